Background: an optimization exercise with open tools, aiming at small area, a short achievable clock period and few clock cycles per item. Do not read the settings as production practice.
Function was checked by simulation only, so behaviour that the tests miss may differ from the original.
Runs are listed by start time; runs that overlapped did not see each other's results, and the first one shown may already differ from the original design.
Some runs may be left out. An edit can pass the tests and still lose a function that they never use.
Power figures rest on the tool's default switching activity, not on a simulated workload.

`design/flow/run.sh`:
```
#!/bin/bash
# synth_recipe.tcl (not shown) runs the flow's synth.tcl, then flattens the netlist and writes it again
# the make line also repeats each setting of config.mk as NAME=value (left out here)
make -C /OpenROAD-flow-scripts/flow DESIGN_CONFIG=/design/flow/config.mk WORK_HOME=/design/flow/orfs CLKGATE_MAP_FILE= SYNTH_SCRIPT=/design/flow/synth_recipe.tcl finish
```
`design/flow/design.v`:
```
`default_nettype none
module sha512_round
(
	input  wire logic             clk,
	input  wire logic [6:0]       c,          
	input  wire logic             adv,        
	input  wire logic             t_en,       
	input  wire logic             do_ff,      
	input  wire logic             ld_iv,      
	input  wire logic             ffp,        
	input  wire logic             hc_en,      
	input  wire logic             blk_first,  
	input  wire logic             blk_last,   
	input  wire logic             w_shift,    
	input  wire logic             w_sched,    
	input  wire logic [63:0]      in_word,    
	input  wire logic [2:0]       rd_idx,
	output logic      [63:0]      rd_data
);
	localparam int WordW = 64;
	localparam logic [8*WordW-1:0] IV_FLAT = {
		64'h6a09e667f3bcc908, 64'hbb67ae8584caa73b, 64'h3c6ef372fe94f82b,
		64'ha54ff53a5f1d36f1, 64'h510e527fade682d1, 64'h9b05688c2b3e6c1f,
		64'h1f83d9abfb41bd6b, 64'h5be0cd19137e2179};
	localparam logic [80*WordW-1:0] K_FLAT = {
		64'h428a2f98d728ae22, 64'h7137449123ef65cd, 64'hb5c0fbcfec4d3b2f, 64'he9b5dba58189dbbc,
		64'h3956c25bf348b538, 64'h59f111f1b605d019, 64'h923f82a4af194f9b, 64'hab1c5ed5da6d8118,
		64'hd807aa98a3030242, 64'h12835b0145706fbe, 64'h243185be4ee4b28c, 64'h550c7dc3d5ffb4e2,
		64'h72be5d74f27b896f, 64'h80deb1fe3b1696b1, 64'h9bdc06a725c71235, 64'hc19bf174cf692694,
		64'he49b69c19ef14ad2, 64'hefbe4786384f25e3, 64'h0fc19dc68b8cd5b5, 64'h240ca1cc77ac9c65,
		64'h2de92c6f592b0275, 64'h4a7484aa6ea6e483, 64'h5cb0a9dcbd41fbd4, 64'h76f988da831153b5,
		64'h983e5152ee66dfab, 64'ha831c66d2db43210, 64'hb00327c898fb213f, 64'hbf597fc7beef0ee4,
		64'hc6e00bf33da88fc2, 64'hd5a79147930aa725, 64'h06ca6351e003826f, 64'h142929670a0e6e70,
		64'h27b70a8546d22ffc, 64'h2e1b21385c26c926, 64'h4d2c6dfc5ac42aed, 64'h53380d139d95b3df,
		64'h650a73548baf63de, 64'h766a0abb3c77b2a8, 64'h81c2c92e47edaee6, 64'h92722c851482353b,
		64'ha2bfe8a14cf10364, 64'ha81a664bbc423001, 64'hc24b8b70d0f89791, 64'hc76c51a30654be30,
		64'hd192e819d6ef5218, 64'hd69906245565a910, 64'hf40e35855771202a, 64'h106aa07032bbd1b8,
		64'h19a4c116b8d2d0c8, 64'h1e376c085141ab53, 64'h2748774cdf8eeb99, 64'h34b0bcb5e19b48a8,
		64'h391c0cb3c5c95a63, 64'h4ed8aa4ae3418acb, 64'h5b9cca4f7763e373, 64'h682e6ff3d6b2b8a3,
		64'h748f82ee5defb2fc, 64'h78a5636f43172f60, 64'h84c87814a1f0ab72, 64'h8cc702081a6439ec,
		64'h90befffa23631e28, 64'ha4506cebde82bde9, 64'hbef9a3f7b2c67915, 64'hc67178f2e372532b,
		64'hca273eceea26619c, 64'hd186b8c721c0c207, 64'heada7dd6cde0eb1e, 64'hf57d4f7fee6ed178,
		64'h06f067aa72176fba, 64'h0a637dc5a2c898a6, 64'h113f9804bef90dae, 64'h1b710b35131c471b,
		64'h28db77f523047d84, 64'h32caab7b40c72493, 64'h3c9ebe0a15c9bebc, 64'h431d67c49c100d4c,
		64'h4cc5d4becb3e42b6, 64'h597f299cfc657e2a, 64'h5fcb6fab3ad6faec, 64'h6c44198c4a475817};
	function automatic logic [WordW-1:0] rotr(input logic [WordW-1:0] x, input int n);
		rotr = (x >> n) | (x << (WordW - n));
	endfunction
	function automatic logic [WordW-1:0] iv(input int i);
		iv = IV_FLAT[(7 - i)*WordW +: WordW];
	endfunction
	logic [WordW-1:0] v_q [8];    
	logic [WordW-1:0] hc_q [8];   
	logic [WordW-1:0] w_q [16];   
	logic [WordW-1:0] t_q;        
	logic [WordW-1:0] s0, s1, ch, mj, a_n, e_n, w_new, k_c, h_sel, t_d;
	logic [WordW-1:0] iv_a, iv_e, add_a, add_e, sum_a, sum_e;
	always_comb begin
		s1 = rotr(v_q[4], 14) ^ rotr(v_q[4], 18) ^ rotr(v_q[4], 41);
		ch = (v_q[4] & v_q[5]) ^ (~v_q[4] & v_q[6]);
		s0 = rotr(v_q[0], 28) ^ rotr(v_q[0], 34) ^ rotr(v_q[0], 39);
		mj = (v_q[0] & v_q[1]) ^ (v_q[0] & v_q[2]) ^ (v_q[1] & v_q[2]);
		a_n = t_q + s1 + ch + s0 + mj;
		e_n = v_q[3] + t_q + s1 + ch;
	end
	always_comb begin
		w_new = (rotr(w_q[14], 19) ^ rotr(w_q[14], 61) ^ (w_q[14] >> 6)) + w_q[9]
			+ (rotr(w_q[1], 1) ^ rotr(w_q[1], 8) ^ (w_q[1] >> 7)) + w_q[0];
	end
	always_comb begin
		k_c = (c < 7'd80) ? K_FLAT[(7'd79 - c)*WordW +: WordW] : '0;
		if (c != 7'd0) h_sel = v_q[6];
		else if (!ffp) h_sel = v_q[7];
		else if (blk_last) h_sel = iv(7);
		else h_sel = hc_q[6];
		t_d = h_sel + k_c + w_q[15];
	end
	always_comb begin
		case (c[1:0])
			2'd2: begin iv_a = iv(3); iv_e = iv(7); end    
			2'd3: begin iv_a = iv(2); iv_e = iv(6); end    
			2'd0: begin iv_a = iv(1); iv_e = iv(5); end    
			default: begin iv_a = iv(0); iv_e = iv(4); end  
		endcase
		if (c == 7'd0) begin iv_a = iv(0); iv_e = iv(4); end
		add_a = blk_first ? iv_a : hc_q[3];
		add_e = blk_first ? iv_e : hc_q[7];
		sum_a = v_q[0] + add_a;
		sum_e = v_q[4] + add_e;
	end
	assign rd_data = hc_q[rd_idx];
	always_ff @(posedge clk) begin
		if (w_shift) begin
			for (int i = 0; i < 15; i++) w_q[i] <= w_q[i + 1];
			w_q[15] <= w_sched ? w_new : in_word;
		end
		if (t_en) t_q <= t_d;
		if (hc_en) begin
			hc_q[0] <= sum_a; hc_q[1] <= hc_q[0]; hc_q[2] <= hc_q[1]; hc_q[3] <= hc_q[2];
			hc_q[4] <= sum_e; hc_q[5] <= hc_q[4]; hc_q[6] <= hc_q[5]; hc_q[7] <= hc_q[6];
		end
		if (adv) begin
			v_q[7] <= v_q[6]; v_q[6] <= v_q[5]; v_q[5] <= v_q[4];
			v_q[4] <= e_n;
			v_q[3] <= v_q[2]; v_q[2] <= v_q[1]; v_q[1] <= v_q[0];
			v_q[0] <= a_n;
		end else if ((do_ff && blk_last) || ld_iv) begin
			for (int i = 0; i < 8; i++) v_q[i] <= iv(i);
		end else if (do_ff) begin
			v_q[0] <= sum_a; v_q[1] <= hc_q[0]; v_q[2] <= hc_q[1]; v_q[3] <= hc_q[2];
			v_q[4] <= sum_e; v_q[5] <= hc_q[4]; v_q[6] <= hc_q[5]; v_q[7] <= hc_q[6];
		end
	end
endmodule
`default_nettype wire
`default_nettype none
module sha512_hash_top
(
	input  wire logic        clk,
	input  wire logic        arst_n,
	input  wire logic        s_axis_tvalid,
	output logic             s_axis_tready,
	input  wire logic [63:0] s_axis_tdata,   
	input  wire logic [3:0]  s_axis_tuser,   
	input  wire logic        s_axis_tlast,   
	output logic             m_axis_tvalid,
	input  wire logic        m_axis_tready,
	output logic [63:0]      m_axis_tdata,   
	output logic [2:0]       m_axis_tuser,   
	output logic             m_axis_tlast    
);
	logic [6:0] c_q;          
	logic ffp_q;              
	logic ldiv_q;             
	logic w0_q;               
	logic blk_first_q;        
	logic blk_last_q;         
	logic nxt_first_q;        
	logic msg_start_q;        
	logic [3:0] wib_q;        
	logic [57:0] wcnt_q;      
	logic [2:0] rem_q;        
	logic pad_q;              
	logic need80_q;           
	logic len_room_q;         
	logic opend_q;            
	logic [2:0] oidx_q;
	logic [3:0] nb;
	logic [63:0] keep, mark, in_word, len_bits;
	logic take_w0, start_ok, in_slot, avail, take, acc, adv, start, do_ff, len_word;
	logic w_shift, w_sched, t_en, hc_en, ld_iv;
	assign nb = (!s_axis_tlast || s_axis_tuser > 4'd8) ? 4'd8 : s_axis_tuser;
	assign len_bits = {wcnt_q, rem_q, 3'b000};
	assign len_word = pad_q && !need80_q && len_room_q && wib_q == 4'd15;
	always_comb begin
		keep = (nb == 4'd0) ? 64'd0 : ~(64'hFFFF_FFFF_FFFF_FFFF >> {nb, 3'b000});
		mark = (nb == 4'd8) ? 64'd0 : (64'h80 << (7'd56 - {nb, 3'b000}));
		if (!pad_q) in_word = (s_axis_tdata & keep) | mark;
		else if (need80_q) in_word = 64'h8000_0000_0000_0000;
		else if (len_word) in_word = len_bits;
		else in_word = 64'd0;
	end
	always_comb begin
		take_w0 = !w0_q && (c_q == 7'd0 || c_q == 7'd79 || c_q == 7'd80);
		start_ok = (c_q == 7'd0) && w0_q;
		in_slot = (c_q >= 7'd1 && c_q <= 7'd14) || start_ok || take_w0;
		avail = pad_q || s_axis_tvalid;
		take = in_slot && avail;
		s_axis_tready = in_slot && !pad_q;
		acc = s_axis_tvalid && s_axis_tready;
		start = start_ok && avail;
		do_ff = (c_q == 7'd0) && ffp_q;
		adv = (c_q != 7'd0) && !(c_q <= 7'd14 && !avail) && !(c_q == 7'd78 && opend_q);
		w_sched = (c_q >= 7'd15 && c_q <= 7'd78);
		w_shift = take || (adv && w_sched);
		t_en = adv || start;
		hc_en = (adv && c_q >= 7'd78) || do_ff;
		ld_iv = (c_q == 7'd0) && !ffp_q && ldiv_q;
	end
	sha512_round u_round (
		.clk(clk), .c(c_q), .adv(adv), .t_en(t_en), .do_ff(do_ff), .ld_iv(ld_iv),
		.ffp(ffp_q), .hc_en(hc_en), .blk_first(blk_first_q), .blk_last(blk_last_q),
		.w_shift(w_shift), .w_sched(w_sched), .in_word(in_word),
		.rd_idx(oidx_q), .rd_data(m_axis_tdata)
	);
	always_ff @(posedge clk or negedge arst_n) begin
		if (!arst_n) begin
			c_q <= '0;
			ffp_q <= 1'b0;
			ldiv_q <= 1'b1;
			w0_q <= 1'b0;
			blk_first_q <= 1'b0;
			blk_last_q <= 1'b0;
			nxt_first_q <= 1'b0;
			msg_start_q <= 1'b1;
			wib_q <= '0;
			wcnt_q <= '0;
			rem_q <= '0;
			pad_q <= 1'b0;
			need80_q <= 1'b0;
			len_room_q <= 1'b0;
			opend_q <= 1'b0;
			oidx_q <= '0;
		end else begin
			if (ld_iv) ldiv_q <= 1'b0;
			if (start) begin
				c_q <= 7'd1;
				w0_q <= 1'b0;
				blk_first_q <= nxt_first_q;
			end else if (adv) begin
				if (c_q == 7'd80) begin
					c_q <= 7'd0;
					ffp_q <= 1'b1;
				end else begin
					c_q <= c_q + 7'd1;
				end
			end
			if (do_ff) begin
				ffp_q <= 1'b0;
				if (blk_last_q) opend_q <= 1'b1;
			end
			if (take) begin
				wib_q <= wib_q + 4'd1;
				if (wib_q == 4'd0) begin
					w0_q <= 1'b1;
					nxt_first_q <= msg_start_q;
					msg_start_q <= 1'b0;
				end
				if (wib_q == 4'd15) blk_last_q <= len_word;
				if (!pad_q) begin
					wcnt_q <= wcnt_q + 58'(nb[3]);
					if (s_axis_tlast) begin
						pad_q <= 1'b1;
						rem_q <= nb[2:0];
						need80_q <= (nb == 4'd8);
						len_room_q <= (wib_q != 4'd14);
					end
				end else begin
					need80_q <= 1'b0;
					if (need80_q) begin
						len_room_q <= (wib_q != 4'd14);
					end else if (wib_q == 4'd15) begin
						if (len_room_q) begin
							pad_q <= 1'b0;
							msg_start_q <= 1'b1;
							wcnt_q <= '0;
						end else begin
							len_room_q <= 1'b1;
						end
					end
				end
			end
			if (opend_q && m_axis_tready) begin
				oidx_q <= oidx_q + 3'd1;
				if (oidx_q == 3'd7) opend_q <= 1'b0;
			end
		end
	end
	assign m_axis_tvalid = opend_q;
	assign m_axis_tuser = oidx_q;
	assign m_axis_tlast = (oidx_q == 3'd7);
endmodule
`default_nettype wire
```
`design/flow/constraint.sdc`:
```
create_clock -name core_clock -period 16.0 [get_ports {clk}]
set_input_delay 3.2000 -clock core_clock [delete_from_list [all_inputs] [get_ports {clk}]]
set_output_delay 3.2000 -clock core_clock [all_outputs]
set_load 0.01 [all_outputs]
```
`design/flow/config.mk`:
```
export PLATFORM = sky130hd
export DESIGN_NAME = sha512_hash_top
export DESIGN_NICKNAME = sha512_hash_top
export VERILOG_FILES = /design/flow/design.v
export SDC_FILE = /design/flow/constraint.sdc
export NUM_CORES = 4
export LEC_CHECK = 0
export CAP_MARGIN = 20
export CORE_MARGIN = 2
export CORE_UTILIZATION = 30
export SETUP_SLACK_MARGIN = 0.3
export SLEW_MARGIN = 20
```
==> run summary, run 1 <==
* Status: no timing/DRC/antenna violations
* Buf/Inv on CP at 4
* Xor/xnor cell area share of the yosys netlist at 0.0639
* Synth Cell Area at between 100000 and 150000 sq um
* Die Area at approximately 430000 sq um
* Layout area overhead at 12.6%
* Vias at 95200
* Multiplexer area fraction after synthesis at 0.0166
* Startpoint types: flip-flop
* Final clock period utilization by the worst path at 0.545
* Min Tclk post-route at 8710 ps
* Clock Sink Count at about 2200
* Io pins at approximately 140
* Compound-cell area share of the yosys netlist at 0.142
* Cts repair resizes at 0
* Number of enable flip-flop cells after synthesis at ~2100
* Setup Crit Path Kind: flip-flop to output pin
* Initial antenna violation count at 35
* Placement row count at between 200 and 250
* DRC viols at 0
* Cell with the most instances after synthesis: edfxtp_1
* Final setup skew at between 90 and 100 ps
* Simple-gate share of the synthesized area at 0.0969
* Worst-path maximum fanout at 50
* Core Region at roughly 420000 sq um
* Layout net count at between 10000 and 15000
* Post-synth net total at roughly 12000
* Root buffer cell: clkbuf_16
* WL final at 516000 um
* Final GP Congestion at 1.04
* Critical path's largest stage delay at ~760 ps
* Hold Slack at ~410 ps
* Largest net degree at the start of global routing at between 150 and 200
* GRT overflow at 0
* Average size of a mapped cell at 11.2 sq um
* Drt first pass iters at 9
* Clk buf depth at 4
* Placed Area at approximately 130000 sq um
* Final setup viols at 0
* Least-Margin Pin Slew at 1260 ps
* Yosys reg bits at between 2000 and 2500
* ANT nets after route at 0
* Synth Flop Type: edfxtp_1
* CTS tree: done
* CP delay by family, top: buffers and inverters
* Yosys top cell area share at 0.500
* Synth cell types at 101
* Drt initial violations at ~14000
* CP max-delay cell: buf_4
* RSZ-0062 raised after global routing: false
* Share of post-route cells with drive strength above 1 at 0.0721
* # Post-CTS Setup Buffers at 0
* Via density at 5.56
* Max Fclk at 115 MHz
* Drt wl/cell at 30.1 um
* Crit. End Element: output pin
* Syn Inst Count at 11400
* Fin area at 143000 sq um
* Number of global-route vias before repair at around 90000
* Crit path cell chain: inv_1, ha_2, buf_4, nor2_1, nand2_4, buf_4, nor2_1, a41oi_1, clkdlybuf4s50_1
* Die width at 654 um
* Adder-cell area share of the yosys netlist at 0.122
* Synth async-reset ratio at 0.0391
* Largest family of logic cells by synthesized area: compound AO/OA/AOI/OAI gates
* Max Slew Vio Count at 0
* Largest area contributor in the netlist: edfxtp_1
* Worst endpoint required time at around 13000 ps
* GRT Overall Usage at 0.234
* CTS Buf Count at between 200 and 250
* H-tree Lvls at 4
* Initial cell density of the core at 0.302
* Worst Hold Class: flip-flop to flip-flop
* Die Y at approximately 650 um
* Worst skew pair latency at 1010 ps
* Slew headroom at 0.152
* CP arrival at around 5500 ps
* Top cells by area, synth: edfxtp_1 50%, fa_1 8.0%, xnor2_1 4.5%
* First-pass GRT wire length at approximately 710000 um
* Seq/Total Area, Yosys at 0.517
* Ys Warns at 5
* CTS Hold Bufs at 0
* MaxCap Viol Count at 0
* Final Hold Fails at 0
* Dpl hpwl at ~380000 um
* CTS clock-pin slew for the worst setup and hold paths at about 80 ps
* Synth cell count leaders: 2112 x edfxtp_1, 1459 x nand2_1, 857 x o21ai_0
* Port buffer count at 142
## routing by layer
metal  vias to the layer above  share of wire  GRT usage
met4                        28          0.064      0.124
met3                      1137           0.10     0.0525
met5                         -        0.00037          0
met2                      5700           0.42      0.344
met1                     47700           0.41      0.321
li1                      40600              -          -
## area by class of cell
class,count,area (sq um)
clock inverters,147,2000
clock buffers,277,6050
multi-input cells,7763,56200
repair buffers,366,3220
inverters,716,2690
diodes,18,45.0
well taps,5640,7060
flip-flops and latches,2198,65600
fillers,41900,278000
## metrics by stage
| step | setup TNS (ps) | worst slack, ps | std cells | utilization |
|---|---|---|---|---|
| final | 0 | 7290 | 17100 | 0.340 |
| after global routing | 0 | 7220 | 17100 | 0.340 |
| after CTS | 0 | 7260 | 17100 | 0.340 |
| after detailed placement | 0 | 7630 | 16700 | 0.320 |
| after global placement | 0 | 7650 | 16700 | 0.320 |
| after floorplan | -4957040 | -4840 | 11400 | - |
## worst paths after layout
check | start | end | slack [ps] | depth (start not counted)
max reg2reg | c_q[4] | u_round.t_q[57] | 7650 | 23
max in group asynchronous | arst_n | blk_first_q | 12270 | 2
min in group asynchronous | arst_n | wcnt_q[28] | 2310 | 1
min | u_round.w_q[13][9] | u_round.w_q[12][9] | 410 | 0
min reg2reg | u_round.w_q[13][9] | u_round.w_q[12][9] | 410 | 0
max | oidx_q[1] | m_axis_tdata[62] | 7290 | 9
## sequential cells by signal, summed over array words and instances (netlist names), 3 cells and up
register	flops
oidx_q	3
u_round.v_q	512
u_round.hc_q	512
u_round.t_q	64
c_q	7
rem_q	3
wib_q	4
wcnt_q	58
u_round.w_q	1024
## cell usage in the layout (no fill, tap or decap), types with 28 or more instances in the layout
cell / n
a211oi_1: 54
o22ai_1: 88
mux2i_1: 67
o21bai_1: 80
o21a_1: 74
a21o_1: 249
nor3_1: 72
and3_1: 60
clkinv_1: 34
dfrtp_1: 76
ha_1: 394
mux2_2: 127
a221oi_1: 97
nand2_1: 1451
clkbuf_1: 39
o21ai_0: 844
or3_1: 32
a222oi_1: 65
a22o_1: 28
nor2_1: 597
bufinv_16: 42
maj3_1: 33
nor2b_1: 64
and2_1: 28
buf_4: 213
a41oi_1: 84
inv_1: 712
nand4_1: 70
clkdlybuf4s50_1: 141
o211ai_1: 43
fa_1: 506
xnor2_1: 645
a21oi_1: 761
nand3_1: 296
a31oi_1: 82
nand2b_1: 61
clkbuf_16: 233
a22oi_1: 28
edfxtp_1: 2112
xor2_1: 281
## kinds of logic (layout without fill, tap and decap cells)
group / after synthesis / in the layout
AO/OA/AOI/OAI: 2860 / 2860
other: 0 / 18
adder cells (fa/ha/maj): 939 / 939
flip-flops: 2198 / 2198
buffers and inverters: 1412 / 1506
XOR/XNOR: 926 / 926
multiplexers: 194 / 194
AND/OR/NAND/NOR: 2844 / 2844
Testbench counts, summed over its fixed seeds: cycles 54,836, blocks 676.
Power of run 1 is left out: the tool's default activity adds up to more than one toggle a clock period on the data nets, which glitch-free logic cannot reach.
==> inputs of run 2 (changes only) <==
--- a/design/flow/design.v
+++ b/design/flow/design.v
@@ -8,3 +8,2 @@
 	input  wire logic             do_ff,      
-	input  wire logic             ld_iv,      
 	input  wire logic             ffp,        
@@ -13,3 +12,3 @@
 	input  wire logic             blk_last,   
-	input  wire logic             w_shift,    
+	input  wire logic             rot,        
 	input  wire logic             w_sched,    
@@ -56,2 +55,3 @@
 	logic [WordW-1:0] s0, s1, ch, mj, a_n, e_n, w_new, k_c, h_sel, t_d;
+	logic [WordW-1:0] p1s, p1c, p2s, p2c, p3s, p3c, p4s, p4c;
 	logic [WordW-1:0] iv_a, iv_e, add_a, add_e, sum_a, sum_e;
@@ -62,4 +62,12 @@
 		mj = (v_q[0] & v_q[1]) ^ (v_q[0] & v_q[2]) ^ (v_q[1] & v_q[2]);
-		a_n = t_q + s1 + ch + s0 + mj;
-		e_n = v_q[3] + t_q + s1 + ch;
+		p1s = t_q ^ s1 ^ ch;
+		p1c = ((t_q & s1) | (t_q & ch) | (s1 & ch)) << 1;
+		p2s = p1s ^ p1c ^ s0;
+		p2c = ((p1s & p1c) | (p1s & s0) | (p1c & s0)) << 1;
+		p3s = p2s ^ p2c ^ mj;
+		p3c = ((p2s & p2c) | (p2s & mj) | (p2c & mj)) << 1;
+		p4s = p1s ^ p1c ^ v_q[3];
+		p4c = ((p1s & p1c) | (p1s & v_q[3]) | (p1c & v_q[3])) << 1;
+		a_n = p3s + p3c;
+		e_n = p4s + p4c;
 	end
@@ -71,4 +79,3 @@
 		k_c = (c < 7'd80) ? K_FLAT[(7'd79 - c)*WordW +: WordW] : '0;
-		if (c != 7'd0) h_sel = v_q[6];
-		else if (!ffp) h_sel = v_q[7];
+		if (c != 7'd0 || !ffp) h_sel = v_q[6];
 		else if (blk_last) h_sel = iv(7);
@@ -92,6 +99,6 @@
 	always_ff @(posedge clk) begin
-		if (w_shift) begin
-			for (int i = 0; i < 15; i++) w_q[i] <= w_q[i + 1];
-			w_q[15] <= w_sched ? w_new : in_word;
-		end
+		for (int i = 0; i < 15; i++) w_q[i] <= w_q[i + 1];
+		if (rot) w_q[15] <= w_q[0];
+		else if (w_sched) w_q[15] <= w_new;
+		else w_q[15] <= in_word;
 		if (t_en) t_q <= t_d;
@@ -106,3 +113,3 @@
 			v_q[0] <= a_n;
-		end else if ((do_ff && blk_last) || ld_iv) begin
+		end else if (do_ff && blk_last) begin
 			for (int i = 0; i < 8; i++) v_q[i] <= iv(i);
@@ -111,2 +118,5 @@
 			v_q[4] <= sum_e; v_q[5] <= hc_q[4]; v_q[6] <= hc_q[5]; v_q[7] <= hc_q[6];
+		end else begin
+			for (int i = 1; i < 8; i++) v_q[i] <= v_q[i - 1];
+			v_q[0] <= v_q[7];
 		end
@@ -133,3 +143,5 @@
 	logic ffp_q;              
-	logic ldiv_q;             
+	logic nodig_q;            
+	logic [3:0] rc_q;         
+	logic [2:0] ph_q;         
 	logic w0_q;               
@@ -149,4 +161,4 @@
 	logic [63:0] keep, mark, in_word, len_bits;
-	logic take_w0, start_ok, in_slot, avail, take, acc, adv, start, do_ff, len_word;
-	logic w_shift, w_sched, t_en, hc_en, ld_iv;
+	logic w0_slot, start_ok, in_slot, avail, take, acc, adv, start, do_ff, len_word;
+	logic rot, w_sched, t_en, hc_en;
 	assign nb = (!s_axis_tlast || s_axis_tuser > 4'd8) ? 4'd8 : s_axis_tuser;
@@ -163,5 +175,6 @@
 	always_comb begin
-		take_w0 = !w0_q && (c_q == 7'd0 || c_q == 7'd79 || c_q == 7'd80);
-		start_ok = (c_q == 7'd0) && w0_q;
-		in_slot = (c_q >= 7'd1 && c_q <= 7'd14) || start_ok || take_w0;
+		do_ff = (c_q == 7'd0) && ffp_q;
+		w0_slot = !w0_q && ((c_q == 7'd80) || (c_q == 7'd0 && !ffp_q && ph_q == 3'd7));
+		start_ok = (c_q == 7'd0) && w0_q && (rc_q == 4'd0);
+		in_slot = (c_q >= 7'd1 && c_q <= 7'd14 && rc_q == 4'd0) || start_ok || w0_slot;
 		avail = pad_q || s_axis_tvalid;
@@ -171,14 +184,15 @@
 		start = start_ok && avail;
-		do_ff = (c_q == 7'd0) && ffp_q;
-		adv = (c_q != 7'd0) && !(c_q <= 7'd14 && !avail) && !(c_q == 7'd78 && opend_q);
+		rot = (rc_q != 4'd0)
+			|| (c_q >= 7'd1 && c_q <= 7'd14 && !avail)
+			|| (c_q == 7'd78 && opend_q)
+			|| (start_ok && !avail);
+		adv = (c_q != 7'd0) && !rot;
 		w_sched = (c_q >= 7'd15 && c_q <= 7'd78);
-		w_shift = take || (adv && w_sched);
 		t_en = adv || start;
 		hc_en = (adv && c_q >= 7'd78) || do_ff;
-		ld_iv = (c_q == 7'd0) && !ffp_q && ldiv_q;
 	end
 	sha512_round u_round (
-		.clk(clk), .c(c_q), .adv(adv), .t_en(t_en), .do_ff(do_ff), .ld_iv(ld_iv),
+		.clk(clk), .c(c_q), .adv(adv), .t_en(t_en), .do_ff(do_ff),
 		.ffp(ffp_q), .hc_en(hc_en), .blk_first(blk_first_q), .blk_last(blk_last_q),
-		.w_shift(w_shift), .w_sched(w_sched), .in_word(in_word),
+		.rot(rot), .w_sched(w_sched), .in_word(in_word),
 		.rd_idx(oidx_q), .rd_data(m_axis_tdata)
@@ -188,7 +202,9 @@
 			c_q <= '0;
-			ffp_q <= 1'b0;
-			ldiv_q <= 1'b1;
+			ffp_q <= 1'b1;
+			nodig_q <= 1'b1;
+			rc_q <= '0;
+			ph_q <= '0;
 			w0_q <= 1'b0;
 			blk_first_q <= 1'b0;
-			blk_last_q <= 1'b0;
+			blk_last_q <= 1'b1;
 			nxt_first_q <= 1'b0;
@@ -204,3 +220,4 @@
 		end else begin
-			if (ld_iv) ldiv_q <= 1'b0;
+			if (rot) rc_q <= rc_q + 4'd1;
+			ph_q <= do_ff ? 3'd1 : ph_q + 3'd1;
 			if (start) begin
@@ -219,3 +236,4 @@
 				ffp_q <= 1'b0;
-				if (blk_last_q) opend_q <= 1'b1;
+				nodig_q <= 1'b0;
+				if (blk_last_q && !nodig_q) opend_q <= 1'b1;
 			end
==> design/flow/flow/run.sh (new file) <==
#!/bin/bash
# The standard layout, with timing repair aiming at a larger setup slack
# than the default margin so that the achieved period comes out shorter.
# The clock period and constraints stay the design's own.
set -uo pipefail
MARGIN=10
sed -e "s/SETUP_SLACK_MARGIN=[0-9.]*/SETUP_SLACK_MARGIN=${MARGIN}/" standard.sh > standard_margin.sh
bash standard_margin.sh > make_flow.log 2>&1
==> design/flow/standard.sh (new file) <==
#!/bin/bash
# synth_recipe.tcl (not shown) runs the flow's synth.tcl, then flattens the netlist and writes it again
# the make line also repeats each setting of config.mk as NAME=value (left out here)
make -C /OpenROAD-flow-scripts/flow DESIGN_CONFIG=/design/flow/config.mk WORK_HOME=/design/flow/orfs CLKGATE_MAP_FILE= SYNTH_SCRIPT=/design/flow/synth_recipe.tcl "${@:-finish}"
removed: design/flow/run.sh
==> run summary, run 2 <==
* Synth Flop Type: dfxtp_1
* RSZ-0062 raised after global routing: true
* Final GP Congestion at between 1 and 1.5
* Dpl hpwl at 380000 um
* Drt first pass iters at 10
* Post-Route Utilization at 0.366
* Core Region at 369000 sq um
* Compound-cell area share of the yosys netlist at 0.167
* Root buffer cell: clkbuf_16
* H-tree Lvls at 4
* Drt wl/cell at 32.4 um
* Placed Area at ~120000 sq um
* CTS Buf Count at 229
* Synth async-reset ratio at 0.0422
* Biggest regs: u_round.w_q x1024, u_round.hc_q x512, u_round.v_q x512
* Xor/xnor cell area share of the yosys netlist at 0.0729
* Post-synth net total at between 10000 and 15000
* Final setup skew at 130 ps
* Fin area at roughly 130000 sq um
* Die width at 613 um
* Port buffer count at about 140
* MaxCap Viol Count at 0
* Finished Layout Cells at around 17000
* Worst endpoint required time at ~13000 ps
* Number of enable flip-flop cells after synthesis at around 580
* Ys Warns at 5
* Syn Inst Count at 11200
* GRT overflow at 0
* Worst Hold Class: flip-flop to flip-flop
* Biggest register: u_round.w_q
* Max Slew Vio Count at 0
* Commonest non-fill, non-tap cell in the layout: dfxtp_1
* CP delay by family, top: buffers and inverters
* Via density at 5.68
* First-pass GRT wire length at 723000 um
* Yosys top cell area share at 0.276
* Synth Cell Area at ~110000 sq um
* Cell with the most instances after synthesis: dfxtp_1
* Clock Sink Count at about 2200
* CP arrival at between 3000 and 4000 ps
* Worst skew pair latency at 990 ps
* Placement row count at 223
* CP max-delay cell: dfrtp_2
* Drt initial violations at approximately 13000
* Synth cell types at roughly 100
* Simple-gate share of the synthesized area at 0.116
* Average size of a mapped cell at ~9.9 sq um
* GRT Overall Usage at 0.274
* ANT nets after route at 0
* Multiplexer area fraction after synthesis at 0.0193
* Number of global-route vias before repair at 88300
* Placed cells at approximately 16000
* Buf/Inv on CP at 5
* Largest net degree at the start of global routing at about 150
* Layout net count at around 12000
* Crit path cell chain: ha_4, ha_4, nor3_4, buf_6, nand2_8, buf_16, buf_16, buf_16, a41oi_4, buf_2
* Slew headroom at 0.153
* Least-Margin Pin Slew at between 1000 and 1500 ps
* Largest area contributor in the netlist: dfxtp_1
* Final Hold Fails at 0
* Layout area overhead at 21.3%
* Die Area at ~380000 sq um
* CP most frequent cell: buf_16
* Max Fclk at around 150 MHz
* Clk buf depth at 4
* WL final at between 500000 and 600000 um
* Final setup viols at 0
* Commonest non-fill, non-tap cells in the layout: 1496 x dfxtp_1, 1412 x nand2_1, 866 x o21ai_0, 670 x xnor2_1, 656 x a21oi_1
* Synth cell count leaders: 1536 x dfxtp_1, 1467 x nand2_1, 940 x o21ai_0
* Adder-cell area share of the yosys netlist at 0.130
* CTS clock-pin slew for the worst setup and hold paths at approximately 70 ps
* Status: no timing/DRC/antenna violations
* Share of post-route cells with drive strength above 1 at 0.150
* Final clock period utilization by the worst path at 0.404
* CTS Hold Bufs at 0
* Worst-path maximum fanout at 7
* DRC viols at 0
* Io pins at ~140
* Initial cell density of the core at 0.301
* Startpoint types: flip-flop
* Min Tclk post-route at between 6000 and 7000 ps
* Vias at ~94000
* CTS tree: done
* Die Y at between 600 and 700 um
* Seq/Total Area, Yosys at 0.453
* Top cells by area, synth: dfxtp_1 28%, edfxtp_1 16%, fa_1 8.0%
* Max reg flops at 1024
* Largest family of logic cells by synthesized area: compound AO/OA/AOI/OAI gates
* Initial antenna violation count at 42
* Setup Crit Path Kind: flip-flop to output pin
* Yosys reg bits at between 2000 and 2500
* Fillers at 36600
* TNS Setup at 0 ps
* Crit. End Element: output pin
* Critical path's largest stage delay at roughly 440 ps
==> run 2: per-layer routing <==
layer	global-route usage	vias up	share of wire	wire, um
met1	0.342	46600	0.38	205000
met4	0.177	24	0.085	45800
met3	0.0744	1624	0.11	60500
li1	-	40000	-	-
met5	0	-	0.00028	153
met2	0.416	6060	0.42	228000
==> run 2: cell families after synthesis <==
group	Yosys count
AOI/OAI and AO/OA	2922
xor gates and xnor gates	925
adders and majority gates	905
buffers and inverters	1216
DFF	2205
muxes	197
and+or+nand+nor	2871
==> run 2: path summary, 6_finish.rpt <==
kind	from	slack (ps)	cells after the start	end
max	oidx_q[0]	9540	10	m_axis_tdata[25]
min in group asynchronous	arst_n	2340	1	wcnt_q[37]
min reg2reg	u_round.w_q[4][44]	220	0	u_round.w_q[3][44]
max in group asynchronous	arst_n	12090	2	c_q[2]
min	u_round.w_q[4][44]	220	0	u_round.w_q[3][44]
max reg2reg	c_q[4]	9780	25	u_round.t_q[60]
==> run 2: layout make-up <==
type | instances | area (sq um) | area share
multi-input combinational | 7826 | 59900 | 0.444
tap | 4950 | 6190 | 0.0459
antenna | 22 | 55.1 | 0.000408
clock inverter | 110 | 1150 | 0.00849
clock buffer | 321 | 6690 | 0.0496
sequential | 2205 | 50500 | 0.374
inverter | 482 | 1860 | 0.0138
timing repair buffer | 700 | 8630 | 0.0639
==> run 2: stage by stage <==
step           hold slack (ps)  setup WS, ps
2_1_floorplan              310          7810
3_3_place_gp               309          7920
3_5_place_dp               312          7930
4_1_cts                    224          9550
5_1_grt                    239          9530
6_report                   223          9540
==> run 2: timing repair <==
item / 4_1_cts / 5_1_grt
pin swaps: 144 / 180
gates cloned: 54 / 16
setup endpoints to repair: 503 / 355
resized for setup: 932 / 384
setup buffers: 168 / 120
hold endpoints to repair: 0 / 0
Testbench counts for the RTL of run 2, summed over its fixed seeds: cycles 54,884, blocks 676.
Power of run 2 is left out for the same reason.
==> inputs of run 3 (changes only) <==
--- a/design/flow/design.v
+++ b/design/flow/design.v
@@ -5,2 +5,4 @@
 	input  wire logic [6:0]       c,          
+	input  wire logic             cz,         
+	input  wire logic [1:0]       ffk,        
 	input  wire logic             adv,        
@@ -12,2 +14,3 @@
 	input  wire logic             blk_last,   
+	input  wire logic             nxt_first,  
 	input  wire logic             rot,        
@@ -15,2 +18,4 @@
 	input  wire logic [63:0]      in_word,    
+	input  wire logic             o_first,    
+	input  wire logic             o_next,     
 	input  wire logic [2:0]       rd_idx,
@@ -23,23 +28,23 @@
 		64'h1f83d9abfb41bd6b, 64'h5be0cd19137e2179};
-	localparam logic [80*WordW-1:0] K_FLAT = {
-		64'h428a2f98d728ae22, 64'h7137449123ef65cd, 64'hb5c0fbcfec4d3b2f, 64'he9b5dba58189dbbc,
-		64'h3956c25bf348b538, 64'h59f111f1b605d019, 64'h923f82a4af194f9b, 64'hab1c5ed5da6d8118,
-		64'hd807aa98a3030242, 64'h12835b0145706fbe, 64'h243185be4ee4b28c, 64'h550c7dc3d5ffb4e2,
-		64'h72be5d74f27b896f, 64'h80deb1fe3b1696b1, 64'h9bdc06a725c71235, 64'hc19bf174cf692694,
-		64'he49b69c19ef14ad2, 64'hefbe4786384f25e3, 64'h0fc19dc68b8cd5b5, 64'h240ca1cc77ac9c65,
-		64'h2de92c6f592b0275, 64'h4a7484aa6ea6e483, 64'h5cb0a9dcbd41fbd4, 64'h76f988da831153b5,
-		64'h983e5152ee66dfab, 64'ha831c66d2db43210, 64'hb00327c898fb213f, 64'hbf597fc7beef0ee4,
-		64'hc6e00bf33da88fc2, 64'hd5a79147930aa725, 64'h06ca6351e003826f, 64'h142929670a0e6e70,
-		64'h27b70a8546d22ffc, 64'h2e1b21385c26c926, 64'h4d2c6dfc5ac42aed, 64'h53380d139d95b3df,
-		64'h650a73548baf63de, 64'h766a0abb3c77b2a8, 64'h81c2c92e47edaee6, 64'h92722c851482353b,
-		64'ha2bfe8a14cf10364, 64'ha81a664bbc423001, 64'hc24b8b70d0f89791, 64'hc76c51a30654be30,
-		64'hd192e819d6ef5218, 64'hd69906245565a910, 64'hf40e35855771202a, 64'h106aa07032bbd1b8,
-		64'h19a4c116b8d2d0c8, 64'h1e376c085141ab53, 64'h2748774cdf8eeb99, 64'h34b0bcb5e19b48a8,
-		64'h391c0cb3c5c95a63, 64'h4ed8aa4ae3418acb, 64'h5b9cca4f7763e373, 64'h682e6ff3d6b2b8a3,
-		64'h748f82ee5defb2fc, 64'h78a5636f43172f60, 64'h84c87814a1f0ab72, 64'h8cc702081a6439ec,
-		64'h90befffa23631e28, 64'ha4506cebde82bde9, 64'hbef9a3f7b2c67915, 64'hc67178f2e372532b,
-		64'hca273eceea26619c, 64'hd186b8c721c0c207, 64'heada7dd6cde0eb1e, 64'hf57d4f7fee6ed178,
-		64'h06f067aa72176fba, 64'h0a637dc5a2c898a6, 64'h113f9804bef90dae, 64'h1b710b35131c471b,
-		64'h28db77f523047d84, 64'h32caab7b40c72493, 64'h3c9ebe0a15c9bebc, 64'h431d67c49c100d4c,
-		64'h4cc5d4becb3e42b6, 64'h597f299cfc657e2a, 64'h5fcb6fab3ad6faec, 64'h6c44198c4a475817};
+	localparam logic [80*WordW-1:0] K_REV = {
+		64'h6c44198c4a475817, 64'h5fcb6fab3ad6faec, 64'h597f299cfc657e2a, 64'h4cc5d4becb3e42b6,
+		64'h431d67c49c100d4c, 64'h3c9ebe0a15c9bebc, 64'h32caab7b40c72493, 64'h28db77f523047d84,
+		64'h1b710b35131c471b, 64'h113f9804bef90dae, 64'h0a637dc5a2c898a6, 64'h06f067aa72176fba,
+		64'hf57d4f7fee6ed178, 64'heada7dd6cde0eb1e, 64'hd186b8c721c0c207, 64'hca273eceea26619c,
+		64'hc67178f2e372532b, 64'hbef9a3f7b2c67915, 64'ha4506cebde82bde9, 64'h90befffa23631e28,
+		64'h8cc702081a6439ec, 64'h84c87814a1f0ab72, 64'h78a5636f43172f60, 64'h748f82ee5defb2fc,
+		64'h682e6ff3d6b2b8a3, 64'h5b9cca4f7763e373, 64'h4ed8aa4ae3418acb, 64'h391c0cb3c5c95a63,
+		64'h34b0bcb5e19b48a8, 64'h2748774cdf8eeb99, 64'h1e376c085141ab53, 64'h19a4c116b8d2d0c8,
+		64'h106aa07032bbd1b8, 64'hf40e35855771202a, 64'hd69906245565a910, 64'hd192e819d6ef5218,
+		64'hc76c51a30654be30, 64'hc24b8b70d0f89791, 64'ha81a664bbc423001, 64'ha2bfe8a14cf10364,
+		64'h92722c851482353b, 64'h81c2c92e47edaee6, 64'h766a0abb3c77b2a8, 64'h650a73548baf63de,
+		64'h53380d139d95b3df, 64'h4d2c6dfc5ac42aed, 64'h2e1b21385c26c926, 64'h27b70a8546d22ffc,
+		64'h142929670a0e6e70, 64'h06ca6351e003826f, 64'hd5a79147930aa725, 64'hc6e00bf33da88fc2,
+		64'hbf597fc7beef0ee4, 64'hb00327c898fb213f, 64'ha831c66d2db43210, 64'h983e5152ee66dfab,
+		64'h76f988da831153b5, 64'h5cb0a9dcbd41fbd4, 64'h4a7484aa6ea6e483, 64'h2de92c6f592b0275,
+		64'h240ca1cc77ac9c65, 64'h0fc19dc68b8cd5b5, 64'hefbe4786384f25e3, 64'he49b69c19ef14ad2,
+		64'hc19bf174cf692694, 64'h9bdc06a725c71235, 64'h80deb1fe3b1696b1, 64'h72be5d74f27b896f,
+		64'h550c7dc3d5ffb4e2, 64'h243185be4ee4b28c, 64'h12835b0145706fbe, 64'hd807aa98a3030242,
+		64'hab1c5ed5da6d8118, 64'h923f82a4af194f9b, 64'h59f111f1b605d019, 64'h3956c25bf348b538,
+		64'he9b5dba58189dbbc, 64'hb5c0fbcfec4d3b2f, 64'h7137449123ef65cd, 64'h428a2f98d728ae22};
 	function automatic logic [WordW-1:0] rotr(input logic [WordW-1:0] x, input int n);
@@ -50,3 +55,3 @@
 	endfunction
-	logic [WordW-1:0] v_q [8];    
+	logic [WordW-1:0] v_q [7];    
 	logic [WordW-1:0] hc_q [8];   
@@ -78,6 +83,7 @@
 	always_comb begin
-		k_c = (c < 7'd80) ? K_FLAT[(7'd79 - c)*WordW +: WordW] : '0;
-		if (c != 7'd0 || !ffp) h_sel = v_q[6];
-		else if (blk_last) h_sel = iv(7);
-		else h_sel = hc_q[6];
+		k_c = (c < 7'd80) ? K_REV[c*WordW +: WordW] : '0;
+		if (!cz) h_sel = v_q[6];
+		else if (nxt_first) h_sel = iv(7);
+		else if (ffp) h_sel = hc_q[6];
+		else h_sel = hc_q[7];
 		t_d = h_sel + k_c + w_q[15];
@@ -85,9 +91,8 @@
 	always_comb begin
-		case (c[1:0])
-			2'd2: begin iv_a = iv(3); iv_e = iv(7); end    
-			2'd3: begin iv_a = iv(2); iv_e = iv(6); end    
-			2'd0: begin iv_a = iv(1); iv_e = iv(5); end    
+		case (ffk)
+			2'd3: begin iv_a = iv(3); iv_e = iv(7); end    
+			2'd2: begin iv_a = iv(2); iv_e = iv(6); end    
+			2'd1: begin iv_a = iv(1); iv_e = iv(5); end    
 			default: begin iv_a = iv(0); iv_e = iv(4); end  
 		endcase
-		if (c == 7'd0) begin iv_a = iv(0); iv_e = iv(4); end
 		add_a = blk_first ? iv_a : hc_q[3];
@@ -97,3 +102,10 @@
 	end
-	assign rd_data = hc_q[rd_idx];
+	logic [WordW-1:0] o_q;
+	logic [2:0] rd_nxt;
+	assign rd_nxt = rd_idx + 3'd1;
+	always_ff @(posedge clk) begin
+		if (o_first) o_q <= sum_a;
+		else if (o_next) o_q <= hc_q[rd_nxt];
+	end
+	assign rd_data = o_q;
 	always_ff @(posedge clk) begin
@@ -109,3 +121,3 @@
 		if (adv) begin
-			v_q[7] <= v_q[6]; v_q[6] <= v_q[5]; v_q[5] <= v_q[4];
+			v_q[6] <= v_q[5]; v_q[5] <= v_q[4];
 			v_q[4] <= e_n;
@@ -114,9 +126,9 @@
 		end else if (do_ff && blk_last) begin
-			for (int i = 0; i < 8; i++) v_q[i] <= iv(i);
+			for (int i = 0; i < 7; i++) v_q[i] <= iv(i);
 		end else if (do_ff) begin
 			v_q[0] <= sum_a; v_q[1] <= hc_q[0]; v_q[2] <= hc_q[1]; v_q[3] <= hc_q[2];
-			v_q[4] <= sum_e; v_q[5] <= hc_q[4]; v_q[6] <= hc_q[5]; v_q[7] <= hc_q[6];
+			v_q[4] <= sum_e; v_q[5] <= hc_q[4]; v_q[6] <= hc_q[5];
 		end else begin
-			for (int i = 1; i < 8; i++) v_q[i] <= v_q[i - 1];
-			v_q[0] <= v_q[7];
+			for (int i = 1; i < 7; i++) v_q[i] <= v_q[i - 1];
+			v_q[0] <= v_q[6];
 		end
@@ -144,3 +156,11 @@
 	logic nodig_q;            
-	logic [3:0] rc_q;         
+	logic [6:0] rc_q;         
+	logic rs_q;               
+	logic cz_q;               
+	logic c1_14_q;            
+	logic c78_q;              
+	logic c80_q;              
+	logic csch_q;             
+	logic cff_q;              
+	logic [1:0] ffk_q;        
 	logic [2:0] ph_q;         
@@ -159,2 +179,8 @@
 	logic [2:0] oidx_q;
+	logic rdy_q;              
+	logic tlast_q;            
+	logic [6:0] c_d;
+	logic ffp_d, w0_d, pad_d, in_slot_d;
+	logic [6:0] rc_d;
+	logic [2:0] ph_d, oidx_d;
 	logic [3:0] nb;
@@ -175,24 +201,57 @@
 	always_comb begin
-		do_ff = (c_q == 7'd0) && ffp_q;
-		w0_slot = !w0_q && ((c_q == 7'd80) || (c_q == 7'd0 && !ffp_q && ph_q == 3'd7));
-		start_ok = (c_q == 7'd0) && w0_q && (rc_q == 4'd0);
-		in_slot = (c_q >= 7'd1 && c_q <= 7'd14 && rc_q == 4'd0) || start_ok || w0_slot;
+		do_ff = cz_q && ffp_q;
+		w0_slot = !w0_q && (c80_q || (cz_q && !ffp_q && ph_q == 3'd6));
+		start_ok = cz_q && w0_q && !rs_q;
+		in_slot = (c1_14_q && !rs_q) || start_ok || w0_slot;
 		avail = pad_q || s_axis_tvalid;
 		take = in_slot && avail;
-		s_axis_tready = in_slot && !pad_q;
-		acc = s_axis_tvalid && s_axis_tready;
+		acc = s_axis_tvalid && in_slot && !pad_q;
 		start = start_ok && avail;
-		rot = (rc_q != 4'd0)
-			|| (c_q >= 7'd1 && c_q <= 7'd14 && !avail)
-			|| (c_q == 7'd78 && opend_q)
+		rot = rs_q
+			|| (c1_14_q && !avail)
+			|| (c78_q && opend_q)
 			|| (start_ok && !avail);
-		adv = (c_q != 7'd0) && !rot;
-		w_sched = (c_q >= 7'd15 && c_q <= 7'd78);
+		adv = !cz_q && !rot;
+		w_sched = csch_q;
 		t_en = adv || start;
-		hc_en = (adv && c_q >= 7'd78) || do_ff;
+		hc_en = (adv && cff_q) || do_ff;
+	end
+	always_comb begin
+		c_d = c_q;
+		ffp_d = ffp_q;
+		w0_d = w0_q;
+		rc_d = rot ? ((rc_q == 7'd111) ? 7'd0 : rc_q + 7'd1) : rc_q;
+		ph_d = do_ff ? 3'd1 : ((ph_q == 3'd6) ? 3'd0 : ph_q + 3'd1);
+		pad_d = pad_q;
+		if (start) begin
+			c_d = 7'd1;
+			w0_d = 1'b0;
+		end else if (adv) begin
+			if (c80_q) begin
+				c_d = 7'd0;
+				ffp_d = 1'b1;
+			end else begin
+				c_d = c_q + 7'd1;
+			end
+		end
+		if (do_ff) ffp_d = 1'b0;
+		if (take && wib_q == 4'd0) w0_d = 1'b1;
+		if (take) begin
+			if (!pad_q) begin
+				if (s_axis_tlast) pad_d = 1'b1;
+			end else if (!need80_q && wib_q == 4'd15 && len_room_q) begin
+				pad_d = 1'b0;
+			end
+		end
+		in_slot_d = (c_d >= 7'd1 && c_d <= 7'd14 && rc_d == 7'd0)
+			|| (c_d == 7'd0 && w0_d && rc_d == 7'd0)
+			|| (!w0_d && ((c_d == 7'd80) || (c_d == 7'd0 && !ffp_d && ph_d == 3'd6)));
+		oidx_d = (opend_q && m_axis_tready) ? oidx_q + 3'd1 : oidx_q;
 	end
 	sha512_round u_round (
-		.clk(clk), .c(c_q), .adv(adv), .t_en(t_en), .do_ff(do_ff),
-		.ffp(ffp_q), .hc_en(hc_en), .blk_first(blk_first_q), .blk_last(blk_last_q),
+		.clk(clk), .c(c_q), .cz(cz_q), .ffk(ffk_q), .adv(adv), .t_en(t_en), .do_ff(do_ff),
+		.ffp(ffp_q), .hc_en(hc_en), .blk_first(blk_first_q), .blk_last(blk_last_q), .nxt_first(nxt_first_q),
 		.rot(rot), .w_sched(w_sched), .in_word(in_word),
+		.o_first(do_ff && blk_last_q && !nodig_q),
+		.o_next(opend_q && m_axis_tready && oidx_q != 3'd7),
 		.rd_idx(oidx_q), .rd_data(m_axis_tdata)
@@ -205,2 +264,10 @@
 			rc_q <= '0;
+			rs_q <= 1'b0;
+			cz_q <= 1'b1;
+			c1_14_q <= 1'b0;
+			c78_q <= 1'b0;
+			c80_q <= 1'b0;
+			csch_q <= 1'b0;
+			cff_q <= 1'b0;
+			ffk_q <= 2'd0;
 			ph_q <= '0;
@@ -219,19 +286,24 @@
 			oidx_q <= '0;
+			rdy_q <= 1'b0;
+			tlast_q <= 1'b0;
 		end else begin
-			if (rot) rc_q <= rc_q + 4'd1;
-			ph_q <= do_ff ? 3'd1 : ph_q + 3'd1;
-			if (start) begin
-				c_q <= 7'd1;
-				w0_q <= 1'b0;
-				blk_first_q <= nxt_first_q;
-			end else if (adv) begin
-				if (c_q == 7'd80) begin
-					c_q <= 7'd0;
-					ffp_q <= 1'b1;
-				end else begin
-					c_q <= c_q + 7'd1;
-				end
-			end
+			c_q <= c_d;
+			ffp_q <= ffp_d;
+			w0_q <= w0_d;
+			rc_q <= rc_d;
+			rs_q <= (rc_d != 7'd0);
+			cz_q <= (c_d == 7'd0);
+			c1_14_q <= (c_d >= 7'd1 && c_d <= 7'd14);
+			c78_q <= (c_d == 7'd78);
+			c80_q <= (c_d == 7'd80);
+			csch_q <= (c_d >= 7'd15 && c_d <= 7'd78);
+			cff_q <= (c_d >= 7'd78);
+			ffk_q <= (c_d == 7'd78) ? 2'd3 : (c_d == 7'd79) ? 2'd2 : (c_d == 7'd80) ? 2'd1 : 2'd0;
+			ph_q <= ph_d;
+			pad_q <= pad_d;
+			rdy_q <= in_slot_d && !pad_d;
+			oidx_q <= oidx_d;
+			tlast_q <= (oidx_d == 3'd7);
+			if (start) blk_first_q <= nxt_first_q;
 			if (do_ff) begin
-				ffp_q <= 1'b0;
 				nodig_q <= 1'b0;
@@ -242,3 +314,2 @@
 				if (wib_q == 4'd0) begin
-					w0_q <= 1'b1;
 					nxt_first_q <= msg_start_q;
@@ -250,3 +321,2 @@
 					if (s_axis_tlast) begin
-						pad_q <= 1'b1;
 						rem_q <= nb[2:0];
@@ -261,3 +331,2 @@
 						if (len_room_q) begin
-							pad_q <= 1'b0;
 							msg_start_q <= 1'b1;
@@ -270,6 +339,3 @@
 			end
-			if (opend_q && m_axis_tready) begin
-				oidx_q <= oidx_q + 3'd1;
-				if (oidx_q == 3'd7) opend_q <= 1'b0;
-			end
+			if (opend_q && m_axis_tready && oidx_q == 3'd7) opend_q <= 1'b0;
 		end
@@ -278,3 +344,4 @@
 	assign m_axis_tuser = oidx_q;
-	assign m_axis_tlast = (oidx_q == 3'd7);
+	assign m_axis_tlast = tlast_q;
+	assign s_axis_tready = rdy_q;
 endmodule
--- a/design/flow/flow/run.sh
+++ b/design/flow/flow/run.sh
@@ -5,3 +5,3 @@
 set -uo pipefail
-MARGIN=10
+MARGIN=10.3
 sed -e "s/SETUP_SLACK_MARGIN=[0-9.]*/SETUP_SLACK_MARGIN=${MARGIN}/" standard.sh > standard_margin.sh
--- a/design/flow/config.mk
+++ b/design/flow/config.mk
@@ -9,3 +9,3 @@
 export CORE_MARGIN = 2
-export CORE_UTILIZATION = 30
+export CORE_UTILIZATION = 50
 export SETUP_SLACK_MARGIN = 0.3
==> run summary, run 3 <==
* Status: no timing/DRC/antenna violations
* WL final at ~510000 um
* Die width at 481 um
* Largest area contributor in the netlist: dfxtp_1
* Crit path cell chain: buf_4, buf_8, nor2_2, nor3_1, a31oi_1, o21ai_0, a21oi_1, o21ai_0, buf_4, fa_1, ha_1, a21oi_1, o21ai_0, nor3_2, o21ai_4, and2_4, a31oi_4, nand2b_4, o22a_1, nand3b_1, a31oi_2, o21ai_1, xnor2_1
* Top cells by area, synth: dfxtp_1 26%, edfxtp_1 17%, fa_1 7.8%
* TNS Setup at 0 ps
* Number of enable flip-flop cells after synthesis at 640
* H-tree Lvls at 4
* Layout net count at between 10000 and 15000
* Placement row count at roughly 180
* CTS clock-pin slew for the worst setup and hold paths at roughly 60 ps
* Max Slew Vio Count at 0
* Worst ir drop on vdd at between 0.0002 and 0.00025 V
* Drt initial violations at ~14000
* Worst r2r src: c_q[3]
* Layout area overhead at 17.5%
* CTS tree: done
* Worst endpoint required time at 16600 ps
* Startpoint types: flip-flop
* Die Y at slightly below 500 um
* Initial cell density of the core at 0.501
* Largest net degree at the start of global routing at about 180
* Compound-cell area share of the yosys netlist at 0.167
* Hold Path Depth at 0
* Register Area at a little over 50000 sq um
* CP max-delay cell: dfrtp_4
* Final clock period utilization by the worst path at 0.361
* Xor/xnor cell area share of the yosys netlist at 0.0706
* CP most frequent cell: o21ai_0
* Min Tclk post-route at around 5800 ps
* Yosys top cell area share at 0.259
* Placed Area at between 100000 and 150000 sq um
* Max reg flops at a little over 1000
* Slew headroom at 0.0854
* Clock Sink Count at roughly 2200
* Worst-path maximum fanout at 16
* Final setup skew at approximately 110 ps
* Initial antenna violation count at 43
* Fin area at ~130000 sq um
* Hold Path Sink: u_round.w_q[6][28]
* GRT Overall Usage at 0.431
* Hold Crit Start: u_round.w_q[7][28]
* Commonest non-fill, non-tap cells in the layout: 1391 x dfxtp_1, 1188 x nand2_1, 900 x inv_1, 824 x o21ai_0, 692 x a21oi_1
* Synth async-reset ratio at 0.0482
* RSZ-0062 raised after global routing: true
* Ys Warns at 5
* Share of post-route cells with drive strength above 1 at 0.149
* DRC viols at 0
* CP delay by family, top: compound AO/OA/AOI/OAI gates
* Worst reg-to-reg setup slack at 10220 ps
* Worst Hold Class: flip-flop to flip-flop
* Synth cell types at between 100 and 150
* CTS Buf Count at between 200 and 250
* Synth cell count leaders: 1472 x dfxtp_1, 1255 x nand2_1, 947 x inv_1
* Crit. End Element: flip-flop
* Io pins at roughly 140
* Vias at 96600
* Worst setup startpoint: c_q[3]
* MaxCap Viol Count at 0
* Synth Cell Area at ~110000 sq um
* Yosys reg bits at ~2200
* Biggest register: u_round.w_q
* Multiplexer area fraction after synthesis at 0.0185
* Post-synth net total at approximately 13000
* Number of global-route vias before repair at 91900
* Largest family of logic cells by synthesized area: compound AO/OA/AOI/OAI gates
* Commonest non-fill, non-tap cell in the layout: dfxtp_1
* Leak at approximately 56 nW
* R2r endpoint: u_round.t_q[63]
* First-pass GRT wire length at about 700000 um
* Adder-cell area share of the yosys netlist at 0.129
* Final GP Congestion at approximately 1.1
* Drt wl/cell at 34.5 um
* Synth Flop Type: dfxtp_1
* Core Region at ~230000 sq um
* Worst skew pair latency at between 900 and 1000 ps
* Cell Pwr Density at roughly 100 nW/um^2
* CTS Hold Bufs at 0
* Syn Inst Count at ~12000
* Die Area at 231000 sq um
* Cell with the most instances after synthesis: dfxtp_1
* Root buffer cell: clkbuf_16
* Via density at about 6.5
* R2R cell count at 23
* Post-Route Utilization at 0.589
* CP arrival at approximately 6400 ps
* ANT nets after route at 0
* Final setup viols at 0
* Least-Margin Pin Slew at around 1400 ps
* GRT overflow at 0
* Buf/Inv on CP at 3
* Clk buf depth at 3
* Simple-gate share of the synthesized area at 0.109
* Fillers at roughly 19000
* Critical path's largest stage delay at 580 ps
* Seq/Total Area, Yosys at 0.452
* Setup Crit Path Kind: flip-flop to flip-flop
* Max Fclk at around 170 MHz
* Final Hold Fails at 0
* Average size of a mapped cell at 9.79 sq um
* Biggest regs: u_round.w_q x1024, u_round.hc_q x512, u_round.v_q x448
* Area of the multi-input gates at 60700 sq um
* Dpl hpwl at around 380000 um
* Drt first pass iters at 7
* Port buffer count at roughly 140
run 3: cell types whose count changed in the layout (fill, tap and decap cells not counted), sizes merged, moves of 60 or more:
cell and change:
a41oi -69, dfxtp -64, o21ai -60, buf -163, nand2 -215, clkdlybuf4s50 +63, inv +464, nand3 +68
a22oi +88, a21oi +83, edfxtp +64
run 3: final cells by class:
type                       count  share of cell area
clock buffer                 307              0.0483
timing repair buffer         577              0.0442
inverter                     952              0.0271
multi-input combinational   7739               0.454
clock inverter               117              0.0112
sequential                  2219               0.386
tap                         3009              0.0282
antenna                       22            0.000412
run 3: where the power goes:
part	leakage, nW	total (W)	internal (W)	switching, W
combinational	32.4	0.00215	0.000681	0.00147
clock	3.86	0.00563	0.00317	0.00246
sequential	19.7	0.00594	0.00590	0.0000398
run 3: what timing repair did:
| item | CTS | global route |
|---|---|---|
| hold endpoints to repair | 0 | 0 |
| endpoints found under the setup margin | 521 | 118 |
| setup buffers | 106 | 132 |
| pin swaps | 92 | 215 |
| cloned | 14 | 6 |
| gates resized for setup | 681 | 513 |
run 3: cells by family (layout without fill, tap and decap cells):
kind of cell	count (synthesis)	in the layout
xor gates and xnor gates	917	917
and+or+nand+nor	2712	2713
DFF	2219	2219
other	0	22
buffers and inverters	1657	1953
AOI/OAI and AO/OA	3005	3005
adders and majority gates	915	915
muxes	189	189
run 3: worst max path at each step:
| stage | slack (ps) | cells past startpoint | endpoint |
|---|---|---|---|
| 2_1_floorplan | 9560 | 8 | u_round.hc_q[0][0] |
| 3_3_place_gp | 7710 | 25 | u_round.t_q[60] |
| 3_5_place_dp | 7710 | 25 | u_round.t_q[60] |
| 4_1_cts | 10140 | 24 | u_round.t_q[60] |
| 5_1_grt | 10130 | 27 | u_round.t_q[63] |
| 6_report | 10220 | 23 | u_round.t_q[63] |
run 3: worst reg2reg max path, cell delays in order, from the launching register on:
cell and delay (ps):
dfrtp_4 580, buf_4 220, buf_8 180, nor2_2 430, nor3_1 180, a31oi_1 380
o21ai_0 150, a21oi_1 180, o21ai_0 130, buf_4 210, fa_1 460, ha_1 390
a21oi_1 150, o21ai_0 120, nor3_2 240, o21ai_4 130, and2_4 190, a31oi_4 180
nand2b_4 130, o22a_1 260, nand3b_1 190, a31oi_2 210, o21ai_1 90, xnor2_1 130
run 3: stage by stage:
step / setup slack, ps / std cells / hold slack (ps) / total power, W
finish: 10220 / 14900 / 294 / 0.0137
global route: 10130 / 14900 / 296 / 0.0140
CTS: 10140 / 14800 / 290 / 0.0136
detailed placement: 7710 / 14200 / 312 / 0.00805
global placement: 7710 / 14200 / 309 / 0.00804
floorplan: 9560 / 11600 / 310 / 0.00714
run 3: routing by layer:
metal / up-vias / wire length, um / track usage
li1: 40500 / - / -
met1: 48100 / 201000 / 0.573
met2: 6450 / 212000 / 0.616
met3: 1570 / 60300 / 0.118
met4: 18 / 41600 / 0.278
met5: - / 113 / 0
Testbench counts for the RTL of run 3, summed over its fixed seeds: cycles 54,876, blocks 676.
==> inputs of run 4 (changes only) <==
--- a/design/flow/design.v
+++ b/design/flow/design.v
@@ -10,2 +10,4 @@
 	input  wire logic             do_ff,      
+	input  wire logic             v_iv,       
+	input  wire logic [3:0]       hp,         
 	input  wire logic             ffp,        
@@ -56,3 +58,3 @@
 	logic [WordW-1:0] v_q [7];    
-	logic [WordW-1:0] hc_q [8];   
+	logic [WordW-1:0] hc_q [9];   
 	logic [WordW-1:0] w_q [16];   
@@ -86,4 +88,3 @@
 		else if (nxt_first) h_sel = iv(7);
-		else if (ffp) h_sel = hc_q[6];
-		else h_sel = hc_q[7];
+		else h_sel = hc_q[1];
 		t_d = h_sel + k_c + w_q[15];
@@ -103,7 +104,11 @@
 	logic [WordW-1:0] o_q;
-	logic [2:0] rd_nxt;
-	assign rd_nxt = rd_idx + 3'd1;
+	logic [4:0] rd_sum;
+	logic [3:0] rd_pos;
+	always_comb begin
+		rd_sum = 5'(rd_idx) + 5'd1 + 5'(hp);
+		rd_pos = (rd_sum >= 5'd9) ? 4'(rd_sum - 5'd9) : rd_sum[3:0];
+	end
 	always_ff @(posedge clk) begin
 		if (o_first) o_q <= sum_a;
-		else if (o_next) o_q <= hc_q[rd_nxt];
+		else if (o_next) o_q <= hc_q[rd_pos];
 	end
@@ -116,5 +121,7 @@
 		if (t_en) t_q <= t_d;
+		hc_q[0] <= hc_q[8];
+		for (int i = 1; i < 9; i++) hc_q[i] <= hc_q[i - 1];
 		if (hc_en) begin
-			hc_q[0] <= sum_a; hc_q[1] <= hc_q[0]; hc_q[2] <= hc_q[1]; hc_q[3] <= hc_q[2];
-			hc_q[4] <= sum_e; hc_q[5] <= hc_q[4]; hc_q[6] <= hc_q[5]; hc_q[7] <= hc_q[6];
+			hc_q[4] <= sum_a;
+			hc_q[8] <= sum_e;
 		end
@@ -125,7 +132,7 @@
 			v_q[0] <= a_n;
-		end else if (do_ff && blk_last) begin
+		end else if (v_iv) begin
 			for (int i = 0; i < 7; i++) v_q[i] <= iv(i);
 		end else if (do_ff) begin
-			v_q[0] <= sum_a; v_q[1] <= hc_q[0]; v_q[2] <= hc_q[1]; v_q[3] <= hc_q[2];
-			v_q[4] <= sum_e; v_q[5] <= hc_q[4]; v_q[6] <= hc_q[5];
+			v_q[0] <= sum_a; v_q[1] <= hc_q[4]; v_q[2] <= hc_q[5]; v_q[3] <= hc_q[6];
+			v_q[4] <= sum_e; v_q[5] <= hc_q[8]; v_q[6] <= hc_q[0];
 		end else begin
@@ -156,3 +163,3 @@
 	logic nodig_q;            
-	logic [6:0] rc_q;         
+	logic [9:0] rc_q;         
 	logic rs_q;               
@@ -165,3 +172,4 @@
 	logic [1:0] ffk_q;        
-	logic [2:0] ph_q;         
+	logic [5:0] ph_q;         
+	logic [3:0] hp_q;         
 	logic w0_q;               
@@ -183,4 +191,6 @@
 	logic ffp_d, w0_d, pad_d, in_slot_d;
-	logic [6:0] rc_d;
-	logic [2:0] ph_d, oidx_d;
+	logic [9:0] rc_d;
+	logic [5:0] ph_d;
+	logic [2:0] oidx_d;
+	logic msg_start_d, v_iv;
 	logic [3:0] nb;
@@ -202,3 +212,3 @@
 		do_ff = cz_q && ffp_q;
-		w0_slot = !w0_q && (c80_q || (cz_q && !ffp_q && ph_q == 3'd6));
+		w0_slot = !w0_q && (c80_q || (cz_q && !ffp_q && (msg_start_q || ph_q == 6'd62)));
 		start_ok = cz_q && w0_q && !rs_q;
@@ -222,4 +232,7 @@
 		w0_d = w0_q;
-		rc_d = rot ? ((rc_q == 7'd111) ? 7'd0 : rc_q + 7'd1) : rc_q;
-		ph_d = do_ff ? 3'd1 : ((ph_q == 3'd6) ? 3'd0 : ph_q + 3'd1);
+		rc_d = rot ? ((rc_q == 10'd1007) ? 10'd0 : rc_q + 10'd1) : rc_q;
+		ph_d = do_ff ? 6'd1 : ((ph_q == 6'd62) ? 6'd0 : ph_q + 6'd1);
+		msg_start_d = msg_start_q;
+		if (take && wib_q == 4'd0) msg_start_d = 1'b0;
+		if (take && len_word) msg_start_d = 1'b1;
 		pad_d = pad_q;
@@ -245,5 +258,6 @@
 		end
-		in_slot_d = (c_d >= 7'd1 && c_d <= 7'd14 && rc_d == 7'd0)
-			|| (c_d == 7'd0 && w0_d && rc_d == 7'd0)
-			|| (!w0_d && ((c_d == 7'd80) || (c_d == 7'd0 && !ffp_d && ph_d == 3'd6)));
+		in_slot_d = (c_d >= 7'd1 && c_d <= 7'd14 && rc_d == 10'd0)
+			|| (c_d == 7'd0 && w0_d && rc_d == 10'd0)
+			|| (!w0_d && ((c_d == 7'd80) || (c_d == 7'd0 && !ffp_d && (msg_start_d || ph_d == 6'd62))));
+		v_iv = (do_ff && blk_last_q) || (start && nxt_first_q);
 		oidx_d = (opend_q && m_axis_tready) ? oidx_q + 3'd1 : oidx_q;
@@ -252,2 +266,3 @@
 		.clk(clk), .c(c_q), .cz(cz_q), .ffk(ffk_q), .adv(adv), .t_en(t_en), .do_ff(do_ff),
+		.v_iv(v_iv), .hp(hp_q),
 		.ffp(ffp_q), .hc_en(hc_en), .blk_first(blk_first_q), .blk_last(blk_last_q), .nxt_first(nxt_first_q),
@@ -273,2 +288,3 @@
 			ph_q <= '0;
+			hp_q <= '0;
 			w0_q <= 1'b0;
@@ -293,3 +309,5 @@
 			rc_q <= rc_d;
-			rs_q <= (rc_d != 7'd0);
+			rs_q <= (rc_d != 10'd0);
+			hp_q <= do_ff ? 4'd4 : ((hp_q == 4'd8) ? 4'd0 : hp_q + 4'd1);
+			msg_start_q <= msg_start_d;
 			cz_q <= (c_d == 7'd0);
@@ -315,3 +333,2 @@
 					nxt_first_q <= msg_start_q;
-					msg_start_q <= 1'b0;
 				end
@@ -331,3 +348,2 @@
 						if (len_room_q) begin
-							msg_start_q <= 1'b1;
 							wcnt_q <= '0;
--- a/design/flow/config.mk
+++ b/design/flow/config.mk
@@ -7,3 +7,3 @@
 export LEC_CHECK = 0
-export CAP_MARGIN = 20
+export CAP_MARGIN = 40
 export CORE_MARGIN = 2
@@ -11,2 +11,2 @@
 export SETUP_SLACK_MARGIN = 0.3
-export SLEW_MARGIN = 20
+export SLEW_MARGIN = 40
==> run summary, run 4 <==
* Drt wl/cell at around 34 um
* ANT nets after route at 0
* Drt initial violations at 13100
* Final GP Congestion at around 1.2
* Worst skew pair latency at about 960 ps
* Port buffer count at approximately 140
* Die Y at ~470 um
* GRT overflow at 0
* Max Fclk at roughly 170 MHz
* Ys Warns at 5
* Placement row count at 172
* GRT Overall Usage at 0.450
* Die width at about 470 um
* Biggest regs: u_round.w_q x1024, u_round.hc_q x576, u_round.v_q x448
* Synth cell count leaders: 2048 x dfxtp_1, 1377 x nand2_1, 984 x inv_1
* Setup Crit Path Kind: flip-flop to flip-flop
* Worst endpoint required time at 16630 ps
* Number of enable flip-flop cells after synthesis at 128
* CP delay by family, top: compound AO/OA/AOI/OAI gates
* Dpl hpwl at 389000 um
* DRC viols at 0
* Cell with the most instances after synthesis: dfxtp_1
* Via density at about 6.4
* Synth Flop Type: dfxtp_1
* Worst Hold Class: flip-flop to flip-flop
* Initial cell density of the core at 0.503
* Synth Cell Area at 111000 sq um
* Final setup skew at 109 ps
* Critical path's largest stage delay at 520 ps
* Setup WS pre-CTS at 7680 ps
* Seq/Total Area, Yosys at 0.432
* Commonest non-fill, non-tap cell in the layout: dfxtp_1
* Final setup viols at 0
* RSZ-0062 raised after global routing: true
* CTS clock-pin slew for the worst setup and hold paths at 60 ps
* Slew headroom at 0.180
* Largest area contributor in the netlist: dfxtp_1
* Yosys reg bits at approximately 2300
* Post-synth net total at between 10000 and 15000
* Max reg flops at 1024
* Layout area overhead at 17.2%
* Overall power at ~0.014 W
* Cell Pwr Density at 106 nW/um^2
* Initial antenna violation count at 43
* First-pass GRT wire length at ~700000 um
* Drt first pass iters at 9
* Biggest register: u_round.w_q
* Final worst setup slack at just over 10000 ps
* Worst-path maximum fanout at 9
* Worst reg-to-reg setup slack at ~10000 ps
* Syn Inst Count at roughly 12000
* CTS tree: done
* Number of global-route vias before repair at 92700
* Leak at about 55 nW
* Commonest non-fill, non-tap cells in the layout: 1987 x dfxtp_1, 1328 x nand2_1, 970 x inv_1, 821 x a21oi_1, 601 x xnor2_1
* Synth cell types at 99
* Vias at 96700
* Core Region at ~220000 sq um
* CP arrival at between 6000 and 7000 ps
* Yosys top cell area share at 0.370
* Least-Margin Pin Slew at between 1000 and 1500 ps
* Clock Sink Count at about 2300
* TNS Setup at 0 ps
* Largest net degree at the start of global routing at 123
* MaxCap Viol Count at 0
* Clk buf depth at 3
* CP max-delay cell: fa_1
* Average size of a mapped cell at between 9 and 10 sq um
* Top cells by area, synth: dfxtp_1 37%, fa_1 8.0%, xnor2_1 5.2%
* Final Hold Fails at 0
* Die Area at ~230000 sq um
* Share of post-route cells with drive strength above 1 at 0.130
* Status: no timing/DRC/antenna violations
* Worst ir drop on vdd at a little over 0.0002 V
* Final clock period utilization by the worst path at 0.364
* Post-Route Utilization at 0.590
* H-tree Lvls at 4
* Layout net count at around 13000
* CTS Buf Count at between 200 and 250
* Hold Slack at 273 ps
* Root buffer cell: clkbuf_16
* Max Slew Vio Count at 0
* Startpoint types: flip-flop
* WL final at 518000 um
* CTS Hold Bufs at 0
* Io pins at 143
* Buf/Inv on CP at 5
* Min Tclk post-route at just under 6000 ps
* Crit. End Element: flip-flop
* Synth async-reset ratio at 0.0510
-- run 4: metal layers --
| metal | part of all wire | up-vias | GRT usage | routed length, um |
|---|---|---|---|---|
| li1 | - | 41000 | - | - |
| met1 | 0.36 | 47300 | 0.540 | 188000 |
| met2 | 0.42 | 6398 | 0.674 | 220000 |
| met3 | 0.11 | 1979 | 0.121 | 55800 |
| met4 | 0.10 | 36 | 0.376 | 54400 |
| met5 | 0.00048 | - | 0 | 247 |
-- run 4: cell families (layout without fill, tap and decap cells) --
group | count (synthesis) | count (layout) | synth area share
AO/OA/AOI/OAI | 2997 | 2997 | 0.173
XOR/XNOR | 924 | 924 | 0.0731
adder cells (fa/ha/maj) | 927 | 927 | 0.134
buffers and inverters | 1699 | 1986 | 0.0578
flip-flops | 2293 | 2293 | 0.432
multiplexers | 115 | 115 | 0.0113
other | 0 | 26 | 0
AND/OR/NAND/NOR | 2959 | 2960 | 0.120
-- run 4: layout make-up --
| class | count | area [sq um] |
|---|---|---|
| sequential | 2293 | 47900 |
| tap | 2958 | 3700 |
| clock buffer | 325 | 6630 |
| clock inverter | 101 | 1430 |
| multi-input combinational | 7923 | 60500 |
| inverter | 986 | 3730 |
| timing repair buffer | 574 | 5750 |
| fill | 19000 | 90200 |
| antenna | 26 | 65.1 |
-- run 4: per-stage QoR --
| step | std cells | instance area [sq um] |
|---|---|---|
| 2_1_floorplan | 11900 | 111000 |
| 3_3_place_gp | 14500 | 115000 |
| 3_5_place_dp | 14500 | 115000 |
| 4_1_cts | 15100 | 127000 |
| 5_1_grt | 15200 | 130000 |
| 6_report | 15200 | 130000 |
-- run 4: power by group --
part           switching [W]  internal, W
logic                0.00159     0.000648
clock network        0.00244      0.00322
registers          0.0000297      0.00588
total                0.00406      0.00975
-- run 4: path summary, 6_finish.rpt --
path / from / to / depth (start not counted)
max reg2reg: c_q[1] / u_round.t_q[62] / 26
max in group asynchronous: arst_n / wcnt_q[5] / 2
min in group asynchronous: arst_n / wib_q[3] / 1
max: c_q[1] / u_round.t_q[62] / 26
min reg2reg: u_round.w_q[2][63] / u_round.w_q[1][63] / 0
min: u_round.w_q[2][63] / u_round.w_q[1][63] / 0
-- run 4: what timing repair did --
action	CTS	global route
setup buffers	106	98
cloned	7	2
pin swaps	83	172
hold endpoints to repair	0	0
resized for setup	567	385
endpoints found under the setup margin	381	155
Testbench counts for the RTL of run 4, summed over its fixed seeds: cycles 54,836, blocks 676.
==> inputs of run 5 (changes only) <==
--- a/design/flow/config.mk
+++ b/design/flow/config.mk
@@ -10,2 +10,4 @@
 export CORE_UTILIZATION = 50
+export CTS_CLUSTER_DIAMETER = 55
+export CTS_CLUSTER_SIZE = 24
 export SETUP_SLACK_MARGIN = 0.3
==> run summary, run 5 <==
* Die Y at 475 um
* Fillers at ~19000
* Top cells by area, synth: dfxtp_1 37%, fa_1 8.0%, xnor2_1 5.2%
* Crit. End Element: flip-flop
* Final setup skew at just under 70 ps
* Initial cell density of the core at 0.503
* Io pins at ~140
* Least-Margin Pin Slew at 1190 ps
* H-tree Lvls at 4
* Max Fclk at ~170 MHz
* Yosys reg bits at ~2300
* Worst endpoint required time at approximately 17000 ps
* Core Region at roughly 220000 sq um
* Die Area at 225000 sq um
* CTS clock-pin slew for the worst setup and hold paths at 90 ps
* Via density at 6.37
* Worst skew pair latency at about 910 ps
* Synth cell types at approximately 100
* Number of global-route vias before repair at 92200
* TNS Setup at 0 ps
* Port buffer count at about 140
* Root buffer cell: clkbuf_16
* GRT overflow at 0
* Min Tclk post-route at between 5000 and 6000 ps
* Setup Crit Path Kind: flip-flop to flip-flop
* Clk buf depth at 3
* Cell with the most instances after synthesis: dfxtp_1
* First-pass GRT wire length at 707000 um
* Synth Flop Type: dfxtp_1
* Status: no timing/DRC/antenna violations
* Number of enable flip-flop cells after synthesis at around 130
* Final worst setup slack at 10210 ps
* Die width at about 470 um
* ANT nets after route at 0
* Layout net count at about 13000
* Biggest register: u_round.w_q
* Share of post-route cells with drive strength above 1 at 0.126
* Drt initial violations at 13100
* Worst ir drop on vdd at about 0.00020 V
* Worst-path maximum fanout at 6
* Syn Inst Count at 11900
* CTS tree: done
* CTS Hold Bufs at 0
* MaxCap Viol Count at 0
* Max reg flops at between 1000 and 1500
* Seq/Total Area, Yosys at 0.432
* CP arrival at 6410 ps
* Dpl hpwl at a little under 400000 um
* Area of the multi-input gates at slightly above 60000 sq um
* Drt first pass iters at 9
* Biggest regs: u_round.w_q x1024, u_round.hc_q x576, u_round.v_q x448
* Worst Hold Class: flip-flop to flip-flop
* DRC viols at 0
* Critical path's largest stage delay at ~610 ps
* CTS Buf Count at roughly 180
* Largest net degree at the start of global routing at about 120
* Post-synth net total at approximately 13000
* Drt wl/cell at 34.2 um
* Fin area at ~130000 sq um
* RSZ-0062 raised after global routing: true
* Layout area overhead at 15.8%
* Initial antenna violation count at 43
* Final clock period utilization by the worst path at 0.362
* Finished Layout Cells at about 15000
* Placement row count at 172
* Vias at between 90000 and 100k
* Average size of a mapped cell at 9.29 sq um
* Yosys top cell area share at 0.370
* Synth async-reset ratio at 0.0510
* Cell Pwr Density at roughly 100 nW/um^2
* Register Area at about 48000 sq um
* Placed Area at 115000 sq um
* CP max-delay cell: o211ai_1
* Max Slew Vio Count at 0
* Commonest non-fill, non-tap cell in the layout: dfxtp_1
* Startpoint types: flip-flop
* Slew headroom at 0.207
* Leak at between 50 and 60 nW
* Commonest non-fill, non-tap cells in the layout: 1980 x dfxtp_1, 1322 x nand2_1, 969 x inv_1, 816 x a21oi_1, 598 x xnor2_1
* Final GP Congestion at 1.15
* Synth cell count leaders: 2048 x dfxtp_1, 1377 x nand2_1, 984 x inv_1
* Synth Cell Area at 111000 sq um
* Largest area contributor in the netlist: dfxtp_1
* GRT Overall Usage at 0.447
* Placed cells at around 15000
* WL final at 515000 um
* CP most frequent cell: buf_6
* Final Hold Fails at 0
* Ys Warns at 5
* Setup WS pre-CTS at 7680 ps
* Final setup viols at 0
* Overall power at 0.0131 W
* Clock Sink Count at roughly 2300
## run 5: final cells by class
cell class / count / share of cell area
repair inverters: 1 / 0.0000683
diodes: 34 / 0.000664
inverters: 986 / 0.0291
well taps: 2958 / 0.0289
clock inverters: 132 / 0.0146
repair buffers: 561 / 0.0435
clock buffers: 199 / 0.0371
multi-input cells: 7923 / 0.472
flip-flops and latches: 2293 / 0.374
## run 5: worst paths after layout
kind	start	to	slack [ps]	cells past startpoint
worst max-delay path	c_q[0]	u_round.t_q[59]	10210	25
worst min-delay path	u_round.w_q[6][9]	u_round.w_q[5][9]	310	0
worst max register to register	c_q[0]	u_round.t_q[59]	10210	25
worst min register to register	u_round.w_q[6][9]	u_round.w_q[5][9]	310	0
max in group asynchronous	arst_n	wcnt_q[7]	12590	2
min in group asynchronous	arst_n	len_room_q	2290	1
## run 5: stage by stage
stage / hold WS (ps) / utilization
2_1_floorplan: 310 / -
3_3_place_gp: 310 / 0.523
3_5_place_dp: 312 / 0.525
4_1_cts: 312 / 0.571
5_1_grt: 311 / 0.583
6_report: 312 / 0.583
## run 5: per-layer routing
layer | part of all wire | GRT usage
met5 | 0.00032 | 0
met4 | 0.10 | 0.377
met3 | 0.11 | 0.122
met2 | 0.43 | 0.669
met1 | 0.36 | 0.534
## run 5: timing repair
item	in CTS	in global routing
gates resized for setup	597	368
cloned	6	3
setup buffers	99	94
pin swaps	99	147
setup endpoints to repair	388	161
## run 5: critical path: cells and delay by family, from the launching register on
kind,cells,cell delay [ps]
AOI/OAI and AO/OA,12,2480
adders and majority gates,3,1180
buffers and inverters,6,980
DFF,1,420
and+or+nand+nor,3,300
xor gates and xnor gates,1,140
## run 5: logic make-up after synthesis
kind of cell / synth area share
AOI/OAI and AO/OA: 0.173
xor gates and xnor gates: 0.0731
adders and majority gates: 0.134
buffers and inverters: 0.0578
DFF: 0.432
muxes: 0.0113
and+or+nand+nor: 0.120
## run 5: power breakdown
| group | total, W | switching (W) | internal, W |
|---|---|---|---|
| registers | 0.00590 | 0.0000290 | 0.00588 |
| clock network | 0.00497 | 0.00255 | 0.00242 |
| logic | 0.00223 | 0.00159 | 0.000641 |

## separate check: timing with driven ports
No port has a modelled driver above. Below, the same layouts with a new extraction and two added sets of constraints. Step 1 sets driving cells, clkbuf_16 on the clock port and buf_2 on the other inputs (assumed; they add their load-dependent delay and slew). Step 2 adds t to the input delays and takes it off the output delays; t is the mean of the earliest and latest rising clock arrival at the registers after step 1. Input paths then give back, and output paths get back, about the clock's delay inside the block. Three values: ideal ports, drivers, drivers and shift; two values: the first two.
run	shift t [ns]	setup WS [ns]	worst hold slack (ns)	pins driven straight from the clock port
run 1	1.070	7.287 / 7.179 / 7.472	0.409 / 0.409 / 0.409	1
run 2	1.030	9.542 / 9.438 / 9.116	0.223 / 0.223 / 0.223	1
run 3	0.990	10.223 / 10.223 / 9.549	0.294 / 0.294 / 0.294	1
run 4	1.014	10.173 / 10.173 / 9.233	0.273 / 0.273 / 0.273	1
run 5	0.979	10.213 / 10.213 / 9.285	0.312 / 0.312 / 0.312	1
After both steps every run listed still meets setup and hold. For run 4, which loses most, drivers alone change the setup slack by 0.000 ns; drivers and shift together by -0.940 ns.
